This design comes from an exercise in tuning for small area on the open sky130 flow, not from production work. RTL that was checked went through simulation tests only; none was proved equivalent to the original. The runs stand in the order in which they began. Some may have run side by side, so a run need not build on the results above it, and the first need not be the original design. The series may have gaps, and a smaller design here may also do less where the tests do not look. No functional check of the RTL was part of runs 1 and 2. Power is estimated from default activity; no workload was simulated.

## flow/design.v

```verilog
package operand_fetch_pkg;
  localparam int DW   = 32;
  localparam int NREG = 32;
  localparam int AW   = $clog2(NREG);
  localparam logic [2:0] ALU_ADD = 3'b000;
  localparam logic [2:0] ALU_SUB = 3'b001;
  localparam logic [2:0] ALU_AND = 3'b010;
  localparam logic [2:0] ALU_OR  = 3'b011;
  localparam logic [2:0] ALU_SLT = 3'b100;
  typedef struct packed {
    logic [DW-1:0] a;
    logic [DW-1:0] b;
    logic [2:0]    ctrl;
    logic [AW-1:0] dest;
  } operand_t;
  function automatic logic [DW-1:0] sext16(input logic [15:0] imm);
    sext16 = {{(DW-16){imm[15]}}, imm};
  endfunction
endpackage
module operand_fetch_reg_file
(
  input  logic          clk,
  input  logic          rst_n,
  input  logic [operand_fetch_pkg::AW-1:0] rd_a_addr,
  output logic [operand_fetch_pkg::DW-1:0] rd_a_data,
  input  logic [operand_fetch_pkg::AW-1:0] rd_b_addr,
  output logic [operand_fetch_pkg::DW-1:0] rd_b_data,
  input  logic          wb_en,
  input  logic [operand_fetch_pkg::AW-1:0] wb_addr,
  input  logic [operand_fetch_pkg::DW-1:0] wb_data
);
  logic [operand_fetch_pkg::DW-1:0] regs_q [0:operand_fetch_pkg::NREG-1];
  logic          wr_hit;
  assign wr_hit = wb_en && (wb_addr != '0);
  always_ff @(posedge clk) begin
    if (!rst_n) begin
      for (int i = 0; i < operand_fetch_pkg::NREG; i++) regs_q[i] <= '0;
    end else if (wr_hit) begin
      regs_q[wb_addr] <= wb_data;
    end
  end
  always_comb begin
    rd_a_data = (rd_a_addr == '0) ? '0 : regs_q[rd_a_addr];
    rd_b_data = (rd_b_addr == '0) ? '0 : regs_q[rd_b_addr];
  end
endmodule
module operand_fetch
(
  input  logic          clk,
  input  logic          rst_n,
  input  logic          in_valid,
  output logic          in_ready,
  input  logic [operand_fetch_pkg::AW-1:0] rs,
  input  logic [operand_fetch_pkg::AW-1:0] rt,
  input  logic [operand_fetch_pkg::AW-1:0] dest,
  input  logic [15:0]   imm16,
  input  logic          alusrc,
  input  logic [2:0]    ctrl,
  input  logic          flush,
  input  logic          wb_en,
  input  logic [operand_fetch_pkg::AW-1:0] wb_addr,
  input  logic [operand_fetch_pkg::DW-1:0] wb_data,
  output logic          out_valid,
  input  logic          out_ready,
  output logic [operand_fetch_pkg::DW-1:0] out_a,
  output logic [operand_fetch_pkg::DW-1:0] out_b,
  output logic [2:0]    out_ctrl,
  output logic [operand_fetch_pkg::AW-1:0] out_dest
);
  logic [operand_fetch_pkg::DW-1:0] rd_a, rd_b;
  logic          accept;
  operand_fetch_pkg::operand_t      out_q, out_d;
  logic          out_valid_q, out_valid_d;
  operand_fetch_reg_file u_reg_file (
    .clk       (clk),
    .rst_n     (rst_n),
    .rd_a_addr (rs),
    .rd_a_data (rd_a),
    .rd_b_addr (rt),
    .rd_b_data (rd_b),
    .wb_en     (wb_en),
    .wb_addr   (wb_addr),
    .wb_data   (wb_data)
  );
  assign in_ready = !out_valid_q || out_ready;
  assign accept   = in_valid && in_ready && !flush;
  always_comb begin
    out_d       = out_q;
    out_valid_d = out_valid_q;
    if (flush) begin
      out_valid_d = 1'b0;
    end else if (accept) begin
      out_d.a     = rd_a;
      out_d.b     = alusrc ? operand_fetch_pkg::sext16(imm16) : rd_b;
      out_d.ctrl  = ctrl;
      out_d.dest  = dest;
      out_valid_d = 1'b1;
    end else if (out_valid_q && out_ready) begin
      out_valid_d = 1'b0;
    end
  end
  always_ff @(posedge clk) begin
    if (!rst_n) begin
      out_q       <= '0;
      out_valid_q <= 1'b0;
    end else begin
      out_q       <= out_d;
      out_valid_q <= out_valid_d;
    end
  end
  assign out_valid = out_valid_q;
  assign out_a     = out_q.a;
  assign out_b     = out_q.b;
  assign out_ctrl  = out_q.ctrl;
  assign out_dest  = out_q.dest;
endmodule
```

## flow/run.sh

```bash
#!/bin/bash
# synth_recipe.tcl (not shown) runs the flow's synth.tcl, then flattens the netlist and writes it again
# the make line also repeats each setting of config.mk as NAME=value (left out here)
make -C /OpenROAD-flow-scripts/flow DESIGN_CONFIG=/design/flow/config.mk WORK_HOME=/design/flow/orfs CLKGATE_MAP_FILE= SYNTH_SCRIPT=/design/flow/synth_recipe.tcl finish
```

## flow/config.mk

```make
export PLATFORM = sky130hd
export DESIGN_NAME = operand_fetch
export DESIGN_NICKNAME = operand_fetch
export VERILOG_FILES = /design/flow/design.v
export SDC_FILE = /design/flow/constraint.sdc
export NUM_CORES = 4
export LEC_CHECK = 0
export CAP_MARGIN = 20
export CORE_MARGIN = 2
export CORE_UTILIZATION = 40
export SLEW_MARGIN = 20
```

## flow/constraint.sdc

```tcl
create_clock -name core_clock -period 5.0 [get_ports {clk}]
set_input_delay 1.0000 -clock core_clock [delete_from_list [all_inputs] [get_ports {clk}]]
set_output_delay 1.0000 -clock core_clock [all_outputs]
set_load 0.01 [all_outputs]
```

==> flow_metrics.tcl, run 1 <==
set metrics [dict create \
    start_kind "input port" \
    worst_hold_slack_ns 0.455 \
    grt_pass1_vias 34685 \
    fin_crit_sh_pct 74.5 \
    rsz0062_at_grt "false" \
    timing.fmax_mhz 269 \
    ir_drop_v 0.000287 \
    dr.pass1.iters 6 \
    r2r_slack_ns 2.29 \
    cts.path.max_buffers 3 \
    max_slew.worst_pin.slew_ns 1.17 \
    holdPathEnd "out_q[2]$_SDFFE_PN0P_" \
    crit_required_ns 4.00 \
    tritoncts "built" \
    track_usage_pct 25.0 \
    cts_inserted_buffers 114 \
    reg2reg_to "out_q[63]$_SDFFE_PN0P_" \
    drtIter0Drc 4062 \
    avgSynthCellArea_sq_um 15.4 \
    area_growth_pct 14.3 \
    net-switching-power_mw 5.38 \
    hold_viol_final 0 \
    status "no timing/DRC/antenna violations" \
    setup_viol 0 \
    hp-class "flip-flop to flip-flop" \
    cts_hold_buf 0 \
    p_per_area_nw_per_um2 338 \
    fin_tns_setup_ns 0 \
    dpl.hpwl_mm 115 \
    ant_nets 0 \
    swShare_pct 24.5 \
    leakagePower_nw 21.9 \
    synth.distinct_cells 49 \
    die_y_microns 381 \
    reg2reg_depth 6 \
    synthArstFlopShare_pct 0 \
    timing.final.crit_period_ns 3.72 \
    start_util_pct 40.2 \
    vias 34500 \
    grt_first_pass_wirelength_mm 260 \
    drv_slew 0 \
    clockPowerShare_pct 38.7 \
    maxCapViolations 0 \
    io_pins 152 \
    cts_resized 0 \
    die-area_sq_um 145000 \
    wl_per_cell_microns 31.8 \
    wl_mm 183 \
    core-area_sq_um 141000 \
    holdPathStages 2 \
    ys_seq_area_share_pct 56.8 \
    synth_edf_count 1024 \
    r2r-start "out_valid_q$_SDFFE_PP0P_" \
    end_kind "primary output" \
    arrival_ns 2.72 \
    hold_start "out_q[2]$_SDFFE_PN0P_" \
    drive_above_1_share_pct 25.1 \
    relSlewSlack_pct 22.1 \
    clk_pin_slew_ns 0.06 \
    die_w_microns 381 \
    intPower_mw 16.5 \
    yosys_warnings 2 \
    grt_antenna_before_repair 8 \
    rows 138 \
    drcViolationCount 0 \
    syn_area_sq_um 56700 \
    clk_latency_ns 0.73 \
    pwr-share-seq_pct 49.5 \
    synth_cells 3692 \
    clock-sinks 1097 \
    place_congestion 0.871 \
    crit_fanout 9 \
    setup.worst_path.class "input port to primary output" \
    portBuffers 151 \
    combPwrFrac_pct 11.8 \
    finClkSkew_ns 0.0262 \
    viasPerCell 6.01 \
    synth_seq_cells 1097 \
    post_cts_buffers 0 \
    fin_nets 3827 \
    grt_max_degree 96 \
    overflow 0 \
    cts_max_level 3 \
    cts-root-buf "clkbuf_16" \
    synthFlopType "edfxtp_1" \
]
==> metrics by stage <==
stage          area (sq um)  power, mW  utilization (%)  setup slack (ns)  instances
2_1_floorplan         56900       12.5                -             0.512       3723
3_3_place_gp          61200       13.6             43.3              1.04       5522
3_5_place_dp          61200       13.6             43.3              1.03       5523
4_1_cts               64900       22.0             45.9              1.30       5735
5_1_grt               64800       22.5             45.9              1.24       5736
6_report              64800       21.9             45.9              1.28       5738
==> cells in the mapped netlist, drive strengths merged (3+ instances only) <==
library cell / number / share of area, %
a2111oi: 18 / 0.28
nand3b: 3 / 0.040
or3: 13 / 0.14
a221o: 32 / 0.56
a22oi: 10 / 0.13
mux4: 508 / 20
buf: 104 / 1.1
o21ai: 50 / 0.44
o22ai: 50 / 0.55
clkbuf: 295 / 2.0
a21oi: 41 / 0.36
o221ai: 11 / 0.17
a221oi: 10 / 0.15
nor2b: 30 / 0.33
nor3: 3 / 0.026
nand4: 6 / 0.066
o211ai: 17 / 0.22
o2111ai: 4 / 0.062
nand2b: 6 / 0.066
edfxtp: 1024 / 54
mux2i: 155 / 2.7
a31oi: 5 / 0.055
nor4: 13 / 0.15
a211o: 4 / 0.062
dfxtp: 73 / 2.6
o221a: 10 / 0.20
nand2: 50 / 0.33
and2: 994 / 11
a211oi: 46 / 0.61
inv: 3 / 0.020
nor2: 52 / 0.34
mux2: 39 / 0.77
==> worst max path at each step <==
stage	from	end	slack, ns	depth (start not counted)
detailed placement	alusrc	out_q[37]$_SDFFE_PN0P_	1.03	8
global placement	alusrc	out_q[37]$_SDFFE_PN0P_	1.04	8
floorplan	rst_n	u_reg_file.regs_q[13][0]$_SDFFCE_PN0P_	0.51	4
CTS	out_ready	in_ready	1.30	3
finish	out_ready	in_ready	1.28	3
global route	out_ready	in_ready	1.24	3
==> sequential cells by signal, summed over array words and instances, names as in the netlist <==
| name | count |
|---|---|
| out_q | 72 |
| out_valid_q | 1 |
| u_reg_file.regs_q | 1024 |
==> metal layers <==
layer  track usage (%)  part of all wire, %  vias to the layer above
met3              6.54                   10                      300
met5                 0                0.018                        -
met2              38.6                   46                     1722
li1                  -                    -                    14406
met1              34.6                   41                    18068
met4              8.03                  3.0                        4
==> kinds of logic (layout without fill, tap and decap cells) <==
family | count (synthesis) | in the layout | synth area share [%]
muxes | 702 | 702 | 23.7
and+or+nand+nor | 1180 | 1180 | 12.6
other | 1 | 35 | 0.00661
DFF | 1097 | 1097 | 56.8
AOI/OAI and AO/OA | 310 | 310 | 3.89
buffers and inverters | 402 | 524 | 3.06
==> cells in the final DEF (no fill, tap or decap), types with 20 or more instances in the layout <==
master,n
o22ai_1,50
mux2_2,37
a21oi_1,41
buf_4,125
a211oi_1,46
mux2i_1,155
and2_1,993
nor2b_1,29
buf_12,34
clkdlybuf4s50_1,125
dfxtp_1,73
nand2_1,50
conb_1,32
clkbuf_16,118
edfxtp_1,1024
mux4_2,508
a221o_1,32
o21ai_4,31
clkinv_1,21
clkbuf_1,29
nor2_1,20
nor2_4,28
==> cell type report <==
class / instances / area [sq um]
diodes: 3 / 7.51
clock buffers: 160 / 3240
clock inverters: 52 / 430
fillers: 12295 / 76400
inverters: 3 / 12.5
multi-input cells: 2224 / 23500
flip-flops and latches: 1097 / 32200
well taps: 1890 / 2360
repair buffers: 309 / 3060
==> worst max-delay path: stages <==
cell and delay (ns):
clkdlybuf4s50_1 0.45, nand2b_1 0.47, clkdlybuf4s50_1 0.79
==> power by group through the flow <==
stage	sequential [mW]	clock [mW]	combinational [mW]
finish	10.9	8.48	2.58
global route	10.9	8.90	2.69
CTS	10.8	8.58	2.57
detailed placement	11.0	0	2.57
global placement	11.0	0	2.56
floorplan	10.9	0	1.55
==> run 2: changes to the inputs <==
--- a/flow/design.v
+++ b/flow/design.v
@@ -19,2 +19,23 @@
 endpackage
+module operand_fetch_aoi222
+(
+  input  logic a0, b0, a1, b1, a2, b2,
+  output logic y
+);
+  assign y = !((a0 && b0) || (a1 && b1) || (a2 && b2));
+endmodule
+module operand_fetch_aoi22
+(
+  input  logic a0, b0, a1, b1,
+  output logic y
+);
+  assign y = !((a0 && b0) || (a1 && b1));
+endmodule
+module operand_fetch_nand11
+(
+  input  logic [10:0] g,
+  output logic        y
+);
+  assign y = !(&g);
+endmodule
 module operand_fetch_reg_file
@@ -26,2 +47,4 @@
   input  logic [operand_fetch_pkg::AW-1:0] rd_b_addr,
+  input  logic          rd_b_alt_sel,
+  input  logic [operand_fetch_pkg::DW-1:0] rd_b_alt,
   output logic [operand_fetch_pkg::DW-1:0] rd_b_data,
@@ -31,15 +54,41 @@
 );
-  logic [operand_fetch_pkg::DW-1:0] regs_q [0:operand_fetch_pkg::NREG-1];
-  logic          wr_hit;
-  assign wr_hit = wb_en && (wb_addr != '0);
-  always_ff @(posedge clk) begin
-    if (!rst_n) begin
-      for (int i = 0; i < operand_fetch_pkg::NREG; i++) regs_q[i] <= '0;
-    end else if (wr_hit) begin
-      regs_q[wb_addr] <= wb_data;
+  localparam int DW = operand_fetch_pkg::DW;
+  localparam int NREG = operand_fetch_pkg::NREG;
+  logic [DW-1:0] regs_q [1:NREG-1];
+  logic [DW-1:0] wdata;
+  logic [NREG-1:1] sel_a, sel_b;
+  assign wdata = wb_data & {DW{rst_n}};
+  for (genvar i = 1; i < NREG; i++) begin : g_reg
+    logic wen;
+    assign wen = !rst_n || (wb_en && (wb_addr == i));
+    always_ff @(posedge clk) begin
+      if (wen) regs_q[i] <= wdata;
     end
+    assign sel_a[i] = (rd_a_addr == i);
+    assign sel_b[i] = (rd_b_addr == i) && !rd_b_alt_sel;
   end
-  always_comb begin
-    rd_a_data = (rd_a_addr == '0) ? '0 : regs_q[rd_a_addr];
-    rd_b_data = (rd_b_addr == '0) ? '0 : regs_q[rd_b_addr];
+  for (genvar j = 0; j < DW; j++) begin : g_bit
+    logic [10:0] ga, gb;
+    for (genvar k = 0; k < 10; k++) begin : g_grp
+      operand_fetch_aoi222 u_a (
+        .a0(regs_q[3*k+1][j]), .b0(sel_a[3*k+1]),
+        .a1(regs_q[3*k+2][j]), .b1(sel_a[3*k+2]),
+        .a2(regs_q[3*k+3][j]), .b2(sel_a[3*k+3]),
+        .y(ga[k])
+      );
+      operand_fetch_aoi222 u_b (
+        .a0(regs_q[3*k+1][j]), .b0(sel_b[3*k+1]),
+        .a1(regs_q[3*k+2][j]), .b1(sel_b[3*k+2]),
+        .a2(regs_q[3*k+3][j]), .b2(sel_b[3*k+3]),
+        .y(gb[k])
+      );
+    end
+    assign ga[10] = !(regs_q[31][j] && sel_a[31]);
+    operand_fetch_aoi22 u_b31 (
+      .a0(regs_q[31][j]), .b0(sel_b[31]),
+      .a1(rd_b_alt[j]),   .b1(rd_b_alt_sel),
+      .y(gb[10])
+    );
+    operand_fetch_nand11 u_ra (.g(ga), .y(rd_a_data[j]));
+    operand_fetch_nand11 u_rb (.g(gb), .y(rd_b_data[j]));
   end
@@ -70,5 +119,5 @@
   logic [operand_fetch_pkg::DW-1:0] rd_a, rd_b;
-  logic          accept;
-  operand_fetch_pkg::operand_t      out_q, out_d;
-  logic          out_valid_q, out_valid_d;
+  logic          load;
+  operand_fetch_pkg::operand_t      out_q;
+  logic          out_valid_q;
   operand_fetch_reg_file u_reg_file (
@@ -79,2 +128,4 @@
     .rd_b_addr (rt),
+    .rd_b_alt_sel (alusrc),
+    .rd_b_alt  (operand_fetch_pkg::sext16(imm16)),
     .rd_b_data (rd_b),
@@ -85,16 +136,9 @@
   assign in_ready = !out_valid_q || out_ready;
-  assign accept   = in_valid && in_ready && !flush;
-  always_comb begin
-    out_d       = out_q;
-    out_valid_d = out_valid_q;
-    if (flush) begin
-      out_valid_d = 1'b0;
-    end else if (accept) begin
-      out_d.a     = rd_a;
-      out_d.b     = alusrc ? operand_fetch_pkg::sext16(imm16) : rd_b;
-      out_d.ctrl  = ctrl;
-      out_d.dest  = dest;
-      out_valid_d = 1'b1;
-    end else if (out_valid_q && out_ready) begin
-      out_valid_d = 1'b0;
+  assign load     = in_valid && in_ready;
+  always_ff @(posedge clk) begin
+    if (load) begin
+      out_q.a    <= rd_a;
+      out_q.b    <= rd_b;
+      out_q.ctrl <= ctrl;
+      out_q.dest <= dest;
     end
@@ -102,9 +146,5 @@
   always_ff @(posedge clk) begin
-    if (!rst_n) begin
-      out_q       <= '0;
-      out_valid_q <= 1'b0;
-    end else begin
-      out_q       <= out_d;
-      out_valid_q <= out_valid_d;
-    end
+    if (!rst_n || flush) out_valid_q <= 1'b0;
+    else if (in_valid)   out_valid_q <= in_ready || out_valid_q;
+    else                 out_valid_q <= out_valid_q && !out_ready;
   end
--- a/flow/config.mk
+++ b/flow/config.mk
@@ -11 +11,2 @@
 export SLEW_MARGIN = 20
+export SYNTH_HIERARCHICAL = 1
==> run 2 against run 1 <==
Critical path type is now input port to flip-flop; highest routed layer unchanged; first-iteration DRC count increased by 110%; flip-flop and latch count decreased by 32; still clean; critical path depth increased by 4; largest cell class unchanged; power decreased by 7.0%; clock skew decreased by 0.0090 ns; routed wire length decreased by 13%.
==> flow_metrics.tcl, run 2 <==
set metrics [dict create \
    synth_cells 2212 \
    dr.pass1.iters 17 \
    fin_area_sq_um 49900 \
    synthTopCellsByCount "edfxtp_1, a222oi_1, nand4_1" \
    portBuffers 151 \
    cts_hold_buf 0 \
    fin_tns_setup_ns 0 \
    rsz0062_at_grt "false" \
    synth_edf_count 1064 \
    grt_antenna_before_repair 10 \
    largest-register "u_reg_file.regs_q" \
    end_kind "flip-flop" \
    grt_first_pass_wirelength_mm 218 \
    die-area_sq_um 106000 \
    grt_max_degree 48 \
    vias 30590 \
    arrival_ns 4.18 \
    yosysTopAreaCell "edfxtp_1" \
    status "no timing/DRC/antenna violations" \
    gr-usage-met3_pct 7.49 \
    dpl_cell_area_sq_um 46400 \
    clk_pin_slew_ns 0.06 \
    hp-class "flip-flop to flip-flop" \
    wl_mm 158 \
    post_cts_buffers 0 \
    cts-root-buf "clkbuf_16" \
    synth_seq_cells 1065 \
    swShare_pct 24.1 \
    grt_pass1_vias 29547 \
    ys_top_cells_by_area "edfxtp_1, a222oi_1, nand4_1, nand3_1, or3_1" \
    layout_common_cells "edfxtp_1, a222oi_1, clkdlybuf4s50_1, nand4_1, buf_4" \
    track_usage_pct 28.5 \
    regArea_sq_um 32000 \
    grt_use_met1_pct 37.0 \
    avgSynthCellArea_sq_um 18.7 \
    start_util_pct 40.2 \
    leakagePower_nw 16.0 \
    synth_top_area_share_pct 77.0 \
    multi_input_area_sq_um 10100 \
    setup.worst_path.class "input port to flip-flop" \
    crit_required_ns 5.41 \
    clk_latency_ns 0.69 \
    wl_per_cell_microns 38.9 \
    io_pins 152 \
    core-area_sq_um 103000 \
    timing.final.crit_period_ns 3.78 \
    cts_resized 0 \
    viasPerCell 7.53 \
    worst-path-buf-inv 2 \
    synthArstFlopShare_pct 0 \
    fin_ws_ns 1.22 \
    synth.distinct_cells 28 \
    n_fill_cell 8472 \
    crit_family "simple AND/OR/NAND/NOR gates" \
    timing.fmax_mhz 265 \
    max_slew.worst_pin.slew_ns 1.23 \
    synthFlopType "edfxtp_1" \
    met2_usage_pct 43.5 \
    dpl.hpwl_mm 94.4 \
    ir_drop_v 0.000297 \
    area_growth_pct 20.3 \
    r2r_slack_ns 2.96 \
    power_mw 20.4 \
    combPwrFrac_pct 6.8 \
    grt_busiest_layer "met2" \
    crit_fanout 23 \
    die_y_microns 326 \
    clock-sinks 1065 \
    intPower_mw 15.5 \
    net-switching-power_mw 4.91 \
    fin_nets 2660 \
    p_per_area_nw_per_um2 409 \
    largest_registers "u_reg_file.regs_q: 992 flops, out_q: 72 flops, out_valid_q: 1 flops" \
    ant_nets 0 \
    finClkSkew_ns 0.0171 \
    cts.path.max_buffers 3 \
    syn_area_sq_um 41500 \
    pre_cts_slack_ns 0.686 \
    drcViolationCount 0 \
    largest_register_ffs 992 \
    cts_max_level 3 \
    die_w_microns 326 \
    place_congestion 0.891 \
    hold_viol_final 0 \
    yosys_warnings 10 \
    path_cells "clkdlybuf4s50_1 -> nand4bb_1 -> nor2_2 -> buf_4 -> a222oi_1 -> nand4_1 -> or3_1" \
    cts_inserted_buffers 108 \
    rows 118 \
    overflow 0 \
    pwr-share-seq_pct 55.0 \
    tritoncts "built" \
    fin_crit_sh_pct 75.5 \
    drtIter0Drc 8713 \
    crit_path_top_delay_cell "clkdlybuf4s50_1" \
    relSlewSlack_pct 17.5 \
    synth_most_common_cell "edfxtp_1" \
    drive_above_1_share_pct 16.0 \
    drv_slew 0 \
    maxCapViolations 0 \
    setup_viol 0 \
    ys_seq_area_share_pct 77.1 \
    clockPowerShare_pct 38.2 \
    max_stage_delay_ns 0.72 \
    mostFrequentLayoutCell "edfxtp_1" \
    worst_hold_slack_ns 0.515 \
    start_kind "input port" \
]
## run 2: cell count changes after synthesis, sizes merged, moves of 50 or more
cell | previous run | this run
clkbuf | 295 | 16
nand4 | 6 | 129
and2 | 994 | 34
nand3 | 1 | 97
o22ai | 50 | 0
buf | 104 | 4
mux2i | 155 | 0
a222oi | 0 | 640
or3 | 13 | 65
dfxtp | 73 | 1
mux4 | 508 | 0
## run 2: metrics by stage
stage          util, %  std cells
6_report          48.3       4062
5_1_grt           48.3       4058
4_1_cts           48.3       4054
3_5_place_dp      45.0       3850
3_3_place_gp      45.0       3850
2_1_floorplan        -       2212
## run 2: Yosys stat by module (local to each module, per instance)
module / cells inside / copies in the design / flops+latches / cell area, sq um
operand_fetch: 78 / 1 / 73 / 2220
operand_fetch_aoi22: 1 / 32 / 0 / 12.5
operand_fetch_aoi222: 1 / 640 / 0 / 10.0
operand_fetch_nand11: 4 / 64 / 0 / 23.8
operand_fetch_reg_file: 1206 / 1 / 992 / 30900
## run 2: worst register-to-register path, cell delays in order (launching register included)
cell,delay [ns]
edfxtp_1,0.38
a222oi_1,0.44
nand4_1,0.46
or3_1,0.51
## run 2: final timing paths
check / startpoint / to / cells after the start
max: rt[3] / out_q[23]$_DFFE_PP_ / 7
min: out_valid_q$_SDFF_PP0_ / out_valid_q$_SDFF_PP0_ / 2
max reg2reg: u_reg_file.regs_q[4][8]$_DFFE_PP_ / out_q[16]$_DFFE_PP_ / 3
min reg2reg: out_valid_q$_SDFF_PP0_ / out_valid_q$_SDFF_PP0_ / 2
## run 2: cells by family after synthesis
family          count (synthesis)  share of synthesized area (%)
buf+inv                        21                          0.220
simple gates                  422                           5.88
compound gates                704                           16.8
flops                        1065                           77.1
## run 2: area by class of cell
class | count | share of cell area (%)
multi-input cells | 1126 | 20.3
clock inverters | 70 | 1.09
well taps | 1380 | 3.46
diodes | 6 | 0.0301
repair buffers | 280 | 5.29
flip-flops and latches | 1065 | 64.1
inverters | 1 | 0.00753
clock buffers | 134 | 5.72
## run 2: power groups by stage
stage	clock network (mW)	registers, mW	logic, mW
3_3_place_gp	0	11.3	1.32
3_5_place_dp	0	11.4	1.34
6_report	7.79	11.2	1.38
4_1_cts	7.85	11.2	1.35
5_1_grt	8.19	11.3	1.41
2_1_floorplan	0	11.2	0.497
## run 2: routing by layer
metal,part of all wire (%),vias to the layer above
met5,0.017,-
met4,6.4,4
met3,15,541
met2,44,3091
met1,35,15232
li1,-,11722
==> run 3: changes to the inputs <==
--- a/flow/design.v
+++ b/flow/design.v
@@ -19,2 +19,9 @@
 endpackage
+module operand_fetch_ao22
+(
+  input  logic a0, b0, a1, b1,
+  output logic y
+);
+  assign y = (a0 && b0) || (a1 && b1);
+endmodule
 module operand_fetch_aoi222
@@ -44,4 +51,7 @@
   input  logic          rst_n,
+  input  logic          rd_a_en,
   input  logic [operand_fetch_pkg::AW-1:0] rd_a_addr,
+  input  logic [operand_fetch_pkg::DW-1:0] rd_a_hold,
   output logic [operand_fetch_pkg::DW-1:0] rd_a_data,
+  input  logic          rd_b_en,
   input  logic [operand_fetch_pkg::AW-1:0] rd_b_addr,
@@ -49,3 +59,5 @@
   input  logic [operand_fetch_pkg::DW-1:0] rd_b_alt,
+  input  logic [operand_fetch_pkg::DW-1:0] rd_b_hold,
   output logic [operand_fetch_pkg::DW-1:0] rd_b_data,
+  input  logic          rd_hold_sel,
   input  logic          wb_en,
@@ -57,15 +69,23 @@
   logic [DW-1:0] regs_q [1:NREG-1];
+  logic [DW-1:0] regs_d [1:NREG-1];
   logic [DW-1:0] wdata;
-  logic [NREG-1:1] sel_a, sel_b;
+  logic [NREG-1:1] wen, wen_n, sel_a, sel_b;
   assign wdata = wb_data & {DW{rst_n}};
   for (genvar i = 1; i < NREG; i++) begin : g_reg
-    logic wen;
-    assign wen = !rst_n || (wb_en && (wb_addr == i));
+    assign wen[i]   = !rst_n || (wb_en && (wb_addr == i));
+    assign wen_n[i] = !wen[i];
+    assign sel_a[i] = rd_a_en && (rd_a_addr == i);
+    assign sel_b[i] = rd_b_en && (rd_b_addr == i);
+    for (genvar j = 0; j < DW; j++) begin : g_bit
+      operand_fetch_ao22 u_nxt (
+        .a0(wen[i]),   .b0(wdata[j]),
+        .a1(wen_n[i]), .b1(regs_q[i][j]),
+        .y(regs_d[i][j])
+      );
+    end
     always_ff @(posedge clk) begin
-      if (wen) regs_q[i] <= wdata;
+      regs_q[i] <= regs_d[i];
     end
-    assign sel_a[i] = (rd_a_addr == i);
-    assign sel_b[i] = (rd_b_addr == i) && !rd_b_alt_sel;
   end
-  for (genvar j = 0; j < DW; j++) begin : g_bit
+  for (genvar j = 0; j < DW; j++) begin : g_rd
     logic [10:0] ga, gb;
@@ -85,6 +105,11 @@
     end
-    assign ga[10] = !(regs_q[31][j] && sel_a[31]);
-    operand_fetch_aoi22 u_b31 (
+    operand_fetch_aoi22 u_a31 (
+      .a0(regs_q[31][j]), .b0(sel_a[31]),
+      .a1(rd_a_hold[j]),  .b1(rd_hold_sel),
+      .y(ga[10])
+    );
+    operand_fetch_aoi222 u_b31 (
       .a0(regs_q[31][j]), .b0(sel_b[31]),
       .a1(rd_b_alt[j]),   .b1(rd_b_alt_sel),
+      .a2(rd_b_hold[j]),  .b2(rd_hold_sel),
       .y(gb[10])
@@ -122,21 +147,26 @@
   logic          out_valid_q;
-  operand_fetch_reg_file u_reg_file (
-    .clk       (clk),
-    .rst_n     (rst_n),
-    .rd_a_addr (rs),
-    .rd_a_data (rd_a),
-    .rd_b_addr (rt),
-    .rd_b_alt_sel (alusrc),
-    .rd_b_alt  (operand_fetch_pkg::sext16(imm16)),
-    .rd_b_data (rd_b),
-    .wb_en     (wb_en),
-    .wb_addr   (wb_addr),
-    .wb_data   (wb_data)
-  );
   assign in_ready = !out_valid_q || out_ready;
   assign load     = in_valid && in_ready;
+  operand_fetch_reg_file u_reg_file (
+    .clk          (clk),
+    .rst_n        (rst_n),
+    .rd_a_en      (load),
+    .rd_a_addr    (rs),
+    .rd_a_hold    (out_q.a),
+    .rd_a_data    (rd_a),
+    .rd_b_en      (load && !alusrc),
+    .rd_b_addr    (rt),
+    .rd_b_alt_sel (load && alusrc),
+    .rd_b_alt     (operand_fetch_pkg::sext16(imm16)),
+    .rd_b_hold    (out_q.b),
+    .rd_b_data    (rd_b),
+    .rd_hold_sel  (!load),
+    .wb_en        (wb_en),
+    .wb_addr      (wb_addr),
+    .wb_data      (wb_data)
+  );
   always_ff @(posedge clk) begin
+    out_q.a <= rd_a;
+    out_q.b <= rd_b;
     if (load) begin
-      out_q.a    <= rd_a;
-      out_q.b    <= rd_b;
       out_q.ctrl <= ctrl;
==> run 3 against run 2 <==
Flip-flop and latch count stayed put; core utilization is 1.8 points higher; highest routed layer unchanged; still clean; sequential share of layout area down 21 points; synthesized area down 3.5%.
==> flow_metrics.tcl, run 3 <==
set metrics [dict create \
    crit_required_ns 5.63 \
    die_y_microns 320 \
    synthFlopType "dfxtp_1" \
    synth_cells 3240 \
    holdPathEnd "u_reg_file.regs_q[29][1]$_DFF_P_" \
    wl_per_cell_microns 37.0 \
    wl_mm 187 \
    maxCapViolations 0 \
    dpl_cell_area_sq_um 45700 \
    status "no timing/DRC/antenna violations" \
    area_growth_pct 23.8 \
    yosys_warnings 11 \
    avgSynthCellArea_sq_um 12.3 \
    layout_common_cells "dfxtp_1, a22o_1, a222oi_1, buf_4, clkdlybuf4s50_1" \
    tritoncts "built" \
    reg2reg_to "out_q[47]$_DFF_P_" \
    cts_resized 0 \
    start_util_pct 40.5 \
    grt_max_degree 51 \
    finClkSkew_ns 0.0299 \
    fin_nets 3749 \
    vias 40156 \
    overflow 0 \
    timing.fmax_mhz 242 \
    drcViolationCount 0 \
    start_kind "input port" \
    synth_edf_count 8 \
    reg2reg_depth 8 \
    io_pins 152 \
    cts_max_level 3 \
    clk_pin_slew_ns 0.06 \
    die-area_sq_um 103000 \
    syn_area_sq_um 40000 \
    track_usage_pct 34.5 \
    hold_start "u_reg_file.regs_q[29][1]$_DFF_P_" \
    yosysTopAreaCell "dfxtp_1" \
    r2r_slack_ns 1.34 \
    relSlewSlack_pct 17.9 \
    drive_above_1_share_pct 14.0 \
    synthTopCellsByCount "dfxtp_1, a22o_1, a222oi_1" \
    clk_latency_ns 0.69 \
    grt_antenna_before_repair 5 \
    place_congestion 0.984 \
    setup_viol 0 \
    fin_ws_ns 0.868 \
    fin_crit_sh_pct 82.6 \
    r2r-start "out_valid_q$_SDFF_PP0_" \
    arrival_ns 4.76 \
    max_stage_delay_ns 0.92 \
    rows 115 \
    largest-register "u_reg_file.regs_q" \
    synth.distinct_cells 26 \
    drtIter0Drc 11063 \
    holdPathStages 1 \
    worst-path-buf-inv 2 \
    ant_nets 0 \
    rsz0062_at_grt "false" \
    crit_fanout 19 \
    crit_path_top_delay_cell "nor2_4" \
    cts_inserted_buffers 110 \
    drv_slew 0 \
    viasPerCell 7.94 \
    n_fill_cell 8685 \
    synthArstFlopShare_pct 0 \
    core-area_sq_um 98700 \
    die_w_microns 320 \
    pre_cts_slack_ns 0.374 \
    fin_tns_setup_ns 0 \
    path_cells "clkdlybuf4s50_1 -> nand2b_4 -> and2_1 -> nand4bb_1 -> nor2_4 -> buf_4 -> a222oi_1 -> nand4_1 -> or3_1" \
    leakagePower_nw 18.6 \
    cts_hold_buf 0 \
    crit_family "simple AND/OR/NAND/NOR gates" \
    dr.pass1.iters 14 \
    dpl.hpwl_mm 110 \
    max_slew.worst_pin.slew_ns 1.23 \
    post_cts_buffers 0 \
    cts-root-buf "clkbuf_16" \
    synth_most_common_cell "dfxtp_1" \
    clock-sinks 1065 \
    synth_seq_cells 1065 \
    setup.worst_path.class "input port to flip-flop" \
    portBuffers 151 \
    mostFrequentLayoutCell "dfxtp_1" \
    hp-class "flip-flop to flip-flop" \
    ir_drop_v 0.000292 \
    hold_viol_final 0 \
    largest_registers "u_reg_file.regs_q: 992 flops, out_q: 72 flops, out_valid_q: 1 flops" \
    cts.path.max_buffers 3 \
    end_kind "flip-flop" \
    synth_top_area_share_pct 52.9 \
    largest_register_ffs 992 \
    grt_first_pass_wirelength_mm 265 \
    ys_top_cells_by_area "dfxtp_1, a22o_1, a222oi_1, nand4_1, a22oi_2" \
    p_per_area_nw_per_um2 421 \
    fin_area_sq_um 49500 \
    ys_seq_area_share_pct 53.5 \
    timing.final.crit_period_ns 4.13 \
    grt_pass1_vias 37026 \
]
## run 3: final cells by class
class / instances / area, sq um / share of cell area (%)
multi-input combinational: 2151 / 19400 / 39.1
clock buffer: 158 / 3170 / 6.41
inverter: 1 / 3.75 / 0.00758
clock inverter: 49 / 661 / 1.33
antenna: 3 / 7.51 / 0.0152
timing repair buffer: 342 / 3300 / 6.67
tap: 1287 / 1610 / 3.25
sequential: 1065 / 21400 / 43.2
## run 3: worst reg2reg max path: stages, from the launching register on
cell and delay (ns):
dfxtp_1 0.33, nand2b_4 0.11, and2_1 0.68, nand4bb_1 0.65
nor2_4 0.92, buf_4 0.39, a222oi_1 0.10, nand4_1 0.24
or3_1 0.17
## run 3: how the worst max path moves through the flow
stage / from / endpoint / slack [ns] / depth (start not counted)
finish: out_ready / out_q[47]$_DFF_P_ / 0.87 / 9
global route: out_ready / out_q[47]$_DFF_P_ / 0.87 / 9
CTS: out_ready / out_q[47]$_DFF_P_ / 1.06 / 9
detailed placement: out_ready / out_q[47]$_DFF_P_ / 0.37 / 9
global placement: out_ready / out_q[47]$_DFF_P_ / 0.42 / 9
floorplan: out_ready / out_q[40]$_DFF_P_ / 0.95 / 7
## run 3: per-module statistics from Yosys (local to each module, per instance)
module | cells inside | copies in the design | flops+latches
operand_fetch_reg_file | 1207 | 1 | 992
operand_fetch_ao22 | 1 | 992 | 0
operand_fetch | 81 | 1 | 73
operand_fetch_aoi222 | 1 | 672 | 0
operand_fetch_aoi22 | 1 | 32 | 0
operand_fetch_nand11 | 4 | 64 | 0
## run 3: power breakdown
part | leakage [nW] | internal, mW | total [mW] | switching [mW]
clock network | 1.87 | 5.10 | 8.73 | 3.63
logic | 7.85 | 0.893 | 2.10 | 1.20
registers | 8.86 | 9.28 | 10.0 | 0.745
## run 3: kinds of logic (layout without fill, tap and decap cells)
kind of cell | Yosys count | after routing | synth area share [%]
other | 0 | 3 | 0
buffers and inverters | 24 | 550 | 0.225
and+or+nand+nor | 392 | 392 | 5.76
AOI/OAI and AO/OA | 1759 | 1759 | 40.5
DFF | 1065 | 1065 | 53.5
## run 3: layer usage
layer / wire length [microns] / GRT usage [%]
met1: 73600 / 48.2
met5: 38 / 0
met3: 28000 / 10.2
met2: 74100 / 46.9
met4: 11500 / 19.5
## run 3: stage by stage
stage / utilization, % / hold slack (ns) / power (mW) / std cells
after floorplan: - / 0.461 / 11.0 / 3240
after global placement: 46.3 / 0.474 / 12.1 / 4845
after detailed placement: 46.3 / 0.478 / 12.1 / 4846
after CTS: 50.2 / 0.498 / 20.8 / 5053
after global routing: 50.2 / 0.510 / 21.4 / 5053
final: 50.2 / 0.498 / 20.8 / 5056
==> run 4: changes to the inputs <==
==> flow/flow/run.sh (new file) <==
#!/bin/bash
set -o pipefail
export BUFFER_PORTS_ARGS="-buffer_cell sky130_fd_sc_hd__buf_1"
export CTS_ARGS="-sink_clustering_enable -repair_clock_nets -dont_use_dummy_load -buf_list sky130_fd_sc_hd__clkbuf_8 -sink_clustering_size 16 -sink_clustering_max_diameter 50"
bash standard.sh > standard.log 2>&1
==> flow/standard.sh (new file) <==
#!/bin/bash
# synth_recipe.tcl (not shown) runs the flow's synth.tcl, then flattens the netlist and writes it again
# the make line also repeats each setting of config.mk as NAME=value (left out here)
make -C /OpenROAD-flow-scripts/flow DESIGN_CONFIG=/design/flow/config.mk WORK_HOME=/design/flow/orfs CLKGATE_MAP_FILE= SYNTH_SCRIPT=/design/flow/synth_recipe.tcl "${@:-finish}"
removed: flow/run.sh
==> run 4 against run 3 <==
Still clean; critical path depth stayed put; core utilization down 3.7 points; synthesized area is the same; count of clock-buffer cells in the layout decreased by 43; register-to-register slack gained 0.15 ns.
==> flow_metrics.tcl, run 4 <==
set metrics [dict create \
    status "no timing/DRC/antenna violations" \
    synth_edf_count 8 \
    ir_drop_v 0.000201 \
    rows 115 \
    ys_top_cells_by_area "dfxtp_1, a22o_1, a222oi_1, nand4_1, a22oi_2" \
    timing.final.crit_period_ns 3.58 \
    hp-class "input port to flip-flop" \
    die_w_microns 320 \
    arrival_ns 4.30 \
    hold_viol_final 0 \
    synthArstFlopShare_pct 0 \
    dpl_cell_area_sq_um 44200 \
    die_y_microns 320 \
    start_util_pct 40.5 \
    area_growth_pct 14.7 \
    wl_per_cell_microns 36.7 \
    start_kind "input port" \
    cts_resized 0 \
    synth_cells 3240 \
    grt_first_pass_wirelength_mm 255 \
    largest-register "u_reg_file.regs_q" \
    worst_hold_slack_ns 0.400 \
    vias 39298 \
    synthTopCellsByCount "dfxtp_1, a22o_1, a222oi_1" \
    viasPerCell 7.96 \
    largest_register_ffs 992 \
    syn_area_sq_um 40000 \
    cts_inserted_buffers 115 \
    finClkSkew_ns 0.0893 \
    post_cts_buffers 0 \
    grt_max_degree 65 \
    mostFrequentLayoutCell "dfxtp_1" \
    end_kind "flip-flop" \
    yosysTopAreaCell "dfxtp_1" \
    synth.distinct_cells 26 \
    avgSynthCellArea_sq_um 12.3 \
    tritoncts "built" \
    ant_nets 0 \
    n_fill_cell 8972 \
    layout_common_cells "dfxtp_1, a22o_1, a222oi_1, buf_4, buf_1" \
    max_slew.worst_pin.slew_ns 1.24 \
    clk_latency_ns 0.82 \
    fin_area_sq_um 45900 \
    setup.worst_path.class "input port to flip-flop" \
    dr.pass1.iters 15 \
    r2r_slack_ns 1.49 \
    crit_fanout 23 \
    setup_viol 0 \
    drv_slew 0 \
    drcViolationCount 0 \
    grt_pass1_vias 35395 \
    fin_crit_sh_pct 71.5 \
    clk_pin_slew_ns 0.10 \
    crit_required_ns 5.72 \
    leakagePower_nw 17.0 \
    rsz0062_at_grt "false" \
    drive_above_1_share_pct 12.0 \
    timing.fmax_mhz 280 \
    clock-sinks 1065 \
    regArea_sq_um 21400 \
    drtIter0Drc 10669 \
    dpl.hpwl_mm 112 \
    synth_most_common_cell "dfxtp_1" \
    power_mw 16.9 \
    relSlewSlack_pct 16.9 \
    track_usage_pct 33.2 \
    fin_tns_setup_ns 0 \
    wl_mm 181 \
    cts-root-buf "clkbuf_8" \
    die-area_sq_um 103000 \
    ys_seq_area_share_pct 53.5 \
    core-area_sq_um 98700 \
    grt_antenna_before_repair 7 \
    cts_max_level 3 \
    overflow 0 \
    cts.path.max_buffers 3 \
    p_per_area_nw_per_um2 369 \
    io_pins 152 \
    post-route-util_pct 46.5 \
    synthFlopType "dfxtp_1" \
    portBuffers 151 \
    fin_nets 3726 \
    largest_registers "u_reg_file.regs_q: 992 flops, out_q: 72 flops, out_valid_q: 1 flops" \
    multi_input_area_sq_um 19400 \
    synth_top_area_share_pct 52.9 \
    cts_hold_buf 0 \
    synth_seq_cells 1065 \
    yosys_warnings 11 \
    place_congestion 0.962 \
    maxCapViolations 0 \
]
==> run 4: cell counts after synthesis <==
No cell type changed its count.
==> run 4: stage by stage <==
stage / setup slack, ns / std cells
global placement: 0.858 / 4816
detailed placement: 0.856 / 4816
global route: 1.44 / 4935
finish: 1.42 / 4937
CTS: 1.60 / 4931
floorplan: 0.955 / 3240
==> run 4: worst max-delay path, cell delays in order <==
cell and delay [ns]:
buf_1 0.18, inv_1 0.10, nor3b_2 0.67, nand4bb_1 0.51, nor2_4 0.82, buf_4 0.34, a222oi_1 0.11, nand4_1 0.36
or3_1 0.17
==> run 4: path summary, 6_finish.rpt <==
path / startpoint / to / depth (start not counted)
setup / recovery: in_valid / out_q[15]$_DFF_P_ / 9
hold / removal: ctrl[1] / out_q[6]$_DFFE_PP_ / 1
hold reg to reg: u_reg_file.regs_q[5][29]$_DFF_P_ / u_reg_file.regs_q[5][29]$_DFF_P_ / 1
setup reg to reg: out_valid_q$_SDFF_PP0_ / out_q[15]$_DFF_P_ / 8
==> run 4: cell families after synthesis <==
family          after synthesis  share of synthesized area (%)
simple gates                392                           5.76
buf+inv                      24                          0.225
flops                      1065                           53.5
compound gates             1759                           40.5
==> run 4: modules after synthesis (local to each module, per instance) <==
| module | cells | flip-flops and latches | area (sq um) | copies in the design |
|---|---|---|---|---|
| operand_fetch_nand11 | 4 | 0 | 23.8 | 64 |
| operand_fetch_aoi222 | 1 | 0 | 10.0 | 672 |
| operand_fetch | 81 | 73 | 1600 | 1 |
| operand_fetch_aoi22 | 1 | 0 | 12.5 | 32 |
| operand_fetch_ao22 | 1 | 0 | 8.76 | 992 |
| operand_fetch_reg_file | 1207 | 992 | 21100 | 1 |
==> run 4: where the power goes <==
| group | switching, mW | total [mW] | internal (mW) |
|---|---|---|---|
| clock | 2.97 | 5.00 | 2.03 |
| combinational | 1.17 | 1.91 | 0.734 |
| sequential | 0.742 | 10.0 | 9.27 |
==> run 4: area by class of cell <==
cell class | count | share of cell area [%]
timing repair buffer | 314 | 4.16
clock buffer | 115 | 3.45
sequential | 1065 | 46.6
antenna | 4 | 0.0218
multi-input combinational | 2151 | 42.2
inverter | 1 | 0.00818
tap | 1287 | 3.51
==> run 4: per-layer routing <==
metal	wire [microns]	part of all wire (%)	global-route usage [%]	up-vias
li1	-	-	-	15851
met3	27500	15	9.53	496
met2	71400	39	45.2	3648
met4	10100	5.6	16.4	6
met5	42	0.023	0	-
met1	72000	40	47.5	19297
==> run 5: changes to the inputs <==
--- a/flow/design.v
+++ b/flow/design.v
@@ -70,8 +70,6 @@
   logic [DW-1:0] regs_d [1:NREG-1];
-  logic [DW-1:0] wdata;
-  logic [NREG-1:1] wen, wen_n, sel_a, sel_b;
-  assign wdata = wb_data & {DW{rst_n}};
+  logic [NREG-1:1] wen, keep, sel_a, sel_b;
   for (genvar i = 1; i < NREG; i++) begin : g_reg
-    assign wen[i]   = !rst_n || (wb_en && (wb_addr == i));
-    assign wen_n[i] = !wen[i];
+    assign wen[i]   = rst_n && wb_en && (wb_addr == i);
+    assign keep[i]  = rst_n && !(wb_en && (wb_addr == i));
     assign sel_a[i] = rd_a_en && (rd_a_addr == i);
@@ -80,4 +78,4 @@
       operand_fetch_ao22 u_nxt (
-        .a0(wen[i]),   .b0(wdata[j]),
-        .a1(wen_n[i]), .b1(regs_q[i][j]),
+        .a0(wen[i]),  .b0(wb_data[j]),
+        .a1(keep[i]), .b1(regs_q[i][j]),
         .y(regs_d[i][j])
==> run 5 against run 4 <==
Still clean; final area is 0.75% lower; register-to-register slack got worse by 0.03 ns; clock skew fell by 0.0078 ns; critical path type unchanged; highest routed layer unchanged.
==> flow_metrics.tcl, run 5 <==
set metrics [dict create \
    status "no timing/DRC/antenna violations" \
    r2r-start "out_valid_q$_SDFF_PP0_" \
    clock-sinks 1065 \
    overflow 0 \
    setup.worst_path.class "input port to flip-flop" \
    leakagePower_nw 15.9 \
    yosysTopAreaCell "dfxtp_1" \
    crit_fanout 22 \
    end_kind "flip-flop" \
    fin_crit_sh_pct 71.1 \
    core-area_sq_um 98600 \
    synth_top_area_share_pct 53.1 \
    fin_tns_setup_ns 0 \
    wl_mm 199 \
    max_slew.worst_pin.slew_ns 1.30 \
    dr.pass1.iters 13 \
    io_pins 152 \
    cts.path.max_buffers 3 \
    crit_required_ns 5.72 \
    maxCapViolations 0 \
    synth.distinct_cells 31 \
    ant_nets 0 \
    synthFlopType "dfxtp_1" \
    ys_top_cells_by_area "dfxtp_1, a22o_1, a222oi_1, nand4_1, a22oi_2" \
    pwr-share-seq_pct 60.0 \
    synth_cells 3214 \
    grt_antenna_before_repair 16 \
    viasPerCell 8.23 \
    net-switching-power_mw 3.80 \
    power_mw 14.5 \
    swShare_pct 26.3 \
    place_congestion 0.905 \
    clk_latency_ns 0.85 \
    yosys_warnings 11 \
    area_growth_pct 14.3 \
    rows 115 \
    hp-class "input port to flip-flop" \
    largest_register_ffs 992 \
    largest_registers "u_reg_file.regs_q: 992 flops, out_q: 72 flops, out_valid_q: 1 flops" \
    synth_seq_cells 1065 \
    start_kind "input port" \
    timing.final.crit_period_ns 3.55 \
    dpl.hpwl_mm 114 \
    die-area_sq_um 102000 \
    tritoncts "built" \
    ys_seq_area_share_pct 53.7 \
    drtIter0Drc 10781 \
    vias 40418 \
    wl_per_cell_microns 40.4 \
    die_w_microns 320 \
    cts_inserted_buffers 109 \
    largest-register "u_reg_file.regs_q" \
    post_cts_buffers 0 \
    hold_start "ctrl[1]" \
    drive_above_1_share_pct 12.1 \
    synthTopCellsByCount "dfxtp_1, a22o_1, a222oi_1" \
    synth_most_common_cell "dfxtp_1" \
    cts_resized 0 \
    clk_pin_slew_ns 0.10 \
    drv_slew 0 \
    arrival_ns 4.28 \
    avgSynthCellArea_sq_um 12.4 \
    grt_max_degree 65 \
    ir_drop_v 0.000270 \
    fin_area_sq_um 45500 \
    rsz0062_at_grt "false" \
    cts_max_level 3 \
    n_fill_cell 9082 \
    synthArstFlopShare_pct 0 \
    timing.fmax_mhz 281 \
    critPathLaunch "in_valid" \
    combPwrFrac_pct 6.1 \
    syn_area_sq_um 39900 \
    p_per_area_nw_per_um2 318 \
    start_util_pct 40.4 \
    portBuffers 151 \
    drcViolationCount 0 \
    cts_hold_buf 0 \
    dpl_cell_area_sq_um 44000 \
    finClkSkew_ns 0.0815 \
    relSlewSlack_pct 13.3 \
    post-route-util_pct 46.2 \
    setup_viol 0 \
    track_usage_pct 36.8 \
    hold_viol_final 0 \
    grt_first_pass_wirelength_mm 277 \
    grt_pass1_vias 37356 \
    synth_edf_count 8 \
    cts-root-buf "clkbuf_8" \
    intPower_mw 10.7 \
    die_y_microns 320 \
    fin_nets 3696 \
    layout_common_cells "dfxtp_1, a22o_1, a222oi_1, buf_4, buf_1" \
    clockPowerShare_pct 33.9 \
    mostFrequentLayoutCell "dfxtp_1" \
]
run 5: cell count changes after synthesis, sizes merged, moves of 10 or more:
cell   change
and2      -32
o21ai     -31
nor2      +16
nor3      +12
o21a      -12
o31a      +10
run 5: logic make-up after synthesis:
group | after synthesis | synth area share (%)
AOI/OAI and AO/OA | 1728 | 40.3
and+or+nand+nor | 397 | 5.72
DFF | 1065 | 53.7
buffers and inverters | 24 | 0.264
run 5: worst paths after layout:
check                                                          to  slack [ns]  cells past startpoint
worst max-delay path                            out_q[15]$_DFF_P_        1.45                      9
worst min-delay path                           out_q[6]$_DFFE_PP_        0.37                      1
worst max register to register                  out_q[55]$_DFF_P_        1.46                      7
worst min register to register  u_reg_file.regs_q[19][22]$_DFF_P_        0.50                      1
run 5: cell type report:
type | count | area (sq um) | share of cell area (%)
diodes | 6 | 15.0 | 0.0330
clock buffers | 109 | 1500 | 3.29
inverters | 1 | 3.75 | 0.00824
multi-input cells | 2125 | 19100 | 41.9
flip-flops and latches | 1065 | 21400 | 47.0
well taps | 1287 | 1610 | 3.54
repair buffers | 316 | 1930 | 4.24
run 5: per-stage QoR:
step	setup slack, ns	hold slack (ns)	cells
global placement	0.880	0.474	4791
detailed placement	0.847	0.477	4793
floorplan	0.642	0.461	3214
finish	1.45	0.373	4909
global route	1.46	0.360	4908
CTS	1.63	0.388	4902
run 5: power groups by stage:
stage / Sequential [mW] / Clock, mW / Combinational (mW)
after CTS: 8.67 / 4.87 / 0.830
after floorplan: 8.84 / 0 / 0.290
final: 8.68 / 4.91 / 0.887
after global placement: 8.87 / 0 / 0.828
after global routing: 8.69 / 5.20 / 0.885
after detailed placement: 8.87 / 0 / 0.828
run 5: modules after synthesis (local to each module, per instance):
module	flops+latches	cells inside	copies in the design	area [sq um]
operand_fetch_ao22	0	1	992	8.76
operand_fetch_aoi222	0	1	672	10.0
operand_fetch_reg_file	992	1181	1	20900
operand_fetch_nand11	0	4	64	23.8
operand_fetch	73	81	1	1600
operand_fetch_aoi22	0	1	32	12.5
run 5: metal layers:
layer / global-route usage, % / routed length [microns]
met2: 50.9 / 79200
met3: 13.2 / 31500
met4: 23.8 / 14800
met5: 0 / 73
met1: 48.0 / 73000
run 5: worst max-delay path, stage by stage:
cell      delay [ns]
buf_1           0.18
inv_1           0.10
nor3b_2         0.58
or4b_1          0.66
nor2_4          0.91
buf_4           0.32
a222oi_1        0.12
nand4_1         0.25
or3_1           0.14
==> run 6: changes to the inputs <==
==> flow/flow/run.sh (replaced) <==
#!/bin/bash
set -o pipefail
export BUFFER_PORTS_ARGS="-buffer_cell sky130_fd_sc_hd__buf_1"
export CTS_ARGS="-sink_clustering_enable -repair_clock_nets -dont_use_dummy_load -buf_list sky130_fd_sc_hd__clkbuf_8 -sink_clustering_size 14 -sink_clustering_max_diameter 70"
bash standard.sh > standard.log 2>&1
==> run 6 against run 5 <==
Still clean; flip-flop and latch count is the same; final area shrank 0.60%; via count shrank 0.33%; worst setup slack lost 0.016 ns; clock power shrank 9.4%; fmax shrank 0.46%; register-to-register slack is essentially flat; final cell count shrank 0.37%; power shrank 3.2%; combinational power grew 0.5%; synthesized cell count is the same; first-iteration DRC count grew 4.7%; critical endpoint is now out_q[55]$_DFF_P_; highest routed layer unchanged.
==> flow_metrics.tcl, run 6 <==
set metrics [dict create \
    area_growth_pct 13.6 \
    timing.final.crit_period_ns 3.57 \
    setup.worst_path.class "input port to flip-flop" \
    relSlewSlack_pct 12.7 \
    hold_viol_final 0 \
    p_per_area_nw_per_um2 310 \
    synth_most_common_cell "dfxtp_1" \
    status "no timing/DRC/antenna violations" \
    tritoncts "built" \
    grt_max_degree 65 \
    finalNonFillerCells 4891 \
    viasPerCell 8.24 \
    cts_inserted_buffers 86 \
    setup_viol 0 \
    clock-sinks 1065 \
    die-area_sq_um 102000 \
    cts_resized 0 \
    place_congestion 0.905 \
    synth_top_area_share_pct 53.1 \
    layout_common_cells "dfxtp_1, a22o_1, a222oi_1, buf_4, buf_1" \
    vias 40284 \
    drcViolationCount 0 \
    cp-endpoint "out_q[55]$_DFF_P_" \
    leakagePower_nw 15.7 \
    rsz0062_at_grt "false" \
    ir_drop_v 0.000177 \
    ant_nets 0 \
    maxCapViolations 0 \
    max_slew.worst_pin.slew_ns 1.31 \
    start_util_pct 40.4 \
    synth_comb_area_leader "compound AO/OA/AOI/OAI gates" \
    io_pins 152 \
    finClkSkew_ns 0.0689 \
    largest-register "u_reg_file.regs_q" \
    arrival_ns 4.25 \
    grt_pass1_vias 37237 \
    fin_nets 3674 \
    clk_latency_ns 0.80 \
    syn_area_sq_um 39900 \
    yosys.area_share.simple_pct 5.72 \
    yosys.area_share.xor_xnor_pct 0 \
    synth.distinct_cells 31 \
    fin_area_sq_um 45300 \
    synthFlopType "dfxtp_1" \
    ys_seq_area_share_pct 53.7 \
    cts.path.max_buffers 3 \
    drtIter0Drc 11292 \
    cts_max_level 3 \
    post_cts_buffers 0 \
    hp-class "input port to flip-flop" \
    synth_edf_count 8 \
    fin_tns_setup_ns 0 \
    synth_fa_ha_area_share_pct 0 \
    dpl.hpwl_mm 114 \
    synthMuxAreaShare_pct 0 \
    core-area_sq_um 98600 \
    largest_register_ffs 992 \
    critPathLaunch "out_ready" \
    power_mw 14.0 \
    yosysTopAreaCell "dfxtp_1" \
    synth_compound_area_share_pct 40.3 \
    yosys_warnings 11 \
    r2r_slack_ns 1.47 \
    synth_cells 3214 \
    drive_above_1_share_pct 11.6 \
    wl_mm 199 \
    die_y_microns 320 \
    cts_hold_buf 0 \
    cts-root-buf "clkbuf_8" \
    mostFrequentLayoutCell "dfxtp_1" \
    die_w_microns 320 \
    wl_per_cell_microns 40.7 \
    dp_cells 4793 \
    timing.fmax_mhz 280 \
    overflow 0 \
    r2r-start "out_valid_q$_SDFF_PP0_" \
    dr.pass1.iters 14 \
    dpl_cell_area_sq_um 44000 \
    end_kind "flip-flop" \
    start_kind "input port" \
    reg2reg_to "out_q[55]$_DFF_P_" \
    largest_registers "u_reg_file.regs_q: 992 flops, out_q: 72 flops, out_valid_q: 1 flops" \
    synthArstFlopShare_pct 0 \
    crit_required_ns 5.67 \
    ys_top_cells_by_area "dfxtp_1, a22o_1, a222oi_1, nand4_1, a22oi_2" \
    grt_first_pass_wirelength_mm 277 \
    drv_slew 0 \
    fin_crit_sh_pct 71.4 \
    reg2reg_depth 8 \
    crit_fanout 16 \
    portBuffers 151 \
    avgSynthCellArea_sq_um 12.4 \
    grt_antenna_before_repair 14 \
    track_usage_pct 36.7 \
    rows 115 \
    synthTopCellsByCount "dfxtp_1, a22o_1, a222oi_1" \
    clk_pin_slew_ns 0.09 \
    synth_seq_cells 1065 \
]
[run 6: critical path: stages]
cell and delay, ns:
buf_1 0.07, nand2b_4 0.15, and2_1 0.63, nand4b_1 0.53
nor2_4 0.72, buf_4 0.36, a222oi_1 0.15, nand4_1 0.39
or3_1 0.22
[run 6: cell type report]
class	instances	area (sq um)
fill	9114	53300
sequential	1065	21400
multi-input combinational	2125	19100
timing repair buffer	317	1960
tap	1287	1610
clock buffer	86	1180
antenna	10	25.0
inverter	1	3.75
[run 6: layer usage]
metal	global-route usage (%)	part of all wire [%]	routed length (microns)
met3	13.0	16	31500
met4	24.0	7.6	15200
met1	48.0	37	73000
met5	0	0.021	42
met2	50.9	40	79300
[run 6: where the power goes]
part / switching [mW] / internal [mW] / leakage [nW] / total, mW
sequential: 0.104 / 8.58 / 8.61 / 8.68
combinational: 0.714 / 0.177 / 6.51 / 0.891
clock: 2.91 / 1.54 / 0.618 / 4.45
total: 3.72 / 10.3 / 15.7 / 14.0
[run 6: through the flow]
stage	utilization, %	hold slack (ns)	worst slack, ns
after floorplan	-	0.461	0.642
after CTS	45.8	0.395	1.62
final	45.9	0.422	1.43
after detailed placement	44.6	0.477	0.847
after global placement	44.6	0.474	0.880
after global routing	45.9	0.393	1.46
[run 6: cell families after synthesis]
| logic type | after synthesis |
|---|---|
| AOI/OAI and AO/OA | 1728 |
| DFF | 1065 |
| buffers and inverters | 24 |
| and+or+nand+nor | 397 |
[run 6: worst min path at each step]
stage,depth (start not counted),end,startpoint
floorplan,1,u_reg_file.regs_q[10][0]$_DFF_P_,u_reg_file.regs_q[10][0]$_DFF_P_
global placement,1,u_reg_file.regs_q[10][27]$_DFF_P_,u_reg_file.regs_q[10][27]$_DFF_P_
detailed placement,1,u_reg_file.regs_q[16][20]$_DFF_P_,u_reg_file.regs_q[16][20]$_DFF_P_
CTS,1,out_q[7]$_DFFE_PP_,ctrl[2]
global route,1,out_q[7]$_DFFE_PP_,ctrl[2]
finish,1,out_q[7]$_DFFE_PP_,ctrl[2]
[run 6: modules after synthesis, one instance, submodules excluded]
module,cells,flops+latches
operand_fetch,81,73
operand_fetch_ao22,1,0
operand_fetch_aoi22,1,0
operand_fetch_aoi222,1,0
operand_fetch_nand11,4,0
operand_fetch_reg_file,1181,992
==> run 7: changes to the inputs <==
--- a/flow/design.v
+++ b/flow/design.v
@@ -33,9 +33,2 @@
 endmodule
-module operand_fetch_aoi22
-(
-  input  logic a0, b0, a1, b1,
-  output logic y
-);
-  assign y = !((a0 && b0) || (a1 && b1));
-endmodule
 module operand_fetch_nand11
@@ -46,2 +39,24 @@
   assign y = !(&g);
+endmodule
+module operand_fetch_nand12
+(
+  input  logic [11:0] g,
+  output logic        y
+);
+  assign y = !(&g);
+endmodule
+module operand_fetch_sel
+(
+  input  logic a_n, b_n,
+  output logic y
+);
+  assign y = !(a_n || b_n);
+endmodule
+module operand_fetch_wsel
+(
+  input  logic a_n, b_n, rst_n,
+  output logic wen, keep
+);
+  assign wen  = !(a_n || b_n);
+  assign keep = rst_n && (a_n || b_n);
 endmodule
@@ -70,8 +85,20 @@
   logic [DW-1:0] regs_d [1:NREG-1];
+  logic [7:0] a_hi_n, b_hi_n, w_hi_n;
+  logic [3:0] a_lo_n, b_lo_n, w_lo_n;
   logic [NREG-1:1] wen, keep, sel_a, sel_b;
+  for (genvar k = 0; k < 8; k++) begin : g_hi
+    assign a_hi_n[k] = !(rd_a_en && (rd_a_addr[4:2] == k));
+    assign b_hi_n[k] = !(rd_b_en && (rd_b_addr[4:2] == k));
+    assign w_hi_n[k] = !(rst_n && wb_en && (wb_addr[4:2] == k));
+  end
+  for (genvar m = 0; m < 4; m++) begin : g_lo
+    assign a_lo_n[m] = (rd_a_addr[1:0] != m);
+    assign b_lo_n[m] = (rd_b_addr[1:0] != m);
+    assign w_lo_n[m] = (wb_addr[1:0] != m);
+  end
   for (genvar i = 1; i < NREG; i++) begin : g_reg
-    assign wen[i]   = rst_n && wb_en && (wb_addr == i);
-    assign keep[i]  = rst_n && !(wb_en && (wb_addr == i));
-    assign sel_a[i] = rd_a_en && (rd_a_addr == i);
-    assign sel_b[i] = rd_b_en && (rd_b_addr == i);
+    operand_fetch_sel u_sel_a (.a_n(a_hi_n[i/4]), .b_n(a_lo_n[i%4]), .y(sel_a[i]));
+    operand_fetch_sel u_sel_b (.a_n(b_hi_n[i/4]), .b_n(b_lo_n[i%4]), .y(sel_b[i]));
+    operand_fetch_wsel u_wsel (.a_n(w_hi_n[i/4]), .b_n(w_lo_n[i%4]), .rst_n(rst_n),
+                               .wen(wen[i]), .keep(keep[i]));
     for (genvar j = 0; j < DW; j++) begin : g_bit
@@ -88,3 +115,4 @@
   for (genvar j = 0; j < DW; j++) begin : g_rd
-    logic [10:0] ga, gb;
+    logic [11:0] ga;
+    logic [10:0] gb;
     for (genvar k = 0; k < 10; k++) begin : g_grp
@@ -103,7 +131,4 @@
     end
-    operand_fetch_aoi22 u_a31 (
-      .a0(regs_q[31][j]), .b0(sel_a[31]),
-      .a1(rd_a_hold[j]),  .b1(rd_hold_sel),
-      .y(ga[10])
-    );
+    assign ga[10] = !(regs_q[31][j] && sel_a[31]);
+    assign ga[11] = !(rd_a_hold[j] && rd_hold_sel);
     operand_fetch_aoi222 u_b31 (
@@ -114,3 +139,3 @@
     );
-    operand_fetch_nand11 u_ra (.g(ga), .y(rd_a_data[j]));
+    operand_fetch_nand12 u_ra (.g(ga), .y(rd_a_data[j]));
     operand_fetch_nand11 u_rb (.g(gb), .y(rd_b_data[j]));
--- a/flow/config.mk
+++ b/flow/config.mk
@@ -9,3 +9,3 @@
 export CORE_MARGIN = 2
-export CORE_UTILIZATION = 40
+export CORE_UTILIZATION = 62
 export SLEW_MARGIN = 20
==> run 7 against run 6 <==
Still clean on timing, DRC and antenna; synthesized area fell by 0.30%; register-to-register slack improved by 0.16 ns; sequential power barely moved; critical endpoint is now out_q[32]$_DFF_P_.
==> flow_metrics.tcl, run 7 <==
set metrics [dict create \
    drtIter0Drc 13546 \
    crit_fanout 18 \
    ant_nets 0 \
    largest-register "u_reg_file.regs_q" \
    reg2reg_depth 9 \
    portBuffers 151 \
    reg2reg_to "out_q[59]$_DFF_P_" \
    cp-endpoint "out_q[32]$_DFF_P_" \
    p_per_area_nw_per_um2 314 \
    pwr-share-seq_pct 62.6 \
    cts_resized 0 \
    avgSynthCellArea_sq_um 12.3 \
    fin_nets 3720 \
    end_kind "flip-flop" \
    drv_slew 0 \
    fin_crit_sh_pct 69.1 \
    synth_top_area_share_pct 53.2 \
    clockPowerShare_pct 31.4 \
    setup_viol 0 \
    intPower_mw 10.3 \
    clock-sinks 1065 \
    synthTopCellsByCount "dfxtp_1, a22o_1, a222oi_1" \
    synth_fa_ha_area_share_pct 0 \
    synth_edf_count 8 \
    combPwrFrac_pct 6.0 \
    pre_cts_slack_ns 0.993 \
    overflow 0 \
    ys_seq_area_share_pct 53.9 \
    yosys.area_share.simple_pct 6.58 \
    cts_max_level 3 \
    grt_antenna_before_repair 9 \
    fin_tns_setup_ns 0 \
    synth_compound_area_share_pct 39.4 \
    dpl_cell_area_sq_um 42900 \
    crit_path_top_delay_cell "nor2_2" \
    start_util_pct 62.9 \
    fin_ws_ns 1.54 \
    clk_pin_slew_ns 0.10 \
    dr.pass1.iters 22 \
    area_growth_pct 11.0 \
    wl_mm 185 \
    rsz0062_at_grt "false" \
    syn_area_sq_um 39700 \
    worst_hold_slack_ns 0.462 \
    place_congestion 1.08 \
    synthMuxAreaShare_pct 0 \
    dp_cells 4399 \
    clk_latency_ns 0.75 \
    swShare_pct 25.7 \
    critPathLaunch "in_valid" \
    fin_area_sq_um 44100 \
    yosys.area_share.xor_xnor_pct 0 \
    finalNonFillerCells 4493 \
    yosysTopAreaCell "dfxtp_1" \
    rows 92 \
    max_stage_delay_ns 0.76 \
    synthArstFlopShare_pct 0 \
    die-area_sq_um 66100 \
    setup.worst_path.class "input port to flip-flop" \
    finClkSkew_ns 0.0515 \
    r2r_slack_ns 1.63 \
    cts_hold_buf 0 \
    relSlewSlack_pct 24.6 \
    die_y_microns 257 \
    maxCapViolations 0 \
    synthFlopType "dfxtp_1" \
    timing.fmax_mhz 289 \
    post_cts_buffers 0 \
    max_slew.worst_pin.slew_ns 1.13 \
    tritoncts "built" \
    layout_common_cells "dfxtp_1, a22o_1, a222oi_1, buf_4, nand4_1" \
    vias 41630 \
    ir_drop_v 0.000264 \
    ys_top_cells_by_area "dfxtp_1, a22o_1, a222oi_1, nand4_1, or3_1" \
    synth_seq_cells 1065 \
    cts_inserted_buffers 86 \
    status "no timing/DRC/antenna violations" \
    synth_comb_area_leader "compound AO/OA/AOI/OAI gates" \
    cts-root-buf "clkbuf_8" \
    grt_pass1_vias 38478 \
    hold_viol_final 0 \
    grt_max_degree 37 \
    synth_cells 3236 \
    yosys_warnings 11 \
    arrival_ns 4.16 \
    cts.path.max_buffers 3 \
    leakagePower_nw 15.7 \
    path_cells "buf_1 -> inv_1 -> nor3b_2 -> nor2b_4 -> nand2_1 -> nor2_2 -> buf_4 -> a222oi_1 -> nand4_1 -> or3_1" \
    r2r-start "out_valid_q$_SDFF_PP0_" \
    largest_registers "u_reg_file.regs_q: 992 flops, out_q: 72 flops, out_valid_q: 1 flops" \
    net-switching-power_mw 3.55 \
    synth.distinct_cells 23 \
    viasPerCell 9.27 \
    hp-class "input port to flip-flop" \
    drcViolationCount 0 \
    largest_register_ffs 992 \
    drive_above_1_share_pct 11.5 \
    die_w_microns 257 \
    wl_per_cell_microns 41.2 \
    mostFrequentLayoutCell "dfxtp_1" \
    grt_first_pass_wirelength_mm 264 \
    track_usage_pct 52.9 \
    synth_most_common_cell "dfxtp_1" \
    core-area_sq_um 63200 \
    dpl.hpwl_mm 110 \
    io_pins 152 \
    crit_required_ns 5.70 \
    timing.final.crit_period_ns 3.46 \
    start_kind "input port" \
]
==> run 7: cells by family (layout without fill, tap and decap cells) <==
group | after synthesis | after routing
compound gates | 1696 | 1696
buf+inv | 7 | 411
flops | 1065 | 1065
other cells | 0 | 7
simple gates | 468 | 468
==> run 7: how the worst min path moves through the flow <==
stage	from	endpoint	slack, ns	cells after the start
after floorplan	u_reg_file.regs_q[10][0]$_DFF_P_	u_reg_file.regs_q[10][0]$_DFF_P_	0.46	1
after global placement	u_reg_file.regs_q[25][25]$_DFF_P_	u_reg_file.regs_q[25][25]$_DFF_P_	0.47	1
after detailed placement	u_reg_file.regs_q[25][10]$_DFF_P_	u_reg_file.regs_q[25][10]$_DFF_P_	0.48	1
after CTS	ctrl[0]	out_q[5]$_DFFE_PP_	0.46	1
after global routing	dest[0]	out_q[0]$_DFFE_PP_	0.45	1
final	ctrl[0]	out_q[5]$_DFFE_PP_	0.46	1
==> run 7: critical path: cells and delay by family <==
family	cells	cell delay, ns
AND/OR/NAND/NOR	6	2.25
AO/OA/AOI/OAI	1	0.12
buffers and inverters	3	0.75
==> run 7: power by group through the flow <==
stage | logic [mW] | clock network [mW] | registers [mW]
after floorplan | 0.274 | 0 | 8.84
after global placement | 0.741 | 0 | 8.86
after detailed placement | 0.759 | 0 | 8.86
after CTS | 0.762 | 4.24 | 8.66
after global routing | 0.819 | 4.55 | 8.68
final | 0.825 | 4.35 | 8.67
==> run 7: per-layer routing <==
metal | vias up | GRT usage, % | share of wire (%)
li1 | 15739 | - | -
met1 | 19796 | 63.7 | 32
met2 | 4892 | 77.4 | 41
met3 | 1195 | 15.5 | 15
met4 | 8 | 45.6 | 11
met5 | - | 0 | 0.031
==> run 7: metrics by stage <==
step / util (%) / power, mW
3_3_place_gp: 67.8 / 9.60
6_report: 69.8 / 13.8
5_1_grt: 69.8 / 14.0
4_1_cts: 69.7 / 13.7
3_5_place_dp: 67.8 / 9.62
2_1_floorplan: - / 9.11
==> run 7: layout make-up <==
class | instances | area, sq um
sequential | 1065 | 21400
fill | 4691 | 19100
multi-input combinational | 2164 | 18500
timing repair buffer | 324 | 1900
clock buffer | 86 | 1180
tap | 846 | 1060
antenna | 7 | 17.5
inverter | 1 | 3.75
==> run 7: Yosys stat by module (local to each module, per instance) <==
module / cells inside / cell area (sq um)
operand_fetch: 81 / 1600
operand_fetch_ao22: 1 / 8.76
operand_fetch_aoi222: 1 / 10.0
operand_fetch_nand11: 4 / 23.8
operand_fetch_nand12: 4 / 25.0
operand_fetch_reg_file: 1111 / 20600
operand_fetch_sel: 1 / 3.75
operand_fetch_wsel: 2 / 11.3
==> run 8: changes to the inputs <==
==> flow/flow/run.sh (replaced) <==
#!/bin/bash
set -o pipefail
export BUFFER_PORTS_ARGS="-buffer_cell sky130_fd_sc_hd__buf_1"
export CTS_ARGS="-sink_clustering_enable -repair_clock_nets -dont_use_dummy_load -buf_list sky130_fd_sc_hd__clkbuf_8 -sink_clustering_size 16 -sink_clustering_max_diameter 70"
bash standard.sh > standard.log 2>&1
--- a/flow/config.mk
+++ b/flow/config.mk
@@ -9,3 +9,3 @@
 export CORE_MARGIN = 2
-export CORE_UTILIZATION = 62
+export CORE_UTILIZATION = 50
 export SLEW_MARGIN = 20
==> run 8 against run 7 <==
Count of clock-buffer cells in the layout fell by 9; sequential power barely moved; largest cell class unchanged; flip-flop and latch count did not move; non-clock buffer count rose by 13; die area rose by 24%; still clean on timing, DRC and antenna; highest routed layer unchanged; final cell count rose by 4.6%; routed wire length rose by 3.4%.
==> flow_metrics.tcl, run 8 <==
set metrics [dict create \
    clk_pin_slew_ns 0.11 \
    critPathLaunch "out_ready" \
    core-area_sq_um 78900 \
    drive_above_1_share_pct 11.6 \
    r2r_slack_ns 1.54 \
    cts_max_level 3 \
    wl_mm 191 \
    die_w_microns 286 \
    vias 40344 \
    cts_inserted_buffers 77 \
    grt_antenna_before_repair 5 \
    area_growth_pct 12.0 \
    clk_latency_ns 0.74 \
    synth_cells 3236 \
    combPwrFrac_pct 6.1 \
    holdPathEnd "out_q[5]$_DFFE_PP_" \
    synth_top_area_share_pct 53.2 \
    holdPathStages 1 \
    largest_register_ffs 992 \
    synth.distinct_cells 23 \
    timing.final.crit_period_ns 3.51 \
    setup.worst_path.class "input port to flip-flop" \
    dpl.hpwl_mm 121 \
    status "no timing/DRC/antenna violations" \
    grt_pass1_vias 36852 \
    ir_drop_v 0.000222 \
    rows 103 \
    largest-register "u_reg_file.regs_q" \
    crit_fanout 32 \
    hp-class "input port to flip-flop" \
    syn_area_sq_um 39700 \
    grt_max_degree 35 \
    die-area_sq_um 81800 \
    net-switching-power_mw 3.61 \
    ant_nets 0 \
    avgSynthCellArea_sq_um 12.3 \
    io_pins 152 \
    drcViolationCount 0 \
    ys_top_cells_by_area "dfxtp_1, a22o_1, a222oi_1, nand4_1, or3_1" \
    end_kind "flip-flop" \
    reg2reg_depth 9 \
    dp_cells 4610 \
    ys_seq_area_share_pct 53.9 \
    power_mw 13.8 \
    drtIter0Drc 11180 \
    hold_viol_final 0 \
    largest_registers "u_reg_file.regs_q: 992 flops, out_q: 72 flops, out_valid_q: 1 flops" \
    start_util_pct 50.4 \
    cts_hold_buf 0 \
    place_congestion 0.974 \
    synthArstFlopShare_pct 0 \
    viasPerCell 8.59 \
    crit_required_ns 5.63 \
    grt_first_pass_wirelength_mm 268 \
    leakagePower_nw 15.7 \
    yosys_warnings 11 \
    intPower_mw 10.2 \
    p_per_area_nw_per_um2 309 \
    drv_slew 0 \
    relSlewSlack_pct 18.2 \
    die_y_microns 286 \
    synth_most_common_cell "dfxtp_1" \
    synthFlopType "dfxtp_1" \
    cts.path.max_buffers 3 \
    cts-root-buf "clkbuf_8" \
    n_fill_cell 6705 \
    overflow 0 \
    fin_nets 3724 \
    mostFrequentLayoutCell "dfxtp_1" \
    post_cts_buffers 0 \
    max_slew.worst_pin.slew_ns 1.22 \
    portBuffers 151 \
    synth_edf_count 8 \
    dr.pass1.iters 14 \
    setup_viol 0 \
    fin_tns_setup_ns 0 \
    cts_resized 0 \
    rsz0062_at_grt "false" \
    clock-sinks 1065 \
    yosysTopAreaCell "dfxtp_1" \
    start_kind "input port" \
    layout_common_cells "dfxtp_1, a22o_1, a222oi_1, buf_4, nand4_1" \
    wl_per_cell_microns 40.7 \
    maxCapViolations 0 \
    finalNonFillerCells 4699 \
    synthTopCellsByCount "dfxtp_1, a22o_1, a222oi_1" \
    swShare_pct 26.2 \
    finClkSkew_ns 0.0602 \
    r2r-start "out_valid_q$_SDFF_PP0_" \
    timing.fmax_mhz 285 \
    clockPowerShare_pct 30.7 \
    arrival_ns 4.14 \
    pwr-share-seq_pct 63.2 \
    tritoncts "built" \
    reg2reg_to "out_q[59]$_DFF_P_" \
    hold_start "ctrl[0]" \
    fin_crit_sh_pct 70.2 \
    synth_seq_cells 1065 \
    track_usage_pct 44.2 \
]
## run 8: cell counts after synthesis
Identical to the previous run, type by type.
## run 8: area by class of cell
class	count	area, sq um	area share (%)
Sequential cell	1065	21400	48.1
Timing Repair Buffer	337	2120	4.77
Clock buffer	77	1060	2.38
Multi-Input combinational cell	2164	18600	41.8
Antenna cell	5	12.5	0.0281
Tap cell	1050	1310	2.95
Inverter	1	3.75	0.00843
## run 8: cell families (layout without fill, tap and decap cells)
kind of cell | count (synthesis) | in the layout | share of synthesized area [%]
AO/OA/AOI/OAI | 1696 | 1696 | 39.4
buffers and inverters | 7 | 415 | 0.179
flip-flops | 1065 | 1065 | 53.9
other | 0 | 5 | 0
AND/OR/NAND/NOR | 468 | 468 | 6.58
## run 8: metrics by stage
stage               instance area [sq um]  setup WS (ns)  hold slack [ns]  util (%)
CTS                                 44300           1.62            0.427      56.2
global route                        44500           1.56            0.435      56.4
floorplan                           39700           1.64            0.461         -
finish                              44500           1.49            0.440      56.4
global placement                    43200          0.911            0.474      54.8
detailed placement                  43300          0.883            0.478      54.9
## run 8: power groups by stage
stage | Clock, mW | Sequential (mW) | Combinational [mW]
3_3_place_gp | 0 | 8.88 | 0.784
5_1_grt | 4.51 | 8.70 | 0.850
3_5_place_dp | 0 | 8.88 | 0.798
2_1_floorplan | 0 | 8.84 | 0.274
6_report | 4.22 | 8.69 | 0.843
4_1_cts | 4.21 | 8.68 | 0.801
## run 8: worst max-delay path by stage
stage	to	slack (ns)	cells past startpoint
floorplan	out_q[40]$_DFF_P_	1.64	8
global placement	out_q[66]$_DFF_P_	0.91	11
detailed placement	out_q[66]$_DFF_P_	0.88	11
CTS	out_q[66]$_DFF_P_	1.62	11
global route	out_q[59]$_DFF_P_	1.56	10
finish	out_q[59]$_DFF_P_	1.49	10
## run 8: critical path, stage by stage
cell and delay, ns:
buf_1 0.07, nand2b_4 0.16, and2_1 0.38, nor2b_4 0.25, nand2_1 0.19, nor2_2 0.05, buf_4 0.30, a222oi_1 0.52
nand4_1 0.59, or3_1 0.55
## run 8: layer usage
layer | part of all wire, % | GRT usage, % | vias up | routed length, microns
li1 | - | - | 15744 | -
met1 | 35 | 56.6 | 19955 | 67700
met2 | 42 | 64.6 | 3916 | 80400
met3 | 12 | 8.33 | 725 | 23700
met4 | 10 | 36.7 | 4 | 19600
met5 | 0.024 | 0.291 | - | 45
## run 8: per-module statistics from Yosys (local to each module, per instance)
module,flops+latches,area (sq um)
operand_fetch_reg_file,992,20600
operand_fetch,73,1600
operand_fetch_nand12,0,25.0
operand_fetch_nand11,0,23.8
operand_fetch_wsel,0,11.3
operand_fetch_aoi222,0,10.0
operand_fetch_ao22,0,8.76
operand_fetch_sel,0,3.75
==> run 9: changes to the inputs <==
--- a/flow/config.mk
+++ b/flow/config.mk
@@ -9,3 +9,3 @@
 export CORE_MARGIN = 2
-export CORE_UTILIZATION = 50
+export CORE_UTILIZATION = 62
 export SLEW_MARGIN = 20
==> run 9 against run 8 <==
Still clean; core utilization is 13 points higher; worst setup slack got worse by 0.037 ns; non-clock buffer count down 13; critical endpoint is now out_q[22]$_DFF_P_.
==> flow_metrics.tcl, run 9 <==
set metrics [dict create \
    cp-endpoint "out_q[22]$_DFF_P_" \
    synth_top_area_share_pct 53.2 \
    net-switching-power_mw 3.48 \
    io_pins 152 \
    fin_tns_setup_ns 0 \
    ys_top_cells_by_area "dfxtp_1, a22o_1, a222oi_1, nand4_1, or3_1" \
    critPathLaunch "in_valid" \
    area_growth_pct 10.6 \
    setup.worst_path.class "input port to flip-flop" \
    rsz0062_at_grt "false" \
    grt_first_pass_wirelength_mm 264 \
    clockPowerShare_pct 30.2 \
    cts_resized 0 \
    portBuffers 151 \
    syn_area_sq_um 39700 \
    layout_common_cells "dfxtp_1, a22o_1, a222oi_1, buf_4, nand4_1" \
    yosys_warnings 11 \
    combPwrFrac_pct 6.1 \
    p_per_area_nw_per_um2 310 \
    synth_cells 3236 \
    largest-register "u_reg_file.regs_q" \
    drive_above_1_share_pct 11.3 \
    clk_latency_ns 0.74 \
    start_kind "input port" \
    drcViolationCount 0 \
    cts-root-buf "clkbuf_8" \
    drtIter0Drc 13886 \
    intPower_mw 10.1 \
    avgSynthCellArea_sq_um 12.3 \
    rows 92 \
    hp-class "input port to flip-flop" \
    relSlewSlack_pct 23.1 \
    finClkSkew_ns 0.0560 \
    synth.distinct_cells 23 \
    ir_drop_v 0.000221 \
    synthTopCellsByCount "dfxtp_1, a22o_1, a222oi_1" \
    yosysTopAreaCell "dfxtp_1" \
    largest_register_ffs 992 \
    power_mw 13.6 \
    fin_area_sq_um 43900 \
    cts_hold_buf 0 \
    ys_seq_area_share_pct 53.9 \
    grt_pass1_vias 38474 \
    cts_inserted_buffers 76 \
    crit_required_ns 5.67 \
    die-area_sq_um 66100 \
    synth_edf_count 8 \
    fin_crit_sh_pct 71.0 \
    leakagePower_nw 15.6 \
    largest_registers "u_reg_file.regs_q: 992 flops, out_q: 72 flops, out_valid_q: 1 flops" \
    wl_mm 185 \
    mostFrequentLayoutCell "dfxtp_1" \
    synthFlopType "dfxtp_1" \
    maxCapViolations 0 \
    ant_nets 0 \
    swShare_pct 25.6 \
    cts_max_level 3 \
    crit_fanout 14 \
    tritoncts "built" \
    clock-sinks 1065 \
    overflow 0 \
    timing.final.crit_period_ns 3.55 \
    synth_most_common_cell "dfxtp_1" \
    vias 41825 \
    status "no timing/DRC/antenna violations" \
    setup_viol 0 \
    fin_nets 3710 \
    timing.fmax_mhz 282 \
    dpl.hpwl_mm 110 \
    r2r_slack_ns 1.53 \
    max_slew.worst_pin.slew_ns 1.15 \
    start_util_pct 62.9 \
    end_kind "flip-flop" \
    viasPerCell 9.34 \
    post_cts_buffers 0 \
    clk_pin_slew_ns 0.10 \
    grt_max_degree 37 \
    place_congestion 1.08 \
    cts.path.max_buffers 3 \
    dr.pass1.iters 17 \
    track_usage_pct 52.9 \
    die_w_microns 257 \
    synthArstFlopShare_pct 0 \
    drv_slew 0 \
    reg2reg_to "out_q[22]$_DFF_P_" \
    hold_viol_final 0 \
    die_y_microns 257 \
    r2r-start "out_valid_q$_SDFF_PP0_" \
    n_fill_cell 4716 \
    worst_hold_slack_ns 0.477 \
    reg2reg_depth 9 \
    arrival_ns 4.22 \
    dpl_cell_area_sq_um 42900 \
    wl_per_cell_microns 41.3 \
    pwr-share-seq_pct 63.8 \
    grt_antenna_before_repair 12 \
    synth_seq_cells 1065 \
    core-area_sq_um 63200 \
]
==> run 9: cell count changes in the layout (fill, tap and decap cells not counted), sizes merged <==
cell / before / now
buf: 337 / 324
clkbuf: 77 / 76
diode: 5 / 4
==> run 9: power groups by stage <==
| stage | sequential (mW) | combinational (mW) | clock (mW) |
|---|---|---|---|
| finish | 8.67 | 0.825 | 4.10 |
| global route | 8.68 | 0.819 | 4.35 |
| CTS | 8.66 | 0.761 | 4.04 |
| detailed placement | 8.86 | 0.759 | 0 |
| global placement | 8.86 | 0.741 | 0 |
| floorplan | 8.84 | 0.274 | 0 |
==> run 9: cell type report <==
type | count | area (sq um) | area share (%)
Antenna cell | 4 | 10.0 | 0.0228
Clock buffer | 76 | 1050 | 2.38
Inverter | 1 | 3.75 | 0.00854
Multi-Input combinational cell | 2164 | 18500 | 42.2
Sequential cell | 1065 | 21400 | 48.7
Tap cell | 846 | 1060 | 2.41
Timing Repair Buffer | 324 | 1900 | 4.33
==> run 9: logic make-up after synthesis <==
group / Yosys count / synth area share (%)
buffers and inverters: 7 / 0.179
DFF: 1065 / 53.9
AOI/OAI and AO/OA: 1696 / 39.4
and+or+nand+nor: 468 / 6.58
==> run 9: how the worst min path moves through the flow <==
stage / start / to / slack (ns) / cells after the start
after floorplan: u_reg_file.regs_q[10][0]$_DFF_P_ / u_reg_file.regs_q[10][0]$_DFF_P_ / 0.46 / 1
final: ctrl[0] / out_q[5]$_DFFE_PP_ / 0.48 / 1
after global placement: u_reg_file.regs_q[25][25]$_DFF_P_ / u_reg_file.regs_q[25][25]$_DFF_P_ / 0.47 / 1
after CTS: ctrl[0] / out_q[5]$_DFFE_PP_ / 0.44 / 1
after global routing: dest[0] / out_q[0]$_DFFE_PP_ / 0.45 / 1
after detailed placement: u_reg_file.regs_q[25][10]$_DFF_P_ / u_reg_file.regs_q[25][10]$_DFF_P_ / 0.48 / 1
==> run 9: critical path: stages <==
cell	delay [ns]
buf_1	0.18
inv_1	0.10
nor3b_2	0.32
nand3_1	0.30
nor2_2	0.93
buf_4	0.36
a222oi_1	0.12
nand4_1	0.68
or3_1	0.22
==> run 9: Yosys stat by module (local to each module, per instance) <==
module                  cells  flops+latches
operand_fetch_nand11        4              0
operand_fetch              81             73
operand_fetch_reg_file   1111            992
operand_fetch_ao22          1              0
operand_fetch_nand12        4              0
operand_fetch_aoi222        1              0
operand_fetch_wsel          2              0
operand_fetch_sel           1              0
==> run 9: per-layer routing <==
| metal | track usage, % | up-vias | part of all wire, % |
|---|---|---|---|
| met1 | 63.9 | 19751 | 32 |
| met4 | 43.9 | 12 | 12 |
| met5 | 0.0731 | - | 0.042 |
| li1 | - | 15707 | - |
| met2 | 77.5 | 5090 | 41 |
| met3 | 16.0 | 1265 | 16 |
==> run 9: stage by stage <==
| step | util, % | instances | setup slack [ns] |
|---|---|---|---|
| CTS | 69.5 | 4475 | 1.74 |
| global placement | 67.8 | 4399 | 1.05 |
| floorplan | - | 3236 | 1.64 |
| detailed placement | 67.8 | 4399 | 0.993 |
| finish | 69.5 | 4480 | 1.45 |
| global route | 69.5 | 4478 | 1.53 |

==> port drivers added, routing unchanged <==
The flow's constraints put no driver on any port. The routed layouts listed below were extracted and timed again, unchanged, in two steps.
Step 1: set_driving_cell puts a clkbuf_16 on clk and a buf_2 on each other input, an assumption about the parent block.
Step 2 also shifts input and output timing later by t, the mid clock arrival at the registers, as if the neighbouring blocks saw the same clock.
a / b / c = no drivers / after step 1 / after step 2; a / b = the first two.
run | shift t [ns] | slack for setup (ns) | hold WS [ns] | worst slew at a driven data input, ns
run 1 | 0.800 | 1.276 / 1.253 / 0.914 | 0.455 / 0.455 / 0.455 | 0.16
run 2 | 0.748 | 1.225 / 1.174 / 0.426 | 0.515 / 0.515 / 0.515 | 0.15
run 3 | 0.753 | 0.868 / 0.911 / 0.158 | 0.498 / 0.498 / 0.498 | 0.14
run 4 | 0.831 | 1.424 / 1.458 / 0.627 | 0.400 / 0.368 / 0.501 | 0.12
run 5 | 0.856 | 1.445 / 1.464 / 0.624 | 0.373 / 0.333 / 0.498 | 0.16
run 6 | 0.810 | 1.429 / 1.470 / 0.665 | 0.422 / 0.380 / 0.506 | 0.15
run 7 | 0.791 | 1.543 / 1.580 / 0.789 | 0.462 / 0.423 / 0.508 | 0.07
run 8 | 0.780 | 1.488 / 1.531 / 0.751 | 0.440 / 0.393 / 0.511 | 0.08
run 9 | 0.780 | 1.451 / 1.488 / 0.708 | 0.477 / 0.439 / 0.513 | 0.06
After both steps every run listed still meets setup and hold. The setup slack of run 5, which loses most, moves by +0.019 ns with the drivers and by -0.821 ns with both steps.
